Source: an optimization exercise on an open RTL-to-GDS flow (aim: small area). Production flows keep margins and buffers that such runs may drop. Only simulation tests tie the RTL to the original design; equivalence was not proved. The runs stand in the order in which they began. Some may have run side by side, so a run need not build on the results above it, and the first need not be the original design. Not every run is shown, and edits may drop behaviour that the tests do not exercise. Power and IR drop assume default switching activity.

===== flow/config.mk =====
export PLATFORM = sky130hd
export DESIGN_NAME = bfp_quant_top
export DESIGN_NICKNAME = bfp_quant_top
export VERILOG_FILES = /design/flow/design.v
export SDC_FILE = /design/flow/constraint.sdc
export NUM_CORES = 4
export LEC_CHECK = 0
export CAP_MARGIN = 20
export CORE_MARGIN = 2
export CORE_UTILIZATION = 40
export SLEW_MARGIN = 20

===== flow/constraint.sdc =====
create_clock -name core_clock -period 14.0 [get_ports {clk_i}]
set_input_delay 2.8000 -clock core_clock [delete_from_list [all_inputs] [get_ports {clk_i}]]
set_output_delay 2.8000 -clock core_clock [all_outputs]
set_load 0.01 [all_outputs]

===== flow/design.v =====
package bfp_pkg;
  localparam int NUM_LANES      = 32;                  
  localparam int CODES_PER_WORD = 4;                   
  localparam int NUM_CODE_WORDS = NUM_LANES / CODES_PER_WORD;
  localparam int LANE_IDX_W     = $clog2(NUM_LANES);   
  localparam int CODE_IDX_W     = $clog2(NUM_CODE_WORDS);
  localparam int ADR_W = 6;
  localparam logic [ADR_W-1:0] LANE_BASE  = 6'd0;    
  localparam logic [ADR_W-1:0] SHEXP_ADDR = 6'd32;   
  localparam logic [ADR_W-1:0] CODE_BASE  = 6'd33;   
  localparam logic [7:0] EXP_BIAS_SHIFT = 8'd15;
  typedef struct packed {
    logic        sign;
    logic [7:0]  exp;    
    logic [22:0] frac;
  } fp32_t;
  typedef struct packed {
    logic       sign;
    logic [3:0] exp;    
    logic [2:0] man;    
  } code_t;
endpackage
`timescale 1ns/1ps
module wb_lane_regs (
  input  logic                              clk_i,
  input  logic                              rst_n_i,
  input  logic                              wb_cyc_i,
  input  logic                              wb_stb_i,
  input  logic                              wb_we_i,
  input  logic [bfp_pkg::ADR_W-1:0]         wb_adr_i,    
  input  logic [31:0]                       wb_dat_i,    
  output logic                              wb_ack_o,
  output logic [31:0]                       wb_dat_o,    
  output logic [bfp_pkg::NUM_LANES*32-1:0]  lanes_o,     
  input  logic [7:0]                        shared_exp_i,
  input  logic [bfp_pkg::NUM_LANES*8-1:0]   codes_i      
);
  logic                          ack_q;      
  logic                          accept;     
  logic [bfp_pkg::ADR_W-1:0]     lane_off;   
  logic [bfp_pkg::ADR_W-1:0]     code_off;   
  logic                          lane_hit;
  logic                          shexp_hit;
  logic                          code_hit;
  logic [bfp_pkg::NUM_LANES*32-1:0] lanes_q;
  logic [7:0]                    shexp_q;    
  logic [bfp_pkg::NUM_LANES*8-1:0]  codes_q;
  logic [31:0]                   rd_word;    
  logic [31:0]                   rd_dat_q;   
  assign accept = wb_cyc_i & wb_stb_i & ~ack_q;
  assign lane_off  = wb_adr_i - bfp_pkg::LANE_BASE;
  assign code_off  = wb_adr_i - bfp_pkg::CODE_BASE;
  assign lane_hit  = (lane_off[bfp_pkg::ADR_W-1:bfp_pkg::LANE_IDX_W] == '0);   
  assign code_hit  = (code_off[bfp_pkg::ADR_W-1:bfp_pkg::CODE_IDX_W] == '0);   
  assign shexp_hit = (wb_adr_i == bfp_pkg::SHEXP_ADDR);
  always_ff @(posedge clk_i) begin
    if (!rst_n_i) begin
      ack_q <= 1'b0;
    end else begin
      ack_q <= accept;
    end
  end
  always_ff @(posedge clk_i) begin
    if (!rst_n_i) begin
      lanes_q <= '0;
    end else if (accept && wb_we_i && lane_hit) begin
      lanes_q[32*lane_off[bfp_pkg::LANE_IDX_W-1:0] +: 32] <= wb_dat_i;   
    end
  end
  always_ff @(posedge clk_i) begin
    shexp_q <= shared_exp_i;
    codes_q <= codes_i;
  end
  always_comb begin
    rd_word = '0;   
    if (lane_hit) begin
      rd_word = lanes_q[32*lane_off[bfp_pkg::LANE_IDX_W-1:0] +: 32];
    end else if (shexp_hit) begin
      rd_word[7:0] = shexp_q;   
    end else if (code_hit) begin
      rd_word = codes_q[32*code_off[bfp_pkg::CODE_IDX_W-1:0] +: 32];
    end
  end
  always_ff @(posedge clk_i) begin
    if (accept) begin
      rd_dat_q <= rd_word;
    end
  end
  assign wb_ack_o = ack_q;
  assign wb_dat_o = rd_dat_q;
  assign lanes_o  = lanes_q;   
endmodule
`timescale 1ns/1ps
module shared_exp_calc (
  input  logic [bfp_pkg::NUM_LANES*32-1:0] lanes_i,   
  output logic [7:0]                       shared_exp_o
);
  logic [7:0] max_exp;   
  for (genvar l = 0; l <= bfp_pkg::LANE_IDX_W; l++) begin : g_lvl
    logic [8*(bfp_pkg::NUM_LANES >> l)-1:0] node;   
    if (l == 0) begin : g_leaf
      for (genvar i = 0; i < bfp_pkg::NUM_LANES; i++) begin : g_in
        assign node[8*i +: 8] = lanes_i[32*i + 23 +: 8];
      end
    end else begin : g_max
      for (genvar i = 0; i < (bfp_pkg::NUM_LANES >> l); i++) begin : g_cmp
        assign node[8*i +: 8] = (g_lvl[l-1].node[16*i +: 8] >= g_lvl[l-1].node[16*i+8 +: 8]) ?
                                g_lvl[l-1].node[16*i +: 8] : g_lvl[l-1].node[16*i+8 +: 8];
      end
    end
  end
  assign max_exp = g_lvl[bfp_pkg::LANE_IDX_W].node[7:0];
  assign shared_exp_o = (max_exp > bfp_pkg::EXP_BIAS_SHIFT) ?
                        (max_exp - bfp_pkg::EXP_BIAS_SHIFT) : 8'd0;
endmodule
`timescale 1ns/1ps
module lane_quantizer (
  input  bfp_pkg::fp32_t lane_i,
  input  logic [7:0]     shared_exp_i,
  output bfp_pkg::code_t code_o
);
  logic       flush;      
  logic [3:0] exp_diff;   
  logic [3:0] man_sum;    
  assign flush = (lane_i.exp == 8'd0) || (lane_i.exp < shared_exp_i);
  assign exp_diff = 4'(lane_i.exp - shared_exp_i);
  assign man_sum = {1'b0, lane_i.frac[22:20]} + {3'b000, lane_i.frac[19]};
  always_comb begin
    code_o.sign = lane_i.sign;   
    if (flush) begin
      code_o.exp = 4'd0;
      code_o.man = 3'd0;
    end else begin
      code_o.exp = exp_diff;
      code_o.man = man_sum[3] ? 3'd7 : man_sum[2:0];
    end
  end
endmodule
`timescale 1ns/1ps
module bfp_quant_top (
  input  logic        clk_i,
  input  logic        rst_n_i,
  input  logic        wb_cyc_i,
  input  logic        wb_stb_i,
  input  logic        wb_we_i,
  input  logic [5:0]  wb_adr_i,
  input  logic [31:0] wb_dat_i,
  output logic        wb_ack_o,
  output logic [31:0] wb_dat_o
);
  logic [bfp_pkg::NUM_LANES*32-1:0] lanes;        
  logic [7:0]                       shared_exp;   
  logic [bfp_pkg::NUM_LANES*8-1:0]  codes;        
  wb_lane_regs i_wb_lane_regs (
    .clk_i        (clk_i),
    .rst_n_i      (rst_n_i),
    .wb_cyc_i     (wb_cyc_i),
    .wb_stb_i     (wb_stb_i),
    .wb_we_i      (wb_we_i),
    .wb_adr_i     (wb_adr_i),
    .wb_dat_i     (wb_dat_i),
    .wb_ack_o     (wb_ack_o),
    .wb_dat_o     (wb_dat_o),
    .lanes_o      (lanes),
    .shared_exp_i (shared_exp),
    .codes_i      (codes)
  );
  shared_exp_calc i_shared_exp_calc (
    .lanes_i      (lanes),
    .shared_exp_o (shared_exp)
  );
  for (genvar i = 0; i < bfp_pkg::NUM_LANES; i++) begin : g_lane
    lane_quantizer i_lane_quantizer (
      .lane_i       (lanes[32*i +: 32]),
      .shared_exp_i (shared_exp),
      .code_o       (codes[8*i +: 8])
    );
  end
endmodule

===== flow/run.sh =====
#!/bin/bash
# synth_recipe.tcl (not shown) runs the flow's synth.tcl, then flattens the netlist and writes it again
# the make line also repeats each setting of config.mk as NAME=value (left out here)
make -C /OpenROAD-flow-scripts/flow DESIGN_CONFIG=/design/flow/config.mk WORK_HOME=/design/flow/orfs CLKGATE_MAP_FILE= SYNTH_SCRIPT=/design/flow/synth_recipe.tcl finish

==> qor.yml, run 1 <==
worst_clock_skew_ns: 0.0264
syn_area_um2: 73200
numCtsBuffers: 149
final_area_um2: 81500
yosys_most_used_dff: "dfxtp_1"
yosysTopAreaCell: "dfxtp_1"
overflow: 0
finalWorstSetupSlack_ns: 0.680
grt_usage_pct: 28.3
fillCellCount: 17617
ys_types: 80
h-tree-depth: 4
cts-resized-gates: 0
peakVddDrop_mv: 0.148
rows: 157
design.core.area_um2: 182000
hold_class: "flop to flop"
ys_seq_elements: 1321
ios: 76
antenna_found_initial: 7
place.gp.congestion: 0.955
yosysWarnings: 2
power.density_nw_per_um2: 128
postPlaceCellArea_um2: 76300
cp-end-kind: "flop"
clock_path_buffers: 3
slowest_stage: "o21ai_1"
start_util_pct: 40.1
drt-pass1-iter-count: 6
grt_pass1_vias: 60247
synth_cells: 8485
drive_gt1_share_pct: 9.52
via_count: 62288
max_cap_viol_count: 0
drt_iter0_drc: 6001
fp.dieH_um: 432
worstSkewPairLatency_ns: 0.81
finalSetupViolations: 0
worstPathRequired_ns: 14.66
post_drt_wl_per_cell_um: 24.9
drt_wl_total_mm: 269
drc: 0
clock_sinks: 1321
ys_seq_area_share_pct: 36.5
die_w_um: 432
period_share_pct: 95.1
outcome: "timing/DRC/antenna clean"
crit_fanout: 16
start_kind: "flop"
dpl_worst_slack_ns: 0.582
min_period_ns: 13.32
worst_pin_slew_ns: 1.12
synth_enable_flop_cells: 32
reg2regPathDepth: 56
rsz0062_at_grt: "false"
startpoint: "i_wb_lane_regs.lanes_q[60]"
setup-tns-final_ns: 0
slew_violations: 0
grt_max_degree: 220
cp.arrival_ns: 13.98
clkTransAtPathRegs_ns: 0.06
holdPathStages: 0
r2r-start: "i_wb_lane_regs.lanes_q[60]"
slew_headroom_pct: 25.3
area_growth_pct: 11.3
portBuffers: 75
syn_avg_cell_area_um2: 8.63
hold_buffers: 0
crit_type: "flop to flop"
postRouteAntennaNets: 0
post-cts-setup-buffer-count: 0
hpwl_mm: 176
dieArea_um2: 187000
async_flop_share_pct: 0
finalHoldViolations: 0
grt_pass1_wl_mm: 396
leakage_nw: 29.4
viasPerCell: 5.76
synth_area_leaders: "dfxtp_1, nand2_1, a21boi_0"
hp-start: "i_wb_lane_regs.lanes_q[95]"
clockRootBuffer: "clkbuf_16"
cts_tree: "built"
max_stage_delay_ns: 0.52
synth_top_area_share_pct: 35.2
fin_nets: 8943
total_power_mw: 10.5
fmax_mhz: 75.1
antenna_cells: 0
==> cell usage after synthesis (all sizes together), types with 3 or more instances <==
library cell	count
o22a	3
nor3	77
nor2b	75
dfxtp	1289
a221oi	7
nand4	4
or2	8
o22ai	90
a22oi	4
fa	32
xnor2	36
a2111oi	9
clkbuf	477
a21oi	328
o21a	17
nand3	57
mux2i	357
and3	3
a21o	101
nor4	65
o31ai	4
a31oi	71
xor2	35
or3	11
mux4	192
a211o	3
nand2b	65
and2	9
edfxtp	32
nor2	368
o21ai	219
o221ai	77
o211ai	21
nand2	2212
ha	567
buf	86
inv	299
or4	8
o2111ai	5
and4	3
a211oi	11
a21boi	1026
mux2	98
==> worst paths after layout <==
check | endpoint | slack [ns]
worst max register to register | i_wb_lane_regs.codes_q[101] | 0.68
worst min register to register | i_wb_lane_regs.codes_q[23] | 0.36
worst max-delay path | i_wb_lane_regs.codes_q[101] | 0.68
worst min-delay path | i_wb_lane_regs.codes_q[23] | 0.36
==> sequential cells by signal, indices dropped and copies added (netlist names) <==
| name | flops |
|---|---|
| i_wb_lane_regs.rd_dat_q | 32 |
| i_wb_lane_regs.ack_q | 1 |
| i_wb_lane_regs.shexp_q | 8 |
| i_wb_lane_regs.lanes_q | 1024 |
| i_wb_lane_regs.codes_q | 256 |
==> layer usage <==
metal | routed length, um | global-route usage [%]
met5 | 0 | 0
met4 | 17300 | 16.5
met3 | 20100 | 4.78
met2 | 120000 | 44.7
met1 | 112000 | 36.5
==> critical path: cells and delay by family, from the launching register on <==
kind | cells | cell delay [ns]
and+or+nand+nor | 12 | 2.03
adders and majority gates | 7 | 2.08
buffers and inverters | 7 | 0.97
muxes | 4 | 1.74
DFF | 1 | 0.43
AOI/OAI and AO/OA | 26 | 5.91
==> cell usage in the layout (no fill, tap or decap), types with 20 or more instances in the layout <==
cell type        instances
nand2_1               2212
clkdlybuf4s50_1         60
o221ai_1                77
edfxtp_1                32
nor4_1                  65
nand2b_1                61
dfxtp_1               1289
nor2b_1                 75
a21boi_0              1026
clkbuf_16              154
inv_1                  299
xnor2_1                 36
clkbuf_8                28
nor2_4                  31
mux4_2                 192
a31oi_1                 70
nor3_1                  77
mux2_2                  95
o211ai_1                20
a21oi_1                321
xor2_1                  34
o21ai_0                177
ha_1                   566
o21ai_2                 30
mux2i_1                357
clkbuf_1                33
buf_4                  148
fa_1                    32
o22ai_1                 88
clkinv_2                27
nor2_1                 330
a21o_1                 101
nand3_1                 55
==> through the flow <==
stage                     hold slack, ns  util [%]  instances
after floorplan                    0.346         -       8485
after detailed placement           0.359      41.8      10535
after global routing               0.374      44.7      10808
final                              0.361      44.7      10808
after global placement             0.357      41.8      10535
after CTS                          0.365      44.6      10808
==> kinds of logic after synthesis <==
logic type / count (synthesis) / synth area share, %
AOI/OAI and AO/OA: 2011 / 18.9
xor gates and xnor gates: 71 / 0.849
adders and majority gates: 601 / 10.6
buffers and inverters: 863 / 4.47
DFF: 1321 / 36.5
muxes: 647 / 12.3
and+or+nand+nor: 2971 / 16.4
==> power breakdown <==
| group | switching [mW] | internal [mW] | leakage (nW) |
|---|---|---|---|
| Clock | 1.68 | 2.41 | 2.50 |
| Combinational | 1.48 | 1.09 | 16.2 |
| Sequential | 0.0126 | 3.79 | 10.7 |
| Total | 3.17 | 7.30 | 29.4 |
==> final cells by class <==
cell class              count  area [um2]  share of cell area [%]
multi-input cells        6301       43600                    53.5
flip-flops and latches   1321       26800                    32.8
clock buffers             215        4360                    5.35
well taps                2385        2980                    3.66
repair buffers            228        1930                    2.37
inverters                 300        1130                    1.38
clock inverters            58         714                   0.876
==> run 2, diff against run 1 <==
==> flow/design.v (replaced) <==
package bfp_pkg;
  localparam int NUM_LANES      = 32;                  
  localparam int CODES_PER_WORD = 4;                   
  localparam int NUM_CODE_WORDS = NUM_LANES / CODES_PER_WORD;
  localparam logic [7:0] EXP_BIAS_SHIFT = 8'd15;
endpackage
`timescale 1ns/1ps
module wb_lane_regs (
  input  logic                             clk_i,
  input  logic                             rst_n_i,
  input  logic                             wr_i,       
  input  logic [4:0]                       idx_i,      
  input  logic [31:0]                      dat_i,
  output logic [bfp_pkg::NUM_LANES*32-1:0] lanes_o     
);
  logic [31:0] wdat;
  assign wdat = dat_i & {32{rst_n_i}};
  for (genvar i = 0; i < bfp_pkg::NUM_LANES; i++) begin : g_lane
    logic en;
    assign en = ~rst_n_i | (wr_i & (idx_i == i));
    always_ff @(posedge clk_i) begin
      if (en) lanes_o[32*i +: 32] <= wdat;
    end
  end
endmodule
`timescale 1ns/1ps
module shared_exp_calc (
  input  logic [bfp_pkg::NUM_LANES*8-1:0] exps_i,   
  output logic [7:0]                      shared_exp_o
);
  logic [7:0] max_exp;
  always_comb begin
    logic [bfp_pkg::NUM_LANES-1:0] cand;
    logic [bfp_pkg::NUM_LANES-1:0] bits;
    cand = '1;
    for (int k = 7; k >= 0; k--) begin
      for (int i = 0; i < bfp_pkg::NUM_LANES; i++) bits[i] = exps_i[8*i + k];
      max_exp[k] = |(cand & bits);
      cand = cand & (bits | {bfp_pkg::NUM_LANES{~max_exp[k]}});
    end
  end
  assign shared_exp_o = (max_exp[7:4] != 4'd0) ? (max_exp - bfp_pkg::EXP_BIAS_SHIFT) : 8'd0;
endmodule
`timescale 1ns/1ps
module lane_quantizer (
  input  logic [12:0] lane_i,         
  input  logic [7:0]  shared_exp_i,
  output logic [7:0]  code_o
);
  logic       sign;
  logic [7:0] exp;
  logic [3:0] frac;
  logic       below;
  logic       flush;
  logic [2:0] man;
  assign {sign, exp, frac} = lane_i;
  always_comb begin
    logic eq;
    below = 1'b0;
    eq    = 1'b1;
    for (int k = 7; k >= 0; k--) begin
      below = below | (eq & ~exp[k] & shared_exp_i[k]);
      eq    = eq & (exp[k] ~^ shared_exp_i[k]);
    end
  end
  assign flush = (exp == 8'd0) || below;
  assign man = (frac[3:1] == 3'd7) ? 3'd7 : (frac[3:1] + {2'b00, frac[0]});
  assign code_o = flush ? {sign, 7'd0} : {sign, 4'(exp[3:0] - shared_exp_i[3:0]), man};
endmodule
`timescale 1ns/1ps
module bfp_quant_top (
  input  logic        clk_i,
  input  logic        rst_n_i,
  input  logic        wb_cyc_i,
  input  logic        wb_stb_i,
  input  logic        wb_we_i,
  input  logic [5:0]  wb_adr_i,
  input  logic [31:0] wb_dat_i,
  output logic        wb_ack_o,
  output logic [31:0] wb_dat_o
);
  logic                             ack_q;
  logic                             accept;
  logic [bfp_pkg::NUM_LANES*32-1:0] lanes;
  logic [bfp_pkg::NUM_LANES*8-1:0]  exps;
  logic [7:0]                       shared_exp;
  logic [2:0]                       grp;        
  logic [127:0]                     grp_lanes;  
  logic [31:0]                      lane_word;
  logic [31:0]                      code_word;
  logic [31:0]                      rd_word;
  logic [31:0]                      rd_dat_q;
  assign accept = wb_cyc_i & wb_stb_i & ~ack_q;
  always_ff @(posedge clk_i) begin
    ack_q <= rst_n_i & accept;
  end
  wb_lane_regs i_wb_lane_regs (
    .clk_i   (clk_i),
    .rst_n_i (rst_n_i),
    .wr_i    (accept & wb_we_i & ~wb_adr_i[5]),
    .idx_i   (wb_adr_i[4:0]),
    .dat_i   (wb_dat_i),
    .lanes_o (lanes)
  );
  for (genvar i = 0; i < bfp_pkg::NUM_LANES; i++) begin : g_exp
    assign exps[8*i +: 8] = lanes[32*i + 23 +: 8];
  end
  shared_exp_calc i_shared_exp_calc (
    .exps_i       (exps),
    .shared_exp_o (shared_exp)
  );
  assign grp       = wb_adr_i[5] ? (wb_adr_i[2:0] - 3'd1) : wb_adr_i[4:2];
  always_comb begin
    grp_lanes = '0;
    for (int g = 0; g < 8; g++) begin
      grp_lanes = grp_lanes | (lanes[128*g +: 128] & {128{grp == 3'(g)}});
    end
    lane_word = '0;
    for (int j = 0; j < 4; j++) begin
      lane_word = lane_word | (grp_lanes[32*j +: 32] & {32{wb_adr_i[1:0] == 2'(j)}});
    end
  end
  for (genvar j = 0; j < bfp_pkg::CODES_PER_WORD; j++) begin : g_q
    lane_quantizer i_lane_quantizer (
      .lane_i       ({grp_lanes[32*j + 23 +: 9], grp_lanes[32*j + 19 +: 4]}),
      .shared_exp_i (shared_exp),
      .code_o       (code_word[8*j +: 8])
    );
  end
  always_comb begin
    rd_word = '0;
    if (!wb_adr_i[5]) begin
      rd_word = lane_word;
    end else if (wb_adr_i[4:0] == 5'd0) begin
      rd_word[7:0] = shared_exp;
    end else if (wb_adr_i[4:0] <= 5'd8) begin
      rd_word = code_word;
    end
  end
  always_ff @(posedge clk_i) begin
    rd_dat_q <= rd_word;
  end
  assign wb_ack_o = ack_q;
  assign wb_dat_o = rd_dat_q;
endmodule
--- a/flow/config.mk
+++ b/flow/config.mk
@@ -7,5 +7,5 @@
 export LEC_CHECK = 0
 export CAP_MARGIN = 20
 export CORE_MARGIN = 2
-export CORE_UTILIZATION = 40
+export CORE_UTILIZATION = 55
 export SLEW_MARGIN = 20
==> qor.yml, run 2 <==
outcome: "timing/DRC/antenna clean"  # unchanged
synth_top_area_share_pct: 68.7  # was 35.2%
final_common_cell: "edfxtp_1"  # was nand2_1
fillCellCount: 5751  # was 17617
grt_usage_pct: 42.0  # was 28.3%
hold_buffers: 0  # unchanged
fmax_mhz: 76.8  # was 75.1 MHz
numCtsBuffers: 103  # was 149
syn_area_um2: 44700  # was 73200 um2
setup-tns-final_ns: 0  # unchanged
crit_type: "flop to flop"  # unchanged
portBuffers: 75  # unchanged
max_stage_delay_ns: 0.82  # was 0.52 ns
post-synth-top-count-cell: "edfxtp_1"  # was nand2_1
area_growth_pct: 13.4  # was 11.3%
r2r_setup_slack_ns: 0.98  # was 0.68 ns
ys_seq_area_share_pct: 70.2  # was 36.5%
p_sw_mw: 2.38  # was 3.17 mW
die_w_um: 289  # was 432 um
power.density_nw_per_um2: 161  # was 128 nW/um2
h-tree-depth: 3  # was 4
clock_path_buffers: 3  # unchanged
yosysTopAreaCell: "edfxtp_1"  # was dfxtp_1
crit_top_cell: "nand4_1"
rows: 104  # was 157
clockPowerShare_pct: 34.7  # was 39.1%
rsz0062_at_grt: "false"  # unchanged
slowest_stage: "nor2_4"  # was o21ai_1
slew_violations: 0  # unchanged
period_share_pct: 93.0  # was 95.1%
sequentialPowerShare_pct: 48.5  # was 36.3%
hpwl_mm: 109  # was 176 mm
synth_cells: 3069  # was 8485
drt_iter0_drc: 5287  # was 6001
yosys-top-cells-count: "edfxtp_1, a22oi_1, o21ai_0, nand2_1, clkbuf_1"  # was nand2_1, dfxtp_1, a21boi_0, ha_1, clkbuf_1
design.core.area_um2: 80500  # was 182000 um2
antenna_found_initial: 4  # was 7
yosys_most_used_dff: "edfxtp_1"  # was dfxtp_1
drc: 0  # unchanged
async_flop_share_pct: 0  # unchanged
drt-pass1-iter-count: 6  # unchanged
drt_wl_total_mm: 176  # was 269 mm
post_drt_wl_per_cell_um: 40.9  # was 24.9 um
clock_sinks: 1057  # was 1321
final_cell_mix: "edfxtp_1, a22oi_1, nand2_1"  # was nand2_1, dfxtp_1, a21boi_0
top_regs: "i_wb_lane_regs.lanes_o: 1024 flops, rd_dat_q: 32 flops, ack_q: 1 flops"  # was i_wb_lane_regs.lanes_q: 1024 flops, i_wb_lane_regs.codes_q: 256 flops, i_wb_lane_regs.rd_dat_q: 32 flops
worst_pin_slew_ns: 1.17  # was 1.12 ns
fin_nets: 3220  # was 8943
grt_pass1_vias: 30501  # was 60247
start_util_pct: 55.6  # was 40.1%
yosysWarnings: 4  # was 2
r2r-start: "i_wb_lane_regs.lanes_o[158]"  # was i_wb_lane_regs.lanes_q[60]
min_period_ns: 13.02  # was 13.32 ns
drive_gt1_share_pct: 10.7  # was 9.52%
largest_reg_flops: 1024  # unchanged
grt_pass1_wl_mm: 242  # was 396 mm
dieArea_um2: 83700  # was 187000 um2
finalSetupViolations: 0  # unchanged
postRouteAntennaNets: 0  # unchanged
synth_area_leaders: "edfxtp_1, a22oi_1, a221oi_1"  # was dfxtp_1, nand2_1, a21boi_0
syn_avg_cell_area_um2: 14.6  # was 8.63 um2
fp.dieH_um: 289  # was 432 um
hp-start: "ack_q"  # was i_wb_lane_regs.lanes_q[95]
grt_max_degree: 101  # was 220
start_kind: "flop"  # unchanged
leakage_nw: 16.9  # was 29.4 nW
ys_types: 89  # was 80
finalHoldViolations: 0  # unchanged
via_count: 32517  # was 62288
cp-end-kind: "flop"  # unchanged
hold_class: "flop to flop"  # unchanged
ios: 76  # unchanged
seq_area_um2: 31400  # was 26800 um2
peakVddDrop_mv: 0.161  # was 0.148 mV
viasPerCell: 7.57  # was 5.76
internal_power_mw: 5.77  # was 7.30 mW
top_register: "i_wb_lane_regs.lanes_o"  # was i_wb_lane_regs.lanes_q
cts_tree: "built"  # unchanged
multi_input_area_um2: 12700  # was 43600 um2
cp.arrival_ns: 13.52  # was 13.98 ns
post-cts-setup-buffer-count: 0  # unchanged
max_cap_viol_count: 0  # unchanged
worst_clock_skew_ns: 0.0652  # was 0.0264 ns
startpoint: "i_wb_lane_regs.lanes_o[158]"  # was i_wb_lane_regs.lanes_q[60]
clkTransAtPathRegs_ns: 0.06  # about the same
clockRootBuffer: "clkbuf_16"  # unchanged
overflow: 0  # unchanged
ys_seq_elements: 1057  # was 1321
worstSkewPairLatency_ns: 0.72  # was 0.81 ns
crit_fanout: 100  # was 16
swShare_pct: 29.2  # was 30.3%
cts-resized-gates: 0  # unchanged
place.gp.congestion: 1.02  # was 0.955
slew_headroom_pct: 21.9  # was 25.3%
synth_enable_flop_cells: 1024  # was 32
final_core_util_pct: 63.0  # was 44.7%
comb_power_share_pct: 16.8  # was 24.6%
worstPathRequired_ns: 14.51  # was 14.66 ns
## run 2: final timing paths
kind / cells after the start / to
setup / recovery: 40 / rd_dat_q[13]
hold / removal: 1 / ack_q
setup reg to reg: 40 / rd_dat_q[13]
hold reg to reg: 1 / ack_q
## run 2: layer usage
| metal | track usage [%] | vias to the layer above | part of all wire [%] | routed length [um] |
|---|---|---|---|---|
| li1 | - | 12937 | - | - |
| met1 | 57.0 | 16072 | 36 | 62600 |
| met2 | 63.4 | 2915 | 45 | 78300 |
| met3 | 9.28 | 591 | 13 | 23100 |
| met4 | 23.4 | 2 | 6.7 | 11800 |
| met5 | 0 | - | 0.011 | 19 |
## run 2: cell type report
class,instances,share of cell area (%)
clock inverter,58,1.27
timing repair buffer,158,2.88
multi-input combinational,1736,25.0
sequential,1057,61.9
antenna,1,0.00493
clock buffer,136,5.64
tap,1060,2.61
inverter,88,0.651
## run 2: power groups by stage
stage                     registers [mW]  logic, mW  clock network [mW]
final                               3.96       1.37                2.83
after global routing                3.97       1.43                2.95
after CTS                           3.95       1.33                2.84
after detailed placement            4.01       1.31                   0
after global placement              4.00       1.31                   0
after floorplan                     3.93      0.804                   0
## run 2: cells by family after synthesis
logic type | share of synthesized area [%]
mux | 1.19
simple gates | 5.52
compound gates | 19.1
buf+inv | 2.58
fa+ha+maj | 1.06
xor+xnor | 0.391
flops | 70.2
## run 2: through the flow
| stage | hold WS (ns) | setup WS [ns] | total power, mW | instances | area, um2 |
|---|---|---|---|---|---|
| 6_report | 0.591 | 0.981 | 8.16 | 4294 | 50700 |
| 5_1_grt | 0.622 | 0.344 | 8.34 | 4293 | 50700 |
| 4_1_cts | 0.606 | 1.39 | 8.11 | 4291 | 50700 |
| 3_5_place_dp | 0.585 | 1.46 | 5.32 | 4097 | 47200 |
| 3_3_place_gp | 0.555 | 1.45 | 5.31 | 4096 | 47100 |
| 2_1_floorplan | 0.565 | 5.51 | 4.73 | 3069 | 44700 |
## run 2: critical path, delay by kind of cell, from the launching register on
family | cells | cell delay (ns)
AOI/OAI and AO/OA | 15 | 4.10
and+or+nand+nor | 18 | 5.94
DFF | 1 | 0.46
xor gates and xnor gates | 1 | 0.26
adders and majority gates | 2 | 0.68
buffers and inverters | 4 | 1.28
==> run 3, diff against run 2 <==
==> flow/design.v (replaced) <==
package bfp_pkg;
  localparam int NUM_LANES      = 32;                  
  localparam int CODES_PER_WORD = 4;                   
  localparam int NUM_CODE_WORDS = NUM_LANES / CODES_PER_WORD;
  localparam logic [7:0] EXP_BIAS_SHIFT = 8'd15;
endpackage
`timescale 1ns/1ps
module sel_or8 (
  input  logic [7:0] d_i,
  input  logic [7:0] s_i,
  output logic       y_o
);
  assign y_o = |(d_i & s_i);
endmodule
module sel_or4 (
  input  logic [3:0] d_i,
  input  logic [3:0] s_i,
  output logic       y_o
);
  assign y_o = |(d_i & s_i);
endmodule
module sel_or32 (
  input  logic [31:0] d_i,
  input  logic [31:0] s_i,
  output logic        y_o
);
  assign y_o = |(d_i & s_i);
endmodule
module dec3 (
  input  logic       en_i,
  input  logic [2:0] a_i,
  output logic [7:0] y_o
);
  always_comb begin
    for (int k = 0; k < 8; k++) y_o[k] = en_i & (a_i == 3'(k));
  end
endmodule
module dec2 (
  input  logic       en_i,
  input  logic [1:0] a_i,
  output logic [3:0] y_o
);
  always_comb begin
    for (int k = 0; k < 4; k++) y_o[k] = en_i & (a_i == 2'(k));
  end
endmodule
`timescale 1ns/1ps
module max_bit_step (
  input  logic [31:0] cand_i,   
  input  logic [31:0] bit_i,    
  output logic        max_o,
  output logic [31:0] cand_o
);
  assign max_o  = |(cand_i & bit_i);
  assign cand_o = cand_i & (bit_i | {32{~max_o}});
endmodule
module shared_exp_calc (
  input  logic [bfp_pkg::NUM_LANES*8-1:0] exps_i,   
  output logic [7:0]                      shared_exp_o
);
  logic [7:0]  max_exp;
  logic [31:0] bits [8];
  logic [31:0] cand [9];
  always_comb begin
    for (int k = 0; k < 8; k++) begin
      for (int i = 0; i < 32; i++) bits[k][i] = exps_i[8*i + k];
    end
  end
  assign cand[8] = '1;
  for (genvar k = 7; k >= 0; k--) begin : g_bit
    max_bit_step i_step (
      .cand_i (cand[k+1]),
      .bit_i  (bits[k]),
      .max_o  (max_exp[k]),
      .cand_o (cand[k])
    );
  end
  assign shared_exp_o = (max_exp[7:4] != 4'd0) ? (max_exp - bfp_pkg::EXP_BIAS_SHIFT) : 8'd0;
endmodule
`timescale 1ns/1ps
module lane_quantizer (
  input  logic        en_i,           
  input  logic [12:0] lane_i,         
  input  logic [7:0]  shared_exp_i,
  output logic [7:0]  code_o
);
  logic       sign;
  logic [7:0] exp;
  logic [3:0] frac;
  logic       below;
  logic       keep;
  logic [2:0] man;
  assign {sign, exp, frac} = lane_i;
  always_comb begin
    logic eq;
    below = 1'b0;
    eq    = 1'b1;
    for (int k = 7; k >= 0; k--) begin
      below = below | (eq & ~exp[k] & shared_exp_i[k]);
      eq    = eq & (exp[k] ~^ shared_exp_i[k]);
    end
  end
  assign keep = en_i & (exp != 8'd0) & ~below;
  assign man = (frac[3:1] == 3'd7) ? 3'd7 : (frac[3:1] + {2'b00, frac[0]});
  assign code_o = {sign & en_i, {7{keep}} & {4'(exp[3:0] - shared_exp_i[3:0]), man}};
endmodule
`timescale 1ns/1ps
module bfp_quant_top (
  input  logic        clk_i,
  input  logic        rst_n_i,
  input  logic        wb_cyc_i,
  input  logic        wb_stb_i,
  input  logic        wb_we_i,
  input  logic [5:0]  wb_adr_i,
  input  logic [31:0] wb_dat_i,
  output logic        wb_ack_o,
  output logic [31:0] wb_dat_o
);
  logic           ack_q;
  logic           accept;
  logic           wr;
  logic [31:0]    wdat;
  logic [31:0]    lanes_q [32];
  logic [255:0]   exps;
  logic [7:0]     shared_exp;
  logic [7:0]     shexp_q;
  logic [7:0]     hi8;        
  logic [3:0]     lo4;        
  logic [3:0]     lo4_rd;     
  logic [3:0]     lo4_wr;     
  logic [31:0]    lane_rd;    
  logic [31:0]    lane_en;    
  logic [2:0]     grp;
  logic [7:0]     grp_sel;    
  logic [51:0]    grp_f;      
  logic           code_hit;
  logic           shexp_hit;
  logic [31:0]    code_word;
  logic [31:0]    lane_word;
  logic [31:0]    rd_word;
  logic [31:0]    rd_dat_q;
  assign accept = wb_cyc_i & wb_stb_i & ~ack_q;
  assign wr     = accept & wb_we_i & ~wb_adr_i[5];
  always_ff @(posedge clk_i) begin
    ack_q <= rst_n_i & accept;
  end
  dec3 i_dec_hi (.en_i(1'b1),         .a_i(wb_adr_i[4:2]), .y_o(hi8));
  dec2 i_dec_lo (.en_i(1'b1),         .a_i(wb_adr_i[1:0]), .y_o(lo4));
  dec2 i_dec_rd (.en_i(~wb_adr_i[5]), .a_i(wb_adr_i[1:0]), .y_o(lo4_rd));
  dec2 i_dec_wr (.en_i(wr),           .a_i(wb_adr_i[1:0]), .y_o(lo4_wr));
  assign wdat = wb_dat_i & {32{rst_n_i}};
  for (genvar i = 0; i < 32; i++) begin : g_lane
    assign lane_en[i] = ~rst_n_i | (hi8[i/4] & lo4_wr[i%4]);
    assign lane_rd[i] = hi8[i/4] & lo4_rd[i%4];
    always_ff @(posedge clk_i) begin
      if (lane_en[i]) lanes_q[i] <= wdat;
    end
    assign exps[8*i +: 8] = lanes_q[i][30:23];
  end
  shared_exp_calc i_shared_exp_calc (
    .exps_i       (exps),
    .shared_exp_o (shared_exp)
  );
  always_ff @(posedge clk_i) begin
    shexp_q <= shared_exp;
  end
  assign code_hit  = wb_adr_i[5] & (wb_adr_i[4:3] == 2'b00) & (wb_adr_i[2:0] != 3'd0)
                   | wb_adr_i[5] & (wb_adr_i[4:0] == 5'd8);
  assign shexp_hit = wb_adr_i == 6'd32;
  assign grp       = wb_adr_i[5] ? (wb_adr_i[2:0] - 3'd1) : wb_adr_i[4:2];
  dec3 i_dec_grp (.en_i(1'b1), .a_i(grp), .y_o(grp_sel));
  for (genvar j = 0; j < 4; j++) begin : g_gl
    for (genvar b = 0; b < 13; b++) begin : g_gb
      logic [7:0] d;
      for (genvar g = 0; g < 8; g++) begin : g_d
        assign d[g] = lanes_q[4*g + j][19 + b];
      end
      sel_or8 i_sel (.d_i(d), .s_i(grp_sel), .y_o(grp_f[13*j + b]));
    end
  end
  for (genvar b = 0; b < 32; b++) begin : g_lw
    if (b >= 19) begin : g_hi
      sel_or4 i_sel (
        .d_i ({grp_f[39 + b - 19], grp_f[26 + b - 19], grp_f[13 + b - 19], grp_f[b - 19]}),
        .s_i (lo4_rd),
        .y_o (lane_word[b])
      );
    end else begin : g_lo
      logic [31:0] d;
      for (genvar i = 0; i < 32; i++) begin : g_d
        assign d[i] = lanes_q[i][b];
      end
      sel_or32 i_sel (.d_i(d), .s_i(lane_rd), .y_o(lane_word[b]));
    end
  end
  for (genvar j = 0; j < 4; j++) begin : g_q
    lane_quantizer i_lane_quantizer (
      .en_i         (code_hit),
      .lane_i       ({grp_f[13*j + 12], grp_f[13*j + 4 +: 8], grp_f[13*j +: 4]}),
      .shared_exp_i (shexp_q),
      .code_o       (code_word[8*j +: 8])
    );
  end
  assign rd_word = lane_word | code_word | {24'd0, shexp_q & {8{shexp_hit}}};
  always_ff @(posedge clk_i) begin
    rd_dat_q <= rd_word;
  end
  assign wb_ack_o = ack_q;
  assign wb_dat_o = rd_dat_q;
endmodule
==> flow/flow/run.sh (new file) <==
#!/bin/bash
# The standard layout, with a leaner clock tree: larger sink clusters driven by
# clkbuf_16 and no dummy loads.
set -euo pipefail
export CTS_ARGS="-sink_clustering_enable -repair_clock_nets -dont_use_dummy_load -sink_buffer_max_cap_derate 1.0 -sink_clustering_max_diameter 200 -sink_clustering_size 20 -buf_list sky130_fd_sc_hd__clkbuf_16"
bash standard.sh > standard.log 2>&1
==> flow/standard.sh (new file) <==
#!/bin/bash
# synth_recipe.tcl (not shown) runs the flow's synth.tcl, then flattens the netlist and writes it again
# the make line also repeats each setting of config.mk as NAME=value (left out here)
make -C /OpenROAD-flow-scripts/flow DESIGN_CONFIG=/design/flow/config.mk WORK_HOME=/design/flow/orfs CLKGATE_MAP_FILE= SYNTH_SCRIPT=/design/flow/synth_recipe.tcl "${@:-finish}"
--- a/flow/config.mk
+++ b/flow/config.mk
@@ -7,5 +7,7 @@
 export LEC_CHECK = 0
 export CAP_MARGIN = 20
 export CORE_MARGIN = 2
-export CORE_UTILIZATION = 55
+export CORE_UTILIZATION = 70
 export SLEW_MARGIN = 20
+export SYNTH_HIERARCHICAL = 1
+export SYNTH_MINIMUM_KEEP_SIZE = 0
removed: flow/run.sh
==> qor.yml, run 3 <==
post-cts-setup-buffer-count: 0  # unchanged
yosysWarnings: 16  # was 4
final_cell_mix: "edfxtp_1, a22oi_1, o21a_1"  # was edfxtp_1, a22oi_1, nand2_1
final_core_util_pct: 76.4  # was 63.0%
peakVddDrop_mv: 0.132  # was 0.161 mV
grt_pass1_vias: 26977  # was 30501
cts_tree: "built"  # unchanged
drt-pass1-iter-count: 6  # unchanged
setup-tns-final_ns: 0  # unchanged
outcome: "timing/DRC/antenna clean"  # unchanged
timing.hold.ws_ns: 0.449  # was 0.591 ns
busiest_layer: "met2"  # unchanged
place.gp.congestion: 0.997  # was 1.02
leakage_nw: 15.3  # was 16.9 nW
ios: 76  # unchanged
rsz0062_at_grt: "false"  # unchanged
cp.arrival_ns: 10.84  # was 13.52 ns
cts-resized-gates: 0  # unchanged
cp-end-kind: "flop"  # unchanged
grt_usage_pct: 40.5  # was 42.0%
max_stage_delay_ns: 0.80  # was 0.82 ns
finalHoldViolations: 0  # unchanged
top_register: "lanes_q"  # was i_wb_lane_regs.lanes_o
fp.dieH_um: 252  # was 289 um
grt_pass1_wl_mm: 183  # was 242 mm
final_common_cell: "edfxtp_1"  # unchanged
power.density_nw_per_um2: 136  # was 161 nW/um2
worst_clock_skew_ns: 0.0800  # was 0.0652 ns
largest_reg_flops: 1024  # unchanged
fillCellCount: 3417  # was 5751
top_regs: "lanes_q: 1024 flops, rd_dat_q: 32 flops, shexp_q: 8 flops"  # was i_wb_lane_regs.lanes_o: 1024 flops, rd_dat_q: 32 flops, ack_q: 1 flops
reg2regPathDepth: 43  # was 40
portBuffers: 75  # unchanged
min_period_ns: 10.30  # was 13.02 ns
hold_class: "flop to flop"  # unchanged
syn_area_um2: 43100  # was 44700 um2
worst_pin_slew_ns: 1.26  # was 1.17 ns
slowest_stage: "nor4_4"  # was nor2_4
met1_usage_pct: 54.4  # was 57.0%
holdPathStages: 1  # unchanged
crit_type: "flop to flop"  # unchanged
h-tree-depth: 2  # was 3
slew_violations: 0  # unchanged
crit_fanout: 33  # was 100
rows: 91  # was 104
slew_headroom_pct: 16.2  # was 21.9%
fmax_mhz: 97.0  # was 76.8 MHz
start_util_pct: 70.3  # was 55.6%
via_count: 27758  # was 32517
drive_gt1_share_pct: 9.30  # was 10.7%
drc: 0  # unchanged
max_cap_viol_count: 0  # unchanged
finalSetupViolations: 0  # unchanged
overflow: 0  # unchanged
syn_avg_cell_area_um2: 16.4  # was 14.6 um2
worstSkewPairLatency_ns: 0.68  # was 0.72 ns
postRouteAntennaNets: 0  # unchanged
die_w_um: 252  # was 289 um
final_area_um2: 46900  # was 50700 um2
grt_max_degree: 66  # was 101
hpwl_mm: 80.3  # was 109 mm
clock_sinks: 1065  # was 1057
use_met3_pct: 8.56  # was 9.28%
area_growth_pct: 8.74  # was 13.4%
clock_path_buffers: 3  # unchanged
drt_wl_total_mm: 128  # was 176 mm
synth_cells: 2638  # was 3069
worstPathRequired_ns: 14.53  # was 14.51 ns
dieArea_um2: 63600  # was 83700 um2
design.core.area_um2: 61400  # was 80500 um2
post_drt_wl_per_cell_um: 35.1  # was 40.9 um
postPlaceCellArea_um2: 45300  # was 47200 um2
antenna_found_initial: 13  # was 4
fin_nets: 2936  # was 3220
total_power_mw: 6.40  # was 8.16 mW
grt_use_met2_pct: 63.5  # was 63.4%
hold_buffers: 0  # unchanged
start_kind: "flop"  # unchanged
clockRootBuffer: "clkbuf_16"  # unchanged
numCtsBuffers: 59  # was 103
viasPerCell: 7.59  # was 7.57
clkTransAtPathRegs_ns: 0.09  # was 0.06 ns
drt_iter0_drc: 4220  # was 5287
period_share_pct: 73.6  # was 93.0%
## run 3: layout make-up
type                       count  area, um2  share of cell area (%)
sequential                  1065      31600                    67.3
clock buffer                  59       1480                    3.15
antenna                        5       12.5                  0.0267
inverter                      52        195                   0.416
multi-input combinational   1566      11600                    24.6
tap                          790        988                    2.11
timing repair buffer         118       1120                    2.38
## run 3: power by group
group | leakage, nW | switching [mW] | internal (mW)
clock network | 0.727 | 0.932 | 0.744
logic | 4.35 | 0.535 | 0.242
registers | 10.2 | 0.156 | 3.79
## run 3: worst paths after layout
path,start,to,slack (ns)
worst max-delay path,lanes_q[23][30],shexp_q[6],3.70
worst min-delay path,ack_q,ack_q,0.45
worst max register to register,lanes_q[23][30],shexp_q[6],3.70
worst min register to register,ack_q,ack_q,0.45
## run 3: layer usage
metal  routed length [um]  vias up
li1                     -    11480
met1                44000    13546
met2                59700     2296
met3                16700      424
met4                 7730       12
met5                   94        -
## run 3: critical path: cells and delay by family, from the launching register on
family          cells  cell delay, ns
simple gates       17            4.20
fa+ha+maj           1            0.28
flops               1            0.43
compound gates     17            3.08
buf+inv             8            2.16
## run 3: per-stage QoR
step                      cells  setup WS [ns]
after floorplan            2716           6.41
after global placement     3587           4.08
final                      3655           3.70
after detailed placement   3589           3.87
after global routing       3650           3.14
after CTS                  3648           3.86
==> run 4, diff against run 3 <==
==> flow/design.v (replaced) <==
package bfp_pkg;
  localparam int NUM_LANES      = 32;                  
  localparam int CODES_PER_WORD = 4;                   
  localparam int NUM_CODE_WORDS = NUM_LANES / CODES_PER_WORD;
  localparam logic [7:0] EXP_BIAS_SHIFT = 8'd15;
  localparam logic [31:0] INV_MASK = 32'h2A80_0000;
endpackage
`timescale 1ns/1ps
module sel_or8 (
  input  logic [7:0] d_i,
  input  logic [7:0] s_i,
  output logic       y_o
);
  assign y_o = |(d_i & s_i);
endmodule
module sel_or4 (
  input  logic [3:0] d_i,
  input  logic [3:0] s_i,
  output logic       y_o
);
  assign y_o = |(d_i & s_i);
endmodule
module sel_nor4 (
  input  logic       en_i,
  input  logic [3:0] d_i,
  input  logic [3:0] s_i,
  output logic       y_o
);
  assign y_o = en_i & ~|(d_i & s_i);
endmodule
module aoi222 (
  input  logic [2:0] a_i,
  input  logic [2:0] b_i,
  output logic       y_o
);
  assign y_o = ~|(a_i & b_i);
endmodule
module aoi22 (
  input  logic [1:0] a_i,
  input  logic [1:0] b_i,
  output logic       y_o
);
  assign y_o = ~|(a_i & b_i);
endmodule
module or_n11 (
  input  logic [10:0] n_i,
  output logic        y_o
);
  assign y_o = ~&n_i;
endmodule
module sel_or32 (
  input  logic [31:0] d_i,
  input  logic [31:0] s_i,
  output logic        y_o
);
  logic [10:0] p;   
  for (genvar k = 0; k < 10; k++) begin : g_p
    aoi222 i_aoi (.a_i(d_i[3*k +: 3]), .b_i(s_i[3*k +: 3]), .y_o(p[k]));
  end
  aoi22 i_aoi (.a_i(d_i[31:30]), .b_i(s_i[31:30]), .y_o(p[10]));
  or_n11 i_or (.n_i(p), .y_o(y_o));
endmodule
module dec3 (
  input  logic       en_i,
  input  logic [2:0] a_i,
  output logic [7:0] y_o
);
  always_comb begin
    for (int k = 0; k < 8; k++) y_o[k] = en_i & (a_i == 3'(k));
  end
endmodule
module dec3n (
  input  logic       en_i,
  input  logic       all_i,
  input  logic [2:0] a_i,
  output logic [7:0] y_o
);
  always_comb begin
    for (int k = 0; k < 8; k++) y_o[k] = ~(all_i | (en_i & (a_i == 3'(k))));
  end
endmodule
module dec2n (
  input  logic       en_i,
  input  logic       all_i,
  input  logic [1:0] a_i,
  output logic [3:0] y_o
);
  always_comb begin
    for (int k = 0; k < 4; k++) y_o[k] = ~(all_i | (en_i & (a_i == 2'(k))));
  end
endmodule
`timescale 1ns/1ps
module max_step_top (
  input  logic [31:0] e_i,       
  output logic        m_o,
  output logic [31:0] ncand_o
);
  assign m_o     = |e_i;
  assign ncand_o = ~e_i & {32{m_o}};
endmodule
module max_step_n (
  input  logic [31:0] ncand_i,
  input  logic [31:0] en_i,      
  output logic        m_o,
  output logic [31:0] cand_o
);
  assign m_o    = |(~ncand_i & ~en_i);
  assign cand_o = ~(ncand_i | (en_i & {32{m_o}}));
endmodule
module max_step_p (
  input  logic [31:0] cand_i,
  input  logic [31:0] e_i,       
  output logic        m_o,
  output logic [31:0] ncand_o
);
  assign m_o     = |(cand_i & e_i);
  assign ncand_o = ~(cand_i & (e_i | {32{~m_o}}));
endmodule
module max_step_last (
  input  logic [31:0] ncand_i,
  input  logic [31:0] en_i,      
  output logic        m_o
);
  assign m_o = |(~ncand_i & ~en_i);
endmodule
module shared_exp_calc (
  input  logic [bfp_pkg::NUM_LANES*8-1:0] exps_i,   
  output logic [7:0]                      shared_exp_o
);
  logic [7:0]  max_exp;
  logic [31:0] bits [8];
  logic [31:0] c6, c5, c4, c3, c2, c1, c0;
  always_comb begin
    for (int k = 0; k < 8; k++) begin
      for (int i = 0; i < 32; i++) bits[k][i] = exps_i[8*i + k];
    end
  end
  max_step_top  i_s7 (.e_i(bits[7]),                    .m_o(max_exp[7]), .ncand_o(c6));
  max_step_n    i_s6 (.ncand_i(c6), .en_i(bits[6]),     .m_o(max_exp[6]), .cand_o(c5));
  max_step_p    i_s5 (.cand_i(c5),  .e_i(bits[5]),      .m_o(max_exp[5]), .ncand_o(c4));
  max_step_n    i_s4 (.ncand_i(c4), .en_i(bits[4]),     .m_o(max_exp[4]), .cand_o(c3));
  max_step_p    i_s3 (.cand_i(c3),  .e_i(bits[3]),      .m_o(max_exp[3]), .ncand_o(c2));
  max_step_n    i_s2 (.ncand_i(c2), .en_i(bits[2]),     .m_o(max_exp[2]), .cand_o(c1));
  max_step_p    i_s1 (.cand_i(c1),  .e_i(bits[1]),      .m_o(max_exp[1]), .ncand_o(c0));
  max_step_last i_s0 (.ncand_i(c0), .en_i(bits[0]),     .m_o(max_exp[0]));
  assign shared_exp_o = (max_exp[7:4] != 4'd0) ? (max_exp - bfp_pkg::EXP_BIAS_SHIFT) : 8'd0;
endmodule
`timescale 1ns/1ps
module lane_quantizer (
  input  logic [12:0] lane_i,         
  input  logic [7:0]  shared_exp_i,
  input  logic [7:0]  floor_i,        
  output logic        keep_o,
  output logic [7:0]  code_o
);
  logic       sign;
  logic [7:0] exp;
  logic [3:0] frac;
  logic       below;
  logic [2:0] man;
  logic [3:0] d;
  assign {sign, exp, frac} = lane_i ^ bfp_pkg::INV_MASK[31:19];
  always_comb begin
    below = 1'b0;
    for (int k = 0; k < 8; k++) begin
      below = (~exp[k] & floor_i[k]) | (~exp[k] & below) | (floor_i[k] & below);
    end
  end
  assign keep_o = ~below;
  assign man = (frac[3:1] == 3'd7) ? 3'd7 : (frac[3:1] + {2'b00, frac[0]});
  always_comb begin
    logic b;
    b = 1'b0;
    for (int k = 0; k < 4; k++) begin
      d[k] = exp[k] ^ shared_exp_i[k] ^ b;
      b    = (~exp[k] & shared_exp_i[k]) | (~exp[k] & b) | (shared_exp_i[k] & b);
    end
  end
  assign code_o = {sign, d, man};
endmodule
`timescale 1ns/1ps
module bfp_quant_top (
  input  logic        clk_i,
  input  logic        rst_n_i,
  input  logic        wb_cyc_i,
  input  logic        wb_stb_i,
  input  logic        wb_we_i,
  input  logic [5:0]  wb_adr_i,
  input  logic [31:0] wb_dat_i,
  output logic        wb_ack_o,
  output logic [31:0] wb_dat_o
);
  logic           ack_q;
  logic           accept;
  logic           wr;
  logic [31:0]    wdat;
  logic [31:0]    lanes_q [32];
  logic [255:0]   exps;
  logic [7:0]     shared_exp;
  logic [7:0]     shexp_q;
  logic [7:0]     floor_exp;  
  logic [7:0]     hi8_n;      
  logic [7:0]     hi8_en_n;   
  logic [3:0]     lo4_rd;     
  logic [3:0]     lo4_rd_n;   
  logic [3:0]     lo4_wr_n;   
  logic [3:0]     keep;       
  logic [31:0]    code_raw;   
  logic [31:0]    lane_rd;    
  logic [31:0]    lane_en;    
  logic [2:0]     grp;
  logic [7:0]     grp_sel;    
  logic [51:0]    grp_f;      
  logic           code_hit;
  logic           shexp_hit;
  logic [31:0]    code_word;
  logic [31:0]    lane_word;
  logic [31:0]    rd_word;
  logic [31:0]    rd_dat_q;
  assign accept = wb_cyc_i & wb_stb_i & ~ack_q;
  assign wr     = accept & wb_we_i & ~wb_adr_i[5];
  always_ff @(posedge clk_i) begin
    ack_q <= rst_n_i & accept;
  end
  dec3n i_dec_hi  (.en_i(1'b1),         .all_i(1'b0),     .a_i(wb_adr_i[4:2]), .y_o(hi8_n));
  dec3n i_dec_hie (.en_i(1'b1),         .all_i(~rst_n_i), .a_i(wb_adr_i[4:2]), .y_o(hi8_en_n));
  dec2n i_dec_rd  (.en_i(~wb_adr_i[5]), .all_i(1'b0),     .a_i(wb_adr_i[1:0]), .y_o(lo4_rd_n));
  dec2n i_dec_wr  (.en_i(wr),           .all_i(~rst_n_i), .a_i(wb_adr_i[1:0]), .y_o(lo4_wr_n));
  assign lo4_rd = ~lo4_rd_n;
  assign wdat = (wb_dat_i & {32{rst_n_i}}) ^ bfp_pkg::INV_MASK;
  for (genvar i = 0; i < 32; i++) begin : g_lane
    assign lane_en[i] = ~(hi8_en_n[i/4] | lo4_wr_n[i%4]);
    assign lane_rd[i] = ~(hi8_n[i/4] | lo4_rd_n[i%4]);
    always_ff @(posedge clk_i) begin
      if (lane_en[i]) lanes_q[i] <= wdat;   
    end
    assign exps[8*i +: 8] = lanes_q[i][30:23];
  end
  shared_exp_calc i_shared_exp_calc (
    .exps_i       (exps),
    .shared_exp_o (shared_exp)
  );
  always_ff @(posedge clk_i) begin
    shexp_q <= shared_exp;
  end
  assign floor_exp = {shexp_q[7:1], shexp_q[0] | (shexp_q[7:1] == 7'd0)};
  assign code_hit  = wb_adr_i[5] & (wb_adr_i[4:3] == 2'b00) & (wb_adr_i[2:0] != 3'd0)
                   | wb_adr_i[5] & (wb_adr_i[4:0] == 5'd8);
  assign shexp_hit = wb_adr_i == 6'd32;
  assign grp       = wb_adr_i[5] ? (wb_adr_i[2:0] - 3'd1) : wb_adr_i[4:2];
  dec3 i_dec_grp (.en_i(1'b1), .a_i(grp), .y_o(grp_sel));
  for (genvar j = 0; j < 4; j++) begin : g_gl
    for (genvar b = 0; b < 13; b++) begin : g_gb
      logic [7:0] d;
      for (genvar g = 0; g < 8; g++) begin : g_d
        assign d[g] = lanes_q[4*g + j][19 + b];
      end
      sel_or8 i_sel (.d_i(d), .s_i(grp_sel), .y_o(grp_f[13*j + b]));
    end
  end
  for (genvar b = 0; b < 32; b++) begin : g_lw
    if (b >= 19 && bfp_pkg::INV_MASK[b]) begin : g_hin
      sel_nor4 i_sel (
        .en_i (~wb_adr_i[5]),
        .d_i  ({grp_f[39 + b - 19], grp_f[26 + b - 19], grp_f[13 + b - 19], grp_f[b - 19]}),
        .s_i  (lo4_rd),
        .y_o  (lane_word[b])
      );
    end else if (b >= 19) begin : g_hi
      sel_or4 i_sel (
        .d_i ({grp_f[39 + b - 19], grp_f[26 + b - 19], grp_f[13 + b - 19], grp_f[b - 19]}),
        .s_i (lo4_rd),
        .y_o (lane_word[b])
      );
    end else begin : g_lo
      logic [31:0] d;
      for (genvar i = 0; i < 32; i++) begin : g_d
        assign d[i] = lanes_q[i][b];
      end
      sel_or32 i_sel (.d_i(d), .s_i(lane_rd), .y_o(lane_word[b]));
    end
  end
  for (genvar j = 0; j < 4; j++) begin : g_q
    lane_quantizer i_lane_quantizer (
      .lane_i       ({grp_f[13*j + 12], grp_f[13*j + 4 +: 8], grp_f[13*j +: 4]}),
      .shared_exp_i (shexp_q),
      .floor_i      (floor_exp),
      .keep_o       (keep[j]),
      .code_o       (code_raw[8*j +: 8])
    );
    assign code_word[8*j +: 8] = {code_raw[8*j + 7] & code_hit,
                                  code_raw[8*j +: 7] & {7{code_hit & keep[j]}}};
  end
  assign rd_word = lane_word | code_word | {24'd0, shexp_q & {8{shexp_hit}}};
  always_ff @(posedge clk_i) begin
    rd_dat_q <= rd_word;
  end
  assign wb_ack_o = ack_q;
  assign wb_dat_o = rd_dat_q;
endmodule
==> flow/flow/run.sh (replaced) <==
#!/bin/bash
# The standard layout, with a leaner clock tree (larger sink clusters driven by
# clkbuf_16, no dummy loads) and power recovery after global routing, which
# downsizes gates off the critical paths.
set -euo pipefail
export CTS_ARGS="-sink_clustering_enable -repair_clock_nets -dont_use_dummy_load -sink_buffer_max_cap_derate 1.0 -sink_clustering_max_diameter 200 -sink_clustering_size 20 -buf_list sky130_fd_sc_hd__clkbuf_16"
export RECOVER_POWER=100
bash standard.sh > standard.log 2>&1
==> qor.yml, run 4 <==
yosys-top-cells-count: "edfxtp_1, a22oi_1, a222oi_1, a21oi_1, nand4_1"
dieArea_um2: 61500  # was 63600 um2
async_flop_share_pct: 0
final_area_um2: 45100  # was 46900 um2
clock_path_buffers: 3  # unchanged
slew_violations: 1967  # was 0
hold_buffers: 0  # unchanged
post_drt_wl_per_cell_um: 41.8  # was 35.1 um
viasPerCell: 8.53  # was 7.59
post-synth-top-count-cell: "edfxtp_1"
slowest_stage: "nand4_2"  # was nor4_4
ys_seq_elements: 1065
leakage_nw: 13.7  # was 15.3 nW
overflow: 0  # unchanged
path_depth: 39  # was 43
use_met3_pct: 13.6  # was 8.56%
drt_iter0_drc: 7173  # was 4220
clockRootBuffer: "clkbuf_16"  # unchanged
drive_gt1_share_pct: 7.95  # was 9.30%
cp-end-kind: "flop"  # unchanged
area_growth_pct: 8.14  # was 8.74%
yosysWarnings: 15  # was 16
synth_enable_flop_cells: 1024
cp.arrival_ns: 13.92  # was 10.84 ns
grt_max_degree: 53  # was 66
place.gp.congestion: 1.02  # was 0.997
fillCellCount: 3153  # was 3417
start_util_pct: 70.8  # was 70.3%
drt-pass1-iter-count: 13  # was 6
hold_class: "flop to flop"  # unchanged
critical_path.top_delay_family: "simple AND/OR/NAND/NOR gates"  # unchanged
min_period_ns: 13.39  # was 10.30 ns
cts_tree: "built"  # unchanged
worst-path-buf-inv: 5  # was 8
worstPathRequired_ns: 14.52  # was 14.53 ns
numCtsBuffers: 59  # unchanged
max_cap_viol_count: 79  # was 0
fmax_mhz: 74.7  # was 97.0 MHz
max_stage_delay_ns: 0.96  # was 0.80 ns
portBuffers: 75  # unchanged
worst_pin_slew_ns: 3.77  # was 1.26 ns
top_regs: "lanes_q: 1024 flops, rd_dat_q: 32 flops, shexp_q: 8 flops"  # unchanged
die_w_um: 248  # was 252 um
finalSetupViolations: 0  # unchanged
holdPathStages: 1  # unchanged
power.density_nw_per_um2: 145  # was 136 nW/um2
drt_wl_total_mm: 144  # was 128 mm
antenna_found_initial: 7  # was 13
synth_area_leaders: "edfxtp_1, a22oi_1, a222oi_1"
grt_pass1_vias: 27954  # was 26977
setup-tns-final_ns: 0  # unchanged
via_count: 29351  # was 27758
fp.dieH_um: 248  # was 252 um
final_core_util_pct: 76.6  # was 76.4%
yosysTopAreaCell: "edfxtp_1"
top_register: "lanes_q"  # unchanged
check-failures: "max-capacitance violations, max-slew violations"
rsz0062_at_grt: "false"  # unchanged
met1_usage_pct: 61.2  # was 54.4%
busiest_layer: "met2"  # unchanged
slew_headroom_pct: -152  # was 16.2%
r2r_setup_slack_ns: 0.61  # was 3.70 ns
syn_area_um2: 41700  # was 43100 um2
worstSkewPairLatency_ns: 0.69  # was 0.68 ns
synth_cells: 2476  # was 2638
largest_reg_flops: 1024  # unchanged
r2r-end: "shexp_q[6]"  # unchanged
period_share_pct: 95.7  # was 73.6%
rows: 89  # was 91
finalHoldViolations: 0  # unchanged
ios: 76  # unchanged
synth_top_area_share_pct: 73.7
grt_use_met2_pct: 70.4  # was 63.5%
r2r-start: "lanes_q[11][30]"  # was lanes_q[23][30]
outcome: "complete, but fails checks"  # was timing/DRC/antenna clean
reg2regPathDepth: 39  # was 43
min_to: "ack_q"  # unchanged
clock_sinks: 1065  # unchanged
dpl_worst_slack_ns: 0.828  # was 3.87 ns
crit_fanout: 38  # was 33
drc: 0  # unchanged
design.core.area_um2: 58900  # was 61400 um2
final_common_cell: "edfxtp_1"  # unchanged
worst_clock_skew_ns: 0.0945  # was 0.0800 ns
cts-resized-gates: 0  # unchanged
finalWorstSetupSlack_ns: 0.605  # was 3.70 ns
ys_seq_area_share_pct: 75.7
syn_avg_cell_area_um2: 16.8  # was 16.4 um2
yosys_most_used_dff: "edfxtp_1"
grt_pass1_wl_mm: 202  # was 183 mm
postRouteAntennaNets: 0  # unchanged
h-tree-depth: 2  # unchanged
final_cell_mix: "edfxtp_1, a22oi_1, a222oi_1"  # was edfxtp_1, a22oi_1, o21a_1
post-cts-setup-buffer-count: 0  # unchanged
ys_types: 58
crit_type: "flop to flop"  # unchanged
fin_nets: 2734  # was 2936
clkTransAtPathRegs_ns: 0.09  # about the same
postPlaceCellArea_um2: 44000  # was 45300 um2
hp-start: "ack_q"  # unchanged
start_kind: "flop"  # unchanged
peakVddDrop_mv: 0.173  # was 0.132 mV
hpwl_mm: 84.0  # was 80.3 mm
grt_usage_pct: 47.1  # was 40.5%
## run 4: routing by layer
metal / up-vias / wire, um
met2: 3607 / 63400
met4: 2 / 12400
met1: 13874 / 43700
met3: 774 / 24500
met5: - / 10
li1: 11094 / -
## run 4: Yosys stat by module (local to each module, per instance), a selection
module / area (um2) / flops+latches
aoi22: 12.5 / 0
aoi222: 10.0 / 0
bfp_quant_top: 32700 / 1065
dec2n: 32.5 / 0
dec3n: 78.8 / 0
lane_quantizer: 264 / 0
max_step_n: 339 / 0
max_step_p: 423 / 0
max_step_top: 318 / 0
sel_nor4: 20.0 / 0
sel_or4: 18.8 / 0
sel_or8: 36.3 / 0
shared_exp_calc: 158 / 0
## run 4: metrics by stage
stage	instances	power, mW	hold slack, ns
3_5_place_dp	3378	4.83	0.578
2_1_floorplan	2497	4.44	0.481
5_1_grt	3439	6.65	0.650
3_3_place_gp	3378	4.79	0.576
6_report	3442	6.55	0.628
4_1_cts	3437	6.48	0.592
## run 4: worst max path at each step
stage / startpoint / end
after floorplan: wb_adr_i[0] / rd_dat_q[14]
after global placement: lanes_q[11][30] / shexp_q[6]
after detailed placement: lanes_q[19][30] / shexp_q[6]
after CTS: lanes_q[11][30] / shexp_q[6]
after global routing: lanes_q[11][30] / shexp_q[6]
final: lanes_q[11][30] / shexp_q[6]
## run 4: logic make-up (layout without fill, tap and decap cells)
logic type / count (synthesis) / in the layout / synth area share (%)
simple gates: 378 / 378 / 5.28
fa+ha+maj: 23 / 23 / 0.834
buf+inv: 102 / 271 / 1.45
xor+xnor: 14 / 14 / 0.312
flops: 1065 / 1065 / 75.7
other cells: 2 / 26 / 0.0180
compound gates: 892 / 892 / 16.4
## run 4: area by class of cell
cell class                 instances  area (um2)  share of cell area (%)
antenna                            3        7.51                  0.0166
clock buffer                      59        1480                    3.27
inverter                          52         195                   0.433
multi-input combinational       1330        9600                    21.3
sequential                      1065       31600                    70.0
tap                              773         967                    2.14
timing repair buffer             160        1280                    2.84
## run 4: power breakdown
| group | switching [mW] | internal, mW |
|---|---|---|
| logic | 0.611 | 0.248 |
| clock network | 0.970 | 0.745 |
| registers | 0.180 | 3.79 |
| total | 1.76 | 4.79 |
## run 4: worst reg2reg max path, delay by kind of cell (launching register included)
family	cells	cell delay, ns
flip-flops	1	0.41
AO/OA/AOI/OAI	16	5.22
AND/OR/NAND/NOR	17	5.83
adder cells (fa/ha/maj)	1	0.36
buffers and inverters	5	1.47
==> run 5, diff against run 4 <==
--- a/flow/design.v
+++ b/flow/design.v
@@ -90,13 +90,50 @@
   end
 endmodule
 `timescale 1ns/1ps
+module any_pp (
+  input  logic [31:0] c_i,
+  input  logic [31:0] e_i,
+  output logic        m_o
+);
+  assign m_o = |(c_i & e_i);
+endmodule
+module any_nn (
+  input  logic [31:0] c_i,
+  input  logic [31:0] e_i,
+  output logic        m_o
+);
+  assign m_o = |(~c_i & ~e_i);
+endmodule
+module any32 (
+  input  logic [31:0] e_i,
+  output logic        m_o
+);
+  assign m_o = |e_i;
+endmodule
+module gate_o21ai (
+  input  logic a1_i,
+  input  logic a2_i,
+  input  logic b1_i,
+  output logic y_o
+);
+  assign y_o = ~((a1_i | a2_i) & b1_i);
+endmodule
+module gate_nor2 (
+  input  logic a_i,
+  input  logic b_i,
+  output logic y_o
+);
+  assign y_o = ~(a_i | b_i);
+endmodule
 module max_step_top (
   input  logic [31:0] e_i,       
   output logic        m_o,
   output logic [31:0] ncand_o
 );
-  assign m_o     = |e_i;
-  assign ncand_o = ~e_i & {32{m_o}};
+  any32 i_any (.e_i(e_i), .m_o(m_o));
+  for (genvar i = 0; i < 32; i++) begin : g_c
+    gate_nor2 i_g (.a_i(e_i[i]), .b_i(~m_o), .y_o(ncand_o[i]));
+  end
 endmodule
 module max_step_n (
   input  logic [31:0] ncand_i,
@@ -113,15 +150,17 @@
   output logic        m_o,
   output logic [31:0] ncand_o
 );
-  assign m_o     = |(cand_i & e_i);
-  assign ncand_o = ~(cand_i & (e_i | {32{~m_o}}));
+  any_pp i_any (.c_i(cand_i), .e_i(e_i), .m_o(m_o));
+  for (genvar i = 0; i < 32; i++) begin : g_c
+    gate_o21ai i_g (.a1_i(e_i[i]), .a2_i(~m_o), .b1_i(cand_i[i]), .y_o(ncand_o[i]));
+  end
 endmodule
 module max_step_last (
   input  logic [31:0] ncand_i,
   input  logic [31:0] en_i,      
   output logic        m_o
 );
-  assign m_o = |(~ncand_i & ~en_i);
+  any_nn i_any (.c_i(ncand_i), .e_i(en_i), .m_o(m_o));
 endmodule
 module shared_exp_calc (
   input  logic [bfp_pkg::NUM_LANES*8-1:0] exps_i,   
==> flow/flow/run.sh (replaced) <==
#!/bin/bash
# The standard layout, with a leaner clock tree (larger sink clusters driven by
# clkbuf_16, no dummy loads) and the smallest buffer on each port.
set -euo pipefail
export CTS_ARGS="-sink_clustering_enable -repair_clock_nets -dont_use_dummy_load -sink_buffer_max_cap_derate 1.0 -sink_clustering_max_diameter 200 -sink_clustering_size 25 -buf_list sky130_fd_sc_hd__clkbuf_16"
export BUFFER_PORTS_ARGS="-buffer_cell sky130_fd_sc_hd__buf_1"
bash standard.sh > standard.log 2>&1
==> qor.yml, run 5 <==
place.gp.congestion: 1.11  # was 1.02
ys_types: 59  # was 58
top_regs: "lanes_q: 1024 flops, rd_dat_q: 32 flops, shexp_q: 8 flops"  # unchanged
synth_enable_flop_cells: 1024  # unchanged
period_share_pct: 95.9  # was 95.7%
fp.dieH_um: 247  # was 248 um
h-tree-depth: 2  # unchanged
postRouteAntennaNets: 0  # unchanged
sequentialPowerShare_pct: 62.6  # was 60.7%
r2r_setup_slack_ns: 0.58  # was 0.61 ns
placedCellCount: 3379  # was 3378
max_cap_viol_count: 0  # was 79
fmax_mhz: 74.5  # was 74.7 MHz
hold_buffers: 0  # unchanged
leakage_nw: 13.6  # was 13.7 nW
drt-pass1-iter-count: 11  # was 13
rsz0062_at_grt: "false"  # unchanged
outcome: "timing/DRC/antenna clean"  # was complete, but fails checks
r2r-start: "lanes_q[26][30]"  # was lanes_q[11][30]
portBuffers: 75  # unchanged
finalSetupViolations: 0  # unchanged
drc: 0  # unchanged
clkTransAtPathRegs_ns: 0.10  # was 0.09 ns
hpwl_mm: 79.9  # was 84.0 mm
ys_seq_elements: 1065  # unchanged
viasPerCell: 8.19  # was 8.53
clockPowerShare_pct: 24.1  # was 26.2%
via_count: 28070  # was 29351
synth_area_leaders: "edfxtp_1, a22oi_1, a222oi_1"  # unchanged
cp-end-kind: "flop"  # unchanged
crit_fanout: 32  # was 38
syn_avg_cell_area_um2: 16.8  # about the same
final_common_cell: "edfxtp_1"  # unchanged
slowest_stage: "inv_1"  # was nand4_2
holdPathStages: 1  # unchanged
r2r-end: "shexp_q[6]"  # unchanged
area_growth_pct: 7.85  # was 8.14%
min_period_ns: 13.42  # was 13.39 ns
setup-tns-final_ns: 0  # unchanged
clock_sinks: 1065  # unchanged
yosys-top-cells-count: "edfxtp_1, a22oi_1, a222oi_1, nor2_1, a21oi_1"  # was edfxtp_1, a22oi_1, a222oi_1, a21oi_1, nand4_1
total_power_mw: 6.29  # was 6.55 mW
synth_top_area_share_pct: 74.5  # was 73.7%
fin_nets: 2723  # was 2734
cp.arrival_ns: 13.91  # was 13.92 ns
power.density_nw_per_um2: 141  # was 145 nW/um2
overflow: 0  # unchanged
start_kind: "flop"  # unchanged
fin_cells: 3429  # was 3442
hp-start: "ack_q"  # unchanged
internal_power_mw: 4.63  # was 4.79 mW
post-synth-top-count-cell: "edfxtp_1"  # unchanged
comb_power_share_pct: 13.3  # was 13.1%
cts-resized-gates: 0  # unchanged
drive_gt1_share_pct: 9.30  # was 7.95%
design.core.area_um2: 58700  # was 58900 um2
cts_tree: "built"  # unchanged
grt_max_degree: 53  # unchanged
dieArea_um2: 60900  # was 61500 um2
worst_pin_slew_ns: 1.17  # was 3.77 ns
grt_pass1_vias: 26921  # was 27954
final_cell_mix: "edfxtp_1, a22oi_1, a222oi_1"  # unchanged
yosysWarnings: 15  # unchanged
die_w_um: 247  # was 248 um
min_to: "ack_q"  # unchanged
final_area_um2: 44500  # was 45100 um2
async_flop_share_pct: 0  # unchanged
post-cts-setup-buffer-count: 0  # unchanged
clockRootBuffer: "clkbuf_16"  # unchanged
grt_usage_pct: 43.9  # was 47.1%
top_register: "lanes_q"  # unchanged
drt_iter0_drc: 6115  # was 7173
syn_area_um2: 41300  # was 41700 um2
postPlaceCellArea_um2: 43300  # was 44000 um2
worst_clock_skew_ns: 0.0464  # was 0.0945 ns
reg2regPathDepth: 43  # was 39
hold_class: "flop to flop"  # unchanged
grt_pass1_wl_mm: 187  # was 202 mm
yosys_most_used_dff: "edfxtp_1"  # unchanged
post_drt_wl_per_cell_um: 38.7  # was 41.8 um
clock_path_buffers: 3  # unchanged
crit_type: "flop to flop"  # unchanged
synth_cells: 2460  # was 2476
numCtsBuffers: 48  # was 59
p_sw_mw: 1.66  # was 1.76 mW
swShare_pct: 26.3  # was 26.9%
timing.hold.ws_ns: 0.451  # was 0.628 ns
drt_wl_total_mm: 133  # was 144 mm
crit_top_cell: "nand4_1"
max_stage_delay_ns: 0.82  # was 0.96 ns
largest_reg_flops: 1024  # unchanged
rows: 89  # unchanged
start_util_pct: 70.3  # was 70.8%
worstSkewPairLatency_ns: 0.66  # was 0.69 ns
yosysTopAreaCell: "edfxtp_1"  # unchanged
ios: 76  # unchanged
antenna_found_initial: 2  # was 7
slew_headroom_pct: 22.0  # was -152%
peakVddDrop_mv: 0.161  # was 0.173 mV
finalHoldViolations: 0  # unchanged
slew_violations: 0  # was 1967
ys_seq_area_share_pct: 76.5  # was 75.7%
worstPathRequired_ns: 14.49  # was 14.52 ns
## run 5: changes by cell type after synthesis, moves of 5 or more
cell,delta
a21oi_1,-31
o21ai_0,-9
buf_6,-15
o21ai_2,-30
nor2_1,+32
a22oi_2,-6
o21ai_1,+39
nand4_1,+5
a22oi_1,+6
## run 5: worst max-delay path by stage
stage                     from  depth (start not counted)  slack, ns         end
2_1_floorplan  lanes_q[26][30]                         43       4.63  shexp_q[4]
3_3_place_gp    lanes_q[8][30]                         43       1.31  shexp_q[6]
3_5_place_dp   lanes_q[26][30]                         43       1.28  shexp_q[6]
4_1_cts        lanes_q[26][30]                         43       1.24  shexp_q[6]
5_1_grt        lanes_q[26][30]                         43       0.07  shexp_q[6]
6_report       lanes_q[26][30]                         43       0.58  shexp_q[6]
## run 5: cell families after synthesis
family          synth area share (%)
flops                           76.5
compound gates                  15.8
other cells                   0.0182
simple gates                    5.49
buf+inv                         1.03
fa+ha+maj                      0.843
xor+xnor                       0.315
## run 5: power by group through the flow
| stage | clock (mW) | sequential [mW] | combinational (mW) |
|---|---|---|---|
| after detailed placement | 0 | 4.00 | 0.793 |
| after global routing | 1.60 | 3.96 | 0.870 |
| after floorplan | 0 | 3.95 | 0.468 |
| after CTS | 1.50 | 3.93 | 0.799 |
| after global placement | 0 | 3.98 | 0.771 |
| final | 1.52 | 3.94 | 0.836 |
## run 5: layer usage
layer | GRT usage, % | wire length, um | up-vias
li1 | - | - | 11009
met1 | 56.3 | 41500 | 13572
met2 | 68.6 | 61300 | 2862
met3 | 10.6 | 19600 | 623
met4 | 27.5 | 10400 | 4
met5 | 0 | 27 | -
## run 5: per-module statistics from Yosys, one instance, submodules excluded, excerpt
module / times used / cells / flops+latches
any32: 1 / 11 / 0
any_pp: 3 / 21 / 0
bfp_quant_top: 1 / 1257 / 1065
dec2n: 2 / 6 / 0
dec3: 1 / 8 / 0
max_step_n: 3 / 56 / 0
shared_exp_calc: 1 / 22 / 0
## run 5: worst max-delay path, delay by kind of cell, from the launching register on
family	cells	cell delay (ns)
DFF	1	0.46
buffers and inverters	7	3.86
and+or+nand+nor	19	4.90
adders and majority gates	1	0.29
AOI/OAI and AO/OA	16	3.70
## run 5: area by class of cell
class	instances	area, um2
Clock buffer	48	1200
Sequential cell	1065	31600
Inverter	53	199
Fill cell	3313	14200
Antenna cell	1	2.50
Tap cell	773	967
Timing Repair Buffer	159	917
Multi-Input combinational cell	1330	9660
## run 5: metrics by stage
step	util, %	worst slack [ns]
4_1_cts	75.8	1.24
3_3_place_gp	73.8	1.31
3_5_place_dp	73.8	1.28
6_report	75.9	0.575
2_1_floorplan	-	4.63
5_1_grt	75.9	0.0711
==> run 6, diff against run 5 <==
--- a/flow/config.mk
+++ b/flow/config.mk
@@ -8,6 +8,7 @@
 export CAP_MARGIN = 20
 export CORE_MARGIN = 2
 export CORE_UTILIZATION = 70
+export SETUP_SLACK_MARGIN = 1.5
 export SLEW_MARGIN = 20
 export SYNTH_HIERARCHICAL = 1
 export SYNTH_MINIMUM_KEEP_SIZE = 0
==> qor.yml, run 6 <==
total_power_mw: 6.30  # was 6.29 mW
fillCellCount: 3305  # was 3313
post-synth-top-count-cell: "edfxtp_1"  # unchanged
crit_type: "flop to flop"  # unchanged
max_stage_delay_ns: 0.53  # was 0.82 ns
clkTransAtPathRegs_ns: 0.10  # about the same
dieArea_um2: 60900  # unchanged
yosys_most_used_dff: "edfxtp_1"  # unchanged
area_growth_pct: 8.12  # was 7.85%
worstPathRequired_ns: 14.48  # was 14.49 ns
hold_buffers: 0  # unchanged
drt-pass1-iter-count: 13  # was 11
clock_path_buffers: 3  # unchanged
grt_usage_pct: 44.0  # was 43.9%
path_depth: 45  # was 43
drt_iter0_drc: 5970  # was 6115
post_drt_wl_per_cell_um: 38.7  # about the same
synth_enable_flop_cells: 1024  # unchanged
numCtsBuffers: 48  # unchanged
overflow: 0  # unchanged
largest_reg_flops: 1024  # unchanged
grt_pass1_vias: 26918  # was 26921
rsz0062_at_grt: "false"  # unchanged
synth_top_area_share_pct: 74.5  # unchanged
final_area_um2: 44600  # was 44500 um2
async_flop_share_pct: 0  # unchanged
syn_area_um2: 41300  # unchanged
antenna_found_initial: 3  # was 2
fp.dieH_um: 247  # unchanged
r2r_setup_slack_ns: 1.73  # was 0.58 ns
worstSkewPairLatency_ns: 0.66  # about the same
final_cell_mix: "edfxtp_1, a22oi_1, a222oi_1"  # unchanged
place.gp.congestion: 1.11  # unchanged
worst_pin_slew_ns: 1.17  # about the same
worst-path-buf-inv: 10  # was 7
synth_cells: 2460  # unchanged
hold_class: "flop to flop"  # unchanged
power.density_nw_per_um2: 141  # about the same
peakVddDrop_mv: 0.158  # was 0.161 mV
final_common_cell: "edfxtp_1"  # unchanged
cp-end-kind: "flop"  # unchanged
cts_tree: "built"  # unchanged
postRouteAntennaNets: 0  # unchanged
ys_types: 59  # unchanged
yosys-top-cells-count: "edfxtp_1, a22oi_1, a222oi_1, nor2_1, a21oi_1"  # unchanged
design.core.area_um2: 58700  # unchanged
syn_avg_cell_area_um2: 16.8  # unchanged
slowest_stage: "a311oi_1"  # was inv_1
via_count: 28066  # was 28070
timing.hold.ws_ns: 0.452  # was 0.451 ns
slew_violations: 0  # unchanged
die_w_um: 247  # unchanged
clock_sinks: 1065  # unchanged
multi_input_area_um2: 9670  # was 9660 um2
grt_pass1_wl_mm: 187  # about the same
crit_path_end: "shexp_q[6]"  # unchanged
viasPerCell: 8.15  # was 8.19
r2r-start: "lanes_q[21][30]"  # was lanes_q[26][30]
r2r-end: "shexp_q[6]"  # unchanged
fmax_mhz: 81.5  # was 74.5 MHz
finalSetupViolations: 0  # unchanged
cp.arrival_ns: 12.75  # was 13.91 ns
yosysTopAreaCell: "edfxtp_1"  # unchanged
reg2regPathDepth: 45  # was 43
slew_headroom_pct: 22.2  # was 22.0%
top_register: "lanes_q"  # unchanged
synth_area_leaders: "edfxtp_1, a22oi_1, a222oi_1"  # unchanged
top_regs: "lanes_q: 1024 flops, rd_dat_q: 32 flops, shexp_q: 8 flops"  # unchanged
period_share_pct: 87.7  # was 95.9%
crit_fanout: 31  # was 32
ys_seq_area_share_pct: 76.5  # unchanged
grt_max_degree: 53  # unchanged
start_kind: "flop"  # unchanged
worst_clock_skew_ns: 0.0460  # was 0.0464 ns
startpoint: "lanes_q[21][30]"  # was lanes_q[26][30]
ys_seq_elements: 1065  # unchanged
ios: 76  # unchanged
yosysWarnings: 15  # unchanged
hpwl_mm: 79.9  # unchanged
drive_gt1_share_pct: 9.90  # was 9.30%
drt_wl_total_mm: 133  # about the same
critical_path.top_delay_family: "simple AND/OR/NAND/NOR gates"  # unchanged
outcome: "timing/DRC/antenna clean"  # unchanged
h-tree-depth: 2  # unchanged
postPlaceCellArea_um2: 43300  # unchanged
fin_nets: 2734  # was 2723
portBuffers: 75  # unchanged
min_period_ns: 12.27  # was 13.42 ns
rows: 89  # unchanged
drc: 0  # unchanged
leakage_nw: 13.6  # about the same
crit_top_cell: "buf_4"  # was nand4_1
finalHoldViolations: 0  # unchanged
clockRootBuffer: "clkbuf_16"  # unchanged
setup-tns-final_ns: 0  # unchanged
max_cap_viol_count: 0  # unchanged
seq_area_um2: 31600  # unchanged
start_util_pct: 70.3  # unchanged
run 6: changes by cell type in the layout (fill, tap and decap cells not counted):
cell | before | now
or4_1 | 3 | 2
inv_1 | 53 | 49
or4_4 | 0 | 1
buf_4 | 83 | 90
o21ai_1 | 96 | 95
diode_2 | 1 | 3
clkinvlp_4 | 0 | 8
o21ai_2 | 0 | 1
run 6: logic make-up (layout without fill, tap and decap cells):
| logic type | after synthesis | count (layout) | synth area share, % |
|---|---|---|---|
| flip-flops | 1065 | 1065 | 76.5 |
| AO/OA/AOI/OAI | 860 | 860 | 15.8 |
| AND/OR/NAND/NOR | 410 | 410 | 5.49 |
| buffers and inverters | 86 | 271 | 1.03 |
| adder cells (fa/ha/maj) | 23 | 23 | 0.843 |
| XOR/XNOR | 14 | 14 | 0.315 |
| other | 2 | 26 | 0.0182 |
run 6: layout make-up:
cell class	instances	share of cell area, %
clock buffer	48	2.69
multi-input combinational	1330	21.7
timing repair inverter	4	0.0673
timing repair buffer	166	2.17
tap	773	2.17
antenna	3	0.0168
sequential	1065	70.7
inverter	53	0.479
run 6: metrics by stage:
stage | setup slack (ns) | instances | util [%]
floorplan | 4.63 | 2481 | -
global placement | 1.31 | 3379 | 73.8
detailed placement | 1.28 | 3379 | 73.8
CTS | 1.62 | 3427 | 75.8
global route | 1.66 | 3439 | 76.0
finish | 1.73 | 3442 | 76.1
run 6: what timing repair did:
action / 4_1_cts / 5_1_grt
cloned: 0 / 4
endpoints found under the setup margin: 6 / 8
hold endpoints to repair: 0 / 0
pin swaps: 0 / 0
setup buffers: 0 / 7
resized for setup: 1 / 9
run 6: modules after synthesis, one instance, submodules excluded, a selection:
module | flip-flops and latches | area, um2 | times used
any_nn | 0 | 186 | 1
max_step_n | 0 | 339 | 3
gate_o21ai | 0 | 5.00 | 96
gate_nor2 | 0 | 3.75 | 32
any32 | 0 | 75.1 | 1
dec3n | 0 | 78.8 | 2
max_step_p | 0 | 3.75 | 3
run 6: worst min path at each step:
stage / startpoint / endpoint / slack [ns] / cells after the start
2_1_floorplan: ack_q / ack_q / 0.48 / 1
3_3_place_gp: ack_q / ack_q / 0.43 / 1
3_5_place_dp: ack_q / ack_q / 0.44 / 1
4_1_cts: ack_q / ack_q / 0.45 / 1
5_1_grt: ack_q / ack_q / 0.47 / 1
6_report: ack_q / ack_q / 0.45 / 1
run 6: metal layers:
layer  track usage, %  part of all wire [%]  vias up
li1                 -                     -    11058
met1             56.2                    31    13481
met2             68.7                    46     2917
met3             10.7                    15      608
met4             27.5                   7.4        2
met5                0                0.0098        -
run 6: power by group:
| part | switching (mW) | internal (mW) |
|---|---|---|
| logic | 0.601 | 0.241 |
| registers | 0.159 | 3.78 |
| clock network | 0.905 | 0.614 |
==> run 7, diff against run 6 <==
==> flow/flow/run.sh (replaced) <==
#!/bin/bash
# The standard layout, with a leaner clock tree (larger sink clusters driven by
# clkbuf_16, no dummy loads) and the smallest buffer on each port.
set -euo pipefail
export CTS_ARGS="-sink_clustering_enable -repair_clock_nets -dont_use_dummy_load -sink_buffer_max_cap_derate 1.0 -sink_clustering_max_diameter 200 -sink_clustering_size 22 -buf_list sky130_fd_sc_hd__clkbuf_16"
export BUFFER_PORTS_ARGS="-buffer_cell sky130_fd_sc_hd__buf_1"
bash standard.sh > standard.log 2>&1
--- a/flow/config.mk
+++ b/flow/config.mk
@@ -7,8 +7,8 @@
 export LEC_CHECK = 0
 export CAP_MARGIN = 20
 export CORE_MARGIN = 2
-export CORE_UTILIZATION = 70
-export SETUP_SLACK_MARGIN = 1.5
+export CORE_UTILIZATION = 60
+export SETUP_SLACK_MARGIN = 1.0
 export SLEW_MARGIN = 20
 export SYNTH_HIERARCHICAL = 1
 export SYNTH_MINIMUM_KEEP_SIZE = 0
==> qor.yml, run 7 <==
crit_type: "flop to flop"  # unchanged
syn_avg_cell_area_um2: 16.8  # unchanged
top_register: "lanes_q"  # unchanged
portBuffers: 75  # unchanged
clock_sinks: 1065  # unchanged
synth_enable_flop_cells: 1024  # unchanged
via_count: 27469  # was 28066
leakage_nw: 13.7  # was 13.6 nW
ys_seq_area_share_pct: 76.5  # unchanged
fillCellCount: 4740  # was 3305
rows: 96  # was 89
worstSkewPairLatency_ns: 0.66  # about the same
largest_reg_flops: 1024  # unchanged
top_regs: "lanes_q: 1024 flops, rd_dat_q: 32 flops, shexp_q: 8 flops"  # unchanged
die_w_um: 266  # was 247 um
yosys_most_used_dff: "edfxtp_1"  # unchanged
drc: 0  # unchanged
clkTransAtPathRegs_ns: 0.11  # was 0.10 ns
yosysWarnings: 15  # unchanged
antenna_found_initial: 9  # was 3
period_share_pct: 90.1  # was 87.7%
grt_pass1_wl_mm: 189  # was 187 mm
slew_headroom_pct: 25.8  # was 22.2%
area_growth_pct: 8.84  # was 8.12%
finalHoldViolations: 0  # unchanged
swShare_pct: 26.5  # was 26.4%
critical_path.top_delay_family: "simple AND/OR/NAND/NOR gates"  # unchanged
ios: 76  # unchanged
grt_max_degree: 45  # was 53
seq_area_um2: 31600  # unchanged
drt_iter0_drc: 5612  # was 5970
final_cell_mix: "edfxtp_1, a22oi_1, a222oi_1"  # unchanged
fin_nets: 2744  # was 2734
drive_gt1_share_pct: 10.4  # was 9.90%
start_util_pct: 60.4  # was 70.3%
syn_area_um2: 41300  # unchanged
cp.arrival_ns: 13.17  # was 12.75 ns
cp-end-kind: "flop"  # unchanged
design.core.area_um2: 68300  # was 58700 um2
h-tree-depth: 2  # unchanged
max_cap_viol_count: 0  # unchanged
clockPowerShare_pct: 25.3  # was 24.1%
yosysTopAreaCell: "edfxtp_1"  # unchanged
worst-path-buf-inv: 9  # was 10
hold_class: "flop to flop"  # unchanged
worst_pin_slew_ns: 1.11  # was 1.17 ns
ys_seq_elements: 1065  # unchanged
place.gp.congestion: 1.07  # was 1.11
drt-pass1-iter-count: 13  # unchanged
slowest_stage: "nor2_1"  # was a311oi_1
async_flop_share_pct: 0  # unchanged
ys_types: 59  # unchanged
grt_pass1_vias: 26168  # was 26918
power.density_nw_per_um2: 143  # was 141 nW/um2
start_kind: "flop"  # unchanged
finalSetupViolations: 0  # unchanged
post_drt_wl_per_cell_um: 38.5  # was 38.7 um
hpwl_mm: 86.3  # was 79.9 mm
sequentialPowerShare_pct: 61.3  # was 62.5%
synth_area_leaders: "edfxtp_1, a22oi_1, a222oi_1"  # unchanged
synth_top_area_share_pct: 74.5  # unchanged
multi_input_area_um2: 9670  # about the same
overflow: 0  # unchanged
worstPathRequired_ns: 14.56  # was 14.48 ns
cts_tree: "built"  # unchanged
peakVddDrop_mv: 0.144  # was 0.158 mV
min_period_ns: 12.61  # was 12.27 ns
outcome: "timing/DRC/antenna clean"  # unchanged
comb_power_share_pct: 13.4  # about the same
viasPerCell: 7.72  # was 8.15
fp.dieH_um: 266  # was 247 um
slew_violations: 0  # unchanged
max_stage_delay_ns: 0.52  # was 0.53 ns
setup-tns-final_ns: 0  # unchanged
yosys-top-cells-count: "edfxtp_1, a22oi_1, a222oi_1, nor2_1, a21oi_1"  # unchanged
clock_path_buffers: 3  # unchanged
crit_fanout: 32  # was 31
grt_usage_pct: 38.2  # was 44.0%
synth_cells: 2460  # unchanged
fmax_mhz: 79.3  # was 81.5 MHz
final_common_cell: "edfxtp_1"  # unchanged
internal_power_mw: 4.71  # was 4.64 mW
worst_clock_skew_ns: 0.0583  # was 0.0460 ns
total_power_mw: 6.41  # was 6.30 mW
numCtsBuffers: 54  # was 48
dieArea_um2: 70900  # was 60900 um2
clockRootBuffer: "clkbuf_16"  # unchanged
rsz0062_at_grt: "false"  # unchanged
drt_wl_total_mm: 137  # was 133 mm
postRouteAntennaNets: 0  # unchanged
p_sw_mw: 1.70  # was 1.67 mW
post-synth-top-count-cell: "edfxtp_1"  # unchanged
## run 7: cell counts after synthesis
No cell type changed its count.
## run 7: repair_timing
item	4_1_cts	5_1_grt
hold buffers	0	0
gates resized for setup	0	2
endpoints found under the setup margin	0	7
setup buffers	0	0
## run 7: layout make-up
type,count,share of cell area (%)
sequential,1065,70.3
multi-input combinational,1330,21.5
clock buffer,54,3.01
tap,882,2.46
timing repair buffer,173,2.27
inverter,53,0.451
timing repair inverter,1,0.0167
antenna,1,0.00557
## run 7: per-module statistics from Yosys, one instance, submodules excluded, a selection
module	flops+latches	cell area [um2]
sel_or4	0	18.8
max_step_p	0	3.75
sel_nor4	0	20.0
gate_nor2	0	3.75
max_step_top	0	3.75
max_step_n	0	339
bfp_quant_top	1065	32700
any_pp	0	158
lane_quantizer	0	264
shared_exp_calc	0	158
## run 7: power groups by stage
stage / clock network, mW / registers, mW / logic (mW)
final: 1.62 / 3.93 / 0.858
after global routing: 1.73 / 3.95 / 0.892
after CTS: 1.63 / 3.93 / 0.830
after detailed placement: 0 / 4.00 / 0.827
after global placement: 0 / 3.98 / 0.815
after floorplan: 0 / 3.95 / 0.468
## run 7: metrics by stage
stage	utilization, %	hold slack, ns	std cells	worst slack [ns]	area (um2)
global route	65.7	0.486	3558	1.07	44900
global placement	63.7	0.430	3503	1.35	43500
detailed placement	63.7	0.456	3503	1.42	43500
finish	65.7	0.472	3559	1.39	44900
floorplan	-	0.481	2481	4.63	41400
CTS	65.7	0.469	3557	1.38	44900
## run 7: path summary, 6_finish.rpt
path | start | end | slack (ns) | depth (start not counted)
hold reg to reg | ack_q | ack_q | 0.47 | 1
setup / recovery | lanes_q[17][30] | shexp_q[6] | 1.39 | 45
hold / removal | ack_q | ack_q | 0.47 | 1
setup reg to reg | lanes_q[17][30] | shexp_q[6] | 1.39 | 45
## run 7: cell families (layout without fill, tap and decap cells)
kind of cell	after synthesis	count (layout)	share of synthesized area [%]
AOI/OAI and AO/OA	860	860	15.8
DFF	1065	1065	76.5
xor gates and xnor gates	14	14	0.315
adders and majority gates	23	23	0.843
and+or+nand+nor	410	410	5.49
buffers and inverters	86	281	1.03
other	2	24	0.0182
## run 7: worst reg2reg max path, delay by kind of cell, from the launching register on
| kind | cells | cell delay, ns |
|---|---|---|
| AO/OA/AOI/OAI | 16 | 3.97 |
| adder cells (fa/ha/maj) | 1 | 0.34 |
| buffers and inverters | 9 | 2.97 |
| flip-flops | 1 | 0.43 |
| AND/OR/NAND/NOR | 19 | 4.80 |
## run 7: layer usage
metal  vias to the layer above  GRT usage, %  wire length (um)  part of all wire [%]
li1                      11074             -                 -                     -
met1                     13726          51.6             48400                    35
met2                      2274          59.8             63900                    47
met3                       387          7.88             17100                    12
met4                         8          19.1              7480                   5.5
met5                         -             0                57                 0.042
==> run 8, diff against run 7 <==
==> flow/flow/run.sh (replaced) <==
#!/bin/bash
# The standard synthesis, its combinational logic re-mapped for area (the
# flip-flops are kept as they are), then the standard layout with a leaner
# clock tree (larger sink clusters driven by clkbuf_16, no dummy loads) and the
# smallest buffer on each port.
set -euo pipefail
export CTS_ARGS="-sink_clustering_enable -repair_clock_nets -dont_use_dummy_load -sink_buffer_max_cap_derate 1.0 -sink_clustering_max_diameter 200 -sink_clustering_size 25 -buf_list sky130_fd_sc_hd__clkbuf_16"
export BUFFER_PORTS_ARGS="-buffer_cell sky130_fd_sc_hd__buf_1"
R=orfs/results/${FLOW_PLATFORM}/bfp_quant_top/base
LIB=${FLOW_HOME}/platforms/${FLOW_PLATFORM}/lib/sky130_fd_sc_hd__tt_025C_1v80.lib
YOSYS=${FLOW_HOME}/../tools/install/yosys/bin/yosys
bash standard.sh synth > synth.log 2>&1
cp ${R}/1_2_yosys.v standard_synth.v
sed -e "s#@LIB@#${LIB}#g" -e "s#@IN@#standard_synth.v#" -e "s#@OUT@#remapped.v#" \
    -e "s#@ABC@#$(pwd)/flow/remap.abc#" -e "s#@CONSTR@#$(pwd)/flow/remap.constr#" flow/remap.ys.in > remap.ys
${YOSYS} -s remap.ys > remap.log 2>&1
cp remapped.v ${R}/1_2_yosys.v
rm -f ${R}/1_synth.odb ${R}/1_synth.sdc
bash standard.sh > standard.log 2>&1
==> flow/flow/remap.abc (new file) <==
strash
&get -n
&dch -f
&nf -R 1000 -p
&put
topo
stime -c
buffer -c
upsize -c
dnsize -c
==> flow/flow/remap.constr (new file) <==
set_driving_cell sky130_fd_sc_hd__buf_1
set_load 5
==> flow/flow/remap.ys.in (new file) <==
# Re-map the combinational logic of the standard synthesis for area. The
# flip-flops are kept as they are, with their names and cell types.
read_liberty -ignore_miss_func @LIB@
read_verilog @IN@
hierarchy -top bfp_quant_top
select -module sky130_fd_sc_hd__edfxtp_1
setattr -mod -set keep_hierarchy 1
select -clear
select -module sky130_fd_sc_hd__dfxtp_1
setattr -mod -set keep_hierarchy 1
select -clear
flatten
opt_clean -purge
abc -liberty @LIB@ -dont_use sky130_fd_sc_hd__probe_p_8 -dont_use sky130_fd_sc_hd__probec_p_8 -dont_use sky130_fd_sc_hd__lpflow_bleeder_1 -dont_use sky130_fd_sc_hd__lpflow_clkbufkapwr_1 -dont_use sky130_fd_sc_hd__lpflow_clkbufkapwr_16 -dont_use sky130_fd_sc_hd__lpflow_clkbufkapwr_2 -dont_use sky130_fd_sc_hd__lpflow_clkbufkapwr_4 -dont_use sky130_fd_sc_hd__lpflow_clkbufkapwr_8 -dont_use sky130_fd_sc_hd__lpflow_clkinvkapwr_1 -dont_use sky130_fd_sc_hd__lpflow_clkinvkapwr_16 -dont_use sky130_fd_sc_hd__lpflow_clkinvkapwr_2 -dont_use sky130_fd_sc_hd__lpflow_clkinvkapwr_4 -dont_use sky130_fd_sc_hd__lpflow_clkinvkapwr_8 -dont_use sky130_fd_sc_hd__lpflow_decapkapwr_12 -dont_use sky130_fd_sc_hd__lpflow_decapkapwr_3 -dont_use sky130_fd_sc_hd__lpflow_decapkapwr_4 -dont_use sky130_fd_sc_hd__lpflow_decapkapwr_6 -dont_use sky130_fd_sc_hd__lpflow_decapkapwr_8 -dont_use sky130_fd_sc_hd__lpflow_inputiso0n_1 -dont_use sky130_fd_sc_hd__lpflow_inputiso0p_1 -dont_use sky130_fd_sc_hd__lpflow_inputiso1n_1 -dont_use sky130_fd_sc_hd__lpflow_inputiso1p_1 -dont_use sky130_fd_sc_hd__lpflow_inputisolatch_1 -dont_use sky130_fd_sc_hd__lpflow_isobufsrc_1 -dont_use sky130_fd_sc_hd__lpflow_isobufsrc_16 -dont_use sky130_fd_sc_hd__lpflow_isobufsrc_2 -dont_use sky130_fd_sc_hd__lpflow_isobufsrc_4 -dont_use sky130_fd_sc_hd__lpflow_isobufsrc_8 -dont_use sky130_fd_sc_hd__lpflow_isobufsrckapwr_16 -dont_use sky130_fd_sc_hd__lpflow_lsbuf_lh_hl_isowell_tap_1 -dont_use sky130_fd_sc_hd__lpflow_lsbuf_lh_hl_isowell_tap_2 -dont_use sky130_fd_sc_hd__lpflow_lsbuf_lh_hl_isowell_tap_4 -dont_use sky130_fd_sc_hd__lpflow_lsbuf_lh_isowell_4 -dont_use sky130_fd_sc_hd__lpflow_lsbuf_lh_isowell_tap_1 -dont_use sky130_fd_sc_hd__lpflow_lsbuf_lh_isowell_tap_2 -dont_use sky130_fd_sc_hd__lpflow_lsbuf_lh_isowell_tap_4  -script @ABC@ -constr @CONSTR@
opt_clean -purge
hilomap -singleton -hicell sky130_fd_sc_hd__conb_1 HI -locell sky130_fd_sc_hd__conb_1 LO
setundef -zero
splitnets
opt_clean -purge
select bfp_quant_top
stat -liberty @LIB@
write_verilog -noattr -nohex -nodec -selected @OUT@
--- a/flow/config.mk
+++ b/flow/config.mk
@@ -8,7 +8,7 @@
 export CAP_MARGIN = 20
 export CORE_MARGIN = 2
 export CORE_UTILIZATION = 60
-export SETUP_SLACK_MARGIN = 1.0
+export SETUP_SLACK_MARGIN = 1.5
 export SLEW_MARGIN = 20
 export SYNTH_HIERARCHICAL = 1
 export SYNTH_MINIMUM_KEEP_SIZE = 0
==> qor.yml, run 8 <==
syn_avg_cell_area_um2: 15.7  # was 16.8 um2
r2r-start: "lanes_q[4][30]"  # was lanes_q[17][30]
grt_usage_pct: 39.4  # was 38.2%
synth_cells: 2627  # was 2460
total_power_mw: 6.36  # was 6.41 mW
grt_pass1_vias: 26215  # was 26168
worstPathRequired_ns: 14.51  # was 14.56 ns
slew_violations: 0  # unchanged
start_util_pct: 60.4  # about the same
wl_met1_mm: 48.4  # about the same
drc: 0  # unchanged
max_stage_delay_ns: 0.51  # was 0.52 ns
dieArea_um2: 70800  # was 70900 um2
via_count: 27824  # was 27469
crit_fanout: 34  # was 32
drive_gt1_share_pct: 8.72  # was 10.4%
post_drt_wl_per_cell_um: 38.8  # was 38.5 um
grt_pass1_wl_mm: 195  # was 189 mm
peakVddDrop_mv: 0.140  # was 0.144 mV
hp-start: "lanes_q[10][14]"  # was ack_q
period_share_pct: 82.7  # was 90.1%
portBuffers: 75  # unchanged
design.core.area_um2: 68200  # was 68300 um2
max_cap_viol_count: 0  # unchanged
final_area_um2: 44400  # was 44900 um2
placedCellCount: 3551  # was 3503
h-tree-depth: 2  # unchanged
overflow: 0  # unchanged
worst_clock_skew_ns: 0.0704  # was 0.0583 ns
die_w_um: 266  # about the same
final_core_util_pct: 65.0  # was 65.7%
fin_nets: 2764  # was 2744
final_common_cell: "edfxtp_1"  # unchanged
clkTransAtPathRegs_ns: 0.10  # was 0.11 ns
outcome: "timing/DRC/antenna clean"  # unchanged
viasPerCell: 7.71  # was 7.72
worstSkewPairLatency_ns: 0.67  # was 0.66 ns
drt-pass1-iter-count: 10  # was 13
antenna_found_initial: 7  # was 9
r2r-end: "shexp_q[6]"  # unchanged
fp.dieH_um: 266  # about the same
fin_cells: 3607  # was 3559
yosysWarnings: 15  # unchanged
rows: 96  # unchanged
clockRootBuffer: "clkbuf_16"  # unchanged
hold_class: "flop to flop"  # unchanged
syn_area_um2: 41200  # was 41300 um2
crit_top_cell: "buf_4"
top_register: "lanes_q"  # unchanged
hold_buffers: 0  # unchanged
holdPathStages: 1  # unchanged
numCtsBuffers: 48  # was 54
cp.arrival_ns: 12.08  # was 13.17 ns
top_regs: "lanes_q: 1024 flops, rd_dat_q: 32 flops, shexp_q: 8 flops"  # unchanged
routed.top_layer: "met5"  # unchanged
wl_met2_mm: 66.3  # was 63.9 mm
r2r_setup_slack_ns: 2.42  # was 1.39 ns
fillCellCount: 4779  # was 4740
crit_type: "flop to flop"  # unchanged
fmax_mhz: 86.4  # was 79.3 MHz
finalSetupViolations: 0  # unchanged
cts_tree: "built"  # unchanged
start_kind: "flop"  # unchanged
drt_wl_total_mm: 140  # was 137 mm
slowest_stage: "nor3_4"  # was nor2_1
area_growth_pct: 7.69  # was 8.84%
drt_iter0_drc: 5813  # was 5612
postRouteAntennaNets: 0  # unchanged
clock_path_buffers: 3  # unchanged
rsz0062_at_grt: "false"  # unchanged
min_period_ns: 11.58  # was 12.61 ns
largest_reg_flops: 1024  # unchanged
setup-tns-final_ns: 0  # unchanged
postPlaceCellArea_um2: 43100  # was 43500 um2
final_cell_mix: "edfxtp_1, a222oi_1, a22oi_1"  # was edfxtp_1, a22oi_1, a222oi_1
leakage_nw: 13.3  # was 13.7 nW
cp-end-kind: "flop"  # unchanged
dr_wl_met3_mm: 16.3  # was 17.1 mm
worst_pin_slew_ns: 1.16  # was 1.11 ns
grt_max_degree: 45  # unchanged
reg2regPathDepth: 52  # was 45
slew_headroom_pct: 22.3  # was 25.8%
multi_input_area_um2: 9440  # was 9670 um2
clock_sinks: 1065  # unchanged
power.density_nw_per_um2: 143  # about the same
min_to: "rd_dat_q[14]"  # was ack_q
ios: 76  # unchanged
seq_area_um2: 31600  # unchanged
finalHoldViolations: 0  # unchanged
place.gp.congestion: 1.00  # was 1.07
hpwl_mm: 90.2  # was 86.3 mm
run 8: where the power goes:
group          internal [mW]  leakage, nW  total, mW  switching, mW
clock network          0.614        0.592       1.54          0.921
registers               3.80         9.41       3.96          0.160
logic                  0.238         3.31      0.863          0.625
total                   4.65         13.3       6.36           1.71
run 8: per-stage QoR:
stage	hold WS (ns)	setup WS (ns)
after floorplan	0.426	6.06
after global placement	0.566	1.79
after detailed placement	0.584	1.78
after CTS	0.612	1.67
after global routing	0.609	1.58
final	0.581	2.42
run 8: what timing repair did:
item	CTS	global route
hold endpoints to repair	0	0
gates resized for setup	0	3
setup endpoints to repair	0	8
setup buffers	0	0
run 8: layer usage:
layer,track usage (%),vias up
met2,63.2,2394
li1,-,11122
met4,21.3,4
met3,6.65,461
met5,0.139,-
met1,52.2,13843
run 8: cell type report:
class	count	share of cell area, %
diodes	6	0.0339
clock buffers	48	2.71
inverters	3	0.0254
multi-input cells	1431	21.3
flip-flops and latches	1065	71.2
well taps	882	2.49
repair buffers	172	2.28
run 8: worst max-delay path, delay by kind of cell (launching register included):
family,cells,cell delay (ns)
AND/OR/NAND/NOR,29,6.02
AO/OA/AOI/OAI,17,3.29
buffers and inverters,6,1.65
flip-flops,1,0.44
run 8: worst max-delay path by stage:
stage / start / to / depth (start not counted)
2_1_floorplan: lanes_q[16][30] / shexp_q[6] / 51
3_3_place_gp: lanes_q[17][30] / shexp_q[6] / 52
3_5_place_dp: lanes_q[17][30] / shexp_q[5] / 51
4_1_cts: lanes_q[17][30] / shexp_q[6] / 52
5_1_grt: lanes_q[20][30] / shexp_q[6] / 52
6_report: lanes_q[4][30] / shexp_q[6] / 52
==> run 9, diff against run 8 <==
--- a/flow/flow/run.sh
+++ b/flow/flow/run.sh
@@ -4,7 +4,7 @@
 # clock tree (larger sink clusters driven by clkbuf_16, no dummy loads) and the
 # smallest buffer on each port.
 set -euo pipefail
-export CTS_ARGS="-sink_clustering_enable -repair_clock_nets -dont_use_dummy_load -sink_buffer_max_cap_derate 1.0 -sink_clustering_max_diameter 200 -sink_clustering_size 25 -buf_list sky130_fd_sc_hd__clkbuf_16"
+export CTS_ARGS="-sink_clustering_enable -repair_clock_nets -dont_use_dummy_load -sink_buffer_max_cap_derate 1.0 -sink_clustering_max_diameter 200 -sink_clustering_size 22 -buf_list sky130_fd_sc_hd__clkbuf_16"
 export BUFFER_PORTS_ARGS="-buffer_cell sky130_fd_sc_hd__buf_1"
 R=orfs/results/${FLOW_PLATFORM}/bfp_quant_top/base
 LIB=${FLOW_HOME}/platforms/${FLOW_PLATFORM}/lib/sky130_fd_sc_hd__tt_025C_1v80.lib
==> qor.yml, run 9 <==
cp-end-kind: "flop"  # unchanged
sequentialPowerShare_pct: 61.4  # was 62.3%
top_regs: "lanes_q: 1024 flops, rd_dat_q: 32 flops, shexp_q: 8 flops"  # unchanged
synth_cells: 2627  # unchanged
dieArea_um2: 70800  # unchanged
wl_met2_mm: 66.2  # was 66.3 mm
fmax_mhz: 86.2  # was 86.4 MHz
setup-tns-final_ns: 0  # unchanged
antenna_found_initial: 8  # was 7
design.core.area_um2: 68200  # unchanged
crit_type: "flop to flop"  # unchanged
worstSkewPairLatency_ns: 0.68  # was 0.67 ns
post-cts-setup-buffer-count: 0  # unchanged
swShare_pct: 26.7  # was 26.9%
fin_nets: 2770  # was 2764
crit_top_cell: "buf_4"  # unchanged
comb_power_share_pct: 13.4  # was 13.6%
grt_max_degree: 45  # unchanged
portBuffers: 75  # unchanged
drive_gt1_share_pct: 8.88  # was 8.72%
min_period_ns: 11.60  # was 11.58 ns
final_common_cell: "edfxtp_1"  # unchanged
start_kind: "flop"  # unchanged
drt_wl_total_mm: 141  # was 140 mm
drt_iter0_drc: 5708  # was 5813
dr_wl_met3_mm: 16.7  # was 16.3 mm
rsz0062_at_grt: "false"  # unchanged
syn_avg_cell_area_um2: 15.7  # unchanged
internal_power_mw: 4.72  # was 4.65 mW
start_util_pct: 60.4  # unchanged
clock_sinks: 1065  # unchanged
numCtsBuffers: 54  # was 48
final_core_util_pct: 65.2  # was 65.0%
cts_tree: "built"  # unchanged
cp.arrival_ns: 12.15  # was 12.08 ns
hold_buffers: 0  # unchanged
grt_pass1_wl_mm: 196  # was 195 mm
clkTransAtPathRegs_ns: 0.10  # about the same
ios: 76  # unchanged
placedCellCount: 3551  # unchanged
post_drt_wl_per_cell_um: 38.9  # was 38.8 um
period_share_pct: 82.9  # was 82.7%
worstPathRequired_ns: 14.55  # was 14.51 ns
fp.dieH_um: 266  # unchanged
h-tree-depth: 2  # unchanged
overflow: 0  # unchanged
hpwl_mm: 90.2  # unchanged
viasPerCell: 7.71  # about the same
slew_headroom_pct: 24.4  # was 22.3%
area_growth_pct: 8.04  # was 7.69%
drc: 0  # unchanged
finalSetupViolations: 0  # unchanged
max_cap_viol_count: 0  # unchanged
clockPowerShare_pct: 25.2  # was 24.2%
peakVddDrop_mv: 0.156  # was 0.140 mV
slew_violations: 0  # unchanged
fin_cells: 3611  # was 3607
slowest_stage: "nor3_4"  # unchanged
outcome: "timing/DRC/antenna clean"  # unchanged
worst_pin_slew_ns: 1.13  # was 1.16 ns
grt_usage_pct: 39.6  # was 39.4%
yosysWarnings: 15  # unchanged
final_cell_mix: "edfxtp_1, a222oi_1, a22oi_1"  # unchanged
wl_met1_mm: 48.2  # was 48.4 mm
grt_pass1_vias: 26321  # was 26215
routed.top_layer: "met5"  # unchanged
timing.hold.ws_ns: 0.601  # was 0.581 ns
p_sw_mw: 1.72  # was 1.71 mW
hold_class: "flop to flop"  # unchanged
clock_path_buffers: 3  # unchanged
cts-resized-gates: 0  # unchanged
postRouteAntennaNets: 0  # unchanged
place.gp.congestion: 1.00  # unchanged
drt-pass1-iter-count: 10  # unchanged
top_register: "lanes_q"  # unchanged
crit_fanout: 34  # unchanged
finalHoldViolations: 0  # unchanged
via_count: 27833  # was 27824
leakage_nw: 13.4  # was 13.3 nW
syn_area_um2: 41200  # unchanged
clockRootBuffer: "clkbuf_16"  # unchanged
largest_reg_flops: 1024  # unchanged
total_power_mw: 6.44  # was 6.36 mW
max_stage_delay_ns: 0.51  # about the same
worst_clock_skew_ns: 0.0856  # was 0.0704 ns
power.density_nw_per_um2: 145  # was 143 nW/um2
die_w_um: 266  # unchanged
rows: 96  # unchanged
==> run 9: final timing paths <==
check        cells past startpoint            start  slack [ns]      endpoint
min                              1  lanes_q[10][14]        0.60  rd_dat_q[14]
max                             52   lanes_q[4][30]        2.40    shexp_q[6]
min reg2reg                      1  lanes_q[10][14]        0.60  rd_dat_q[14]
max reg2reg                     52   lanes_q[4][30]        2.40    shexp_q[6]
==> run 9: per-layer routing <==
metal | track usage (%) | up-vias
met2 | 63.2 | 2341
met5 | 0 | -
met1 | 52.7 | 13879
li1 | - | 11136
met3 | 6.77 | 471
met4 | 21.2 | 6
==> run 9: final cells by class <==
class,instances,area [um2]
sequential,1065,31600
tap,882,1100
multi-input combinational,1431,9440
fill,4761,23700
timing repair buffer,172,1010
antenna,4,10.0
inverter,3,11.3
clock buffer,54,1350
==> run 9: power groups by stage <==
stage	clock network, mW	logic (mW)	registers, mW
finish	1.62	0.863	3.96
detailed placement	0	0.828	4.02
global route	1.71	0.892	3.97
CTS	1.61	0.831	3.95
global placement	0	0.819	4.01
floorplan	0	0.477	3.95
==> run 9: per-stage QoR <==
| stage | setup WS, ns | cell area [um2] |
|---|---|---|
| after CTS | 1.70 | 44400 |
| after global routing | 1.60 | 44500 |
| after global placement | 1.79 | 43100 |
| final | 2.40 | 44500 |
| after detailed placement | 1.78 | 43100 |
| after floorplan | 6.06 | 41200 |
==> run 9: critical path, delay by kind of cell (launching register included) <==
family | cells | cell delay, ns
simple gates | 29 | 6.07
compound gates | 17 | 3.28
buf+inv | 6 | 1.64
flops | 1 | 0.45

port drivers added, routing unchanged:
The results above use ideal ports. As a check the final layouts listed here were re-extracted and re-timed, cells and wires unchanged. Step 1 assumes that a clkbuf_16 drives the clock port and a buf_2 every other input. Step 2 adds t to the input delays and takes it off the output delays; t is the mean of the earliest and latest rising clock arrival at the registers after step 1. Input paths then give back, and output paths get back, about the clock's delay inside the block. Slacks: ideal / step 1 / step 2; pairs: ideal / step 1.
| run | t (ns) | setup WS [ns] | hold slack, ns | worst register clock-pin slew, ns | cell pins on the clock port's net |
|---|---|---|---|---|---|
| run 1 | 0.883 | 0.680 / 0.680 / 0.680 | 0.361 / 0.361 / 0.361 | 0.07 / 0.07 | 1 |
| run 2 | 0.762 | 0.981 / 0.981 / 0.981 | 0.591 / 0.591 / 0.591 | 0.07 / 0.07 | 1 |
| run 3 | 0.709 | 3.696 / 3.696 / 3.696 | 0.449 / 0.449 / 0.449 | 0.10 / 0.10 | 1 |
| run 4 | 0.706 | 0.605 / 0.605 / 0.605 | 0.628 / 0.628 / 0.628 | 0.10 / 0.10 | 1 |
| run 5 | 0.698 | 0.575 / 0.575 / 0.575 | 0.451 / 0.451 / 0.451 | 0.10 / 0.10 | 1 |
| run 6 | 0.695 | 1.727 / 1.727 / 1.727 | 0.452 / 0.452 / 0.452 | 0.10 / 0.10 | 1 |
| run 7 | 0.703 | 1.389 / 1.389 / 1.389 | 0.472 / 0.472 / 0.472 | 0.11 / 0.11 | 1 |
| run 8 | 0.701 | 2.422 / 2.422 / 2.422 | 0.581 / 0.581 / 0.581 | 0.12 / 0.12 | 1 |
| run 9 | 0.707 | 2.400 / 2.400 / 2.400 | 0.601 / 0.601 / 0.601 | 0.10 / 0.10 | 1 |
